Background: an optimization exercise with open tools, aiming at small area, a short achievable clock period and few clock cycles. Do not read the settings as production practice.
In this exercise RTL edits were held to simulation tests only and were not proved equivalent to the original.
The runs stand in the order in which they began. Some may have run side by side, so a run need not build on the results above it, and the first need not be the original design.
Not every run is shown, and edits may drop behaviour that the tests do not exercise.
Power is estimated from default activity; no workload was simulated.

--- flow/config.mk ---
export PLATFORM = sky130hd
export DESIGN_NAME = rau_top
export DESIGN_NICKNAME = rau_top
export VERILOG_FILES = /design/flow/design.v
export SDC_FILE = /design/flow/constraint.sdc
export NUM_CORES = 4
export LEC_CHECK = 0
export CAP_MARGIN = 20
export CORE_MARGIN = 2
export CORE_UTILIZATION = 40
export SLEW_MARGIN = 20
--- flow/constraint.sdc ---
create_clock -name core_clock -period 11.0 [get_ports {clock}]
set_input_delay 2.2000 -clock core_clock [delete_from_list [all_inputs] [get_ports {clock}]]
set_output_delay 2.2000 -clock core_clock [all_outputs]
set_load 0.01 [all_outputs]
--- flow/design.v ---
package rau_pkg;
   localparam logic [1:0] CMD_ADD = 2'd0;
   localparam logic [1:0] CMD_SUB = 2'd1;
   localparam logic [1:0] CMD_MUL = 2'd2;
   localparam logic [1:0] CMD_DIV = 2'd3;
   localparam logic [1:0] STAT_OK       = 2'd0;
   localparam logic [1:0] STAT_DIV_ZERO = 2'd1;
   localparam logic [1:0] STAT_OVERFLOW = 2'd2;
   localparam logic [1:0] MSTEP_N0  = 2'd0;
   localparam logic [1:0] MSTEP_N1  = 2'd1;
   localparam logic [1:0] MSTEP_DEN = 2'd2;
   typedef struct packed {
      logic [1:0]         cmd;
      logic signed [31:0] a_num;
      logic signed [31:0] a_den;
      logic signed [31:0] b_num;
      logic signed [31:0] b_den;
   } req_type;
   typedef struct packed {
      logic signed [31:0] res_num;
      logic signed [31:0] res_den;
      logic [1:0]         status;
   } rsp_type;
   typedef struct packed {
      logic       load;
      logic       mul_en;
      logic [1:0] mul_step;
      logic       combine;
      logic       gcd_init;
      logic       gcd_step;
      logic       g_load;
      logic       div_init;
      logic       div_step;
      logic       div_den;
      logic       emit;
   } ctrl_cmd_type;
   typedef struct packed {
      logic den_zero;
      logic gcd_done;
      logic div_last;
   } ctrl_stat_type;
endpackage
module rau_ctrl (
   input  logic          clock,
   input  logic          reset,
   input  logic          start,
   output logic          busy,
   input  rau_pkg::ctrl_stat_type stat,
   output rau_pkg::ctrl_cmd_type  cmd
);
   localparam logic [3:0] S_IDLE  = 4'd0;
   localparam logic [3:0] S_MUL0  = 4'd1;
   localparam logic [3:0] S_MUL1  = 4'd2;
   localparam logic [3:0] S_MUL2  = 4'd3;
   localparam logic [3:0] S_COMB  = 4'd4;
   localparam logic [3:0] S_GINIT = 4'd5;
   localparam logic [3:0] S_GCD   = 4'd6;
   localparam logic [3:0] S_GFIN  = 4'd7;
   localparam logic [3:0] S_DIVN  = 4'd8;
   localparam logic [3:0] S_DINIT = 4'd9;
   localparam logic [3:0] S_DIVD  = 4'd10;
   localparam logic [3:0] S_DONE  = 4'd11;
   logic [3:0] state_ff, state_in;
   always_ff @(posedge clock) begin
      if (reset) begin
         state_ff <= S_IDLE;
      end else begin
         state_ff <= state_in;
      end
   end
   assign busy = (state_ff != S_IDLE);
   always_comb begin
      state_in = state_ff;
      cmd      = '0;
      unique case (state_ff)
         S_IDLE: begin
            if (start) begin
               cmd.load = 1'b1;
               state_in = S_MUL0;
            end
         end
         S_MUL0: begin
            cmd.mul_en   = 1'b1;
            cmd.mul_step = rau_pkg::MSTEP_N0;
            state_in     = S_MUL1;
         end
         S_MUL1: begin
            cmd.mul_en   = 1'b1;
            cmd.mul_step = rau_pkg::MSTEP_N1;
            state_in     = S_MUL2;
         end
         S_MUL2: begin
            cmd.mul_en   = 1'b1;
            cmd.mul_step = rau_pkg::MSTEP_DEN;
            state_in     = S_COMB;
         end
         S_COMB: begin
            cmd.combine = 1'b1;
            state_in    = stat.den_zero ? S_DONE : S_GINIT;
         end
         S_GINIT: begin
            cmd.gcd_init = 1'b1;
            state_in     = S_GCD;
         end
         S_GCD: begin
            if (stat.gcd_done) begin
               state_in = S_GFIN;
            end else begin
               cmd.gcd_step = 1'b1;
            end
         end
         S_GFIN: begin
            cmd.g_load   = 1'b1;
            cmd.div_init = 1'b1;
            state_in     = S_DIVN;
         end
         S_DIVN: begin
            cmd.div_step = 1'b1;
            if (stat.div_last) state_in = S_DINIT;
         end
         S_DINIT: begin
            cmd.div_init = 1'b1;
            cmd.div_den  = 1'b1;
            state_in     = S_DIVD;
         end
         S_DIVD: begin
            cmd.div_step = 1'b1;
            cmd.div_den  = 1'b1;
            if (stat.div_last) state_in = S_DONE;
         end
         S_DONE: begin
            cmd.emit = 1'b1;
            state_in = S_IDLE;
         end
         default: begin
            state_in = S_IDLE;
         end
      endcase
   end
endmodule
module rau_datapath #(
   parameter int WORD_BITS = 32
) (
   input  logic          clock,
   input  logic          reset,
   input  rau_pkg::req_type       req_data,
   input  rau_pkg::ctrl_cmd_type  cmd,
   output rau_pkg::ctrl_stat_type stat,
   output logic          rsp_valid,
   output rau_pkg::rsp_type       rsp_data
);
   localparam int MW = 2 * WORD_BITS;
   localparam int SW = $clog2(MW);
   logic [1:0]           op_ff;
   logic [3:0]           sgn_ff;
   logic [WORD_BITS-1:0] mag_ff [4];
   logic [WORD_BITS-1:0] raw    [4];
   logic [MW-1:0] p0_mag_ff, p1_mag_ff, n_mag_ff, d_mag_ff;
   logic          p0_neg_ff, p1_neg_ff, n_neg_ff, d_neg_ff;
   logic [MW-1:0] u_ff, v_ff, g_ff, qn_ff, qd_ff, quot_ff;
   logic [MW:0]   rem_ff;
   logic [SW-1:0] k_ff, cnt_ff;
   logic          rsp_valid_ff;
   rau_pkg::rsp_type       rsp_ff;
   logic [WORD_BITS-1:0] mx_mag, my_mag;
   logic                 mx_neg, my_neg;
   logic [MW-1:0]        prod_mag;
   logic                 prod_neg;
   logic                 b_neg;
   logic [MW-1:0]        sum_mag;
   logic                 sum_neg;
   logic [MW:0]          shifted, rem_in;
   logic                 ge;
   logic [MW-1:0]        quot_in;
   logic [MW-1:0]        lim;
   logic                 fits_n, fits_d;
   logic signed [WORD_BITS-1:0] enc_n, enc_d;
   assign raw[0] = req_data.a_num[WORD_BITS-1:0];
   assign raw[1] = req_data.a_den[WORD_BITS-1:0];
   assign raw[2] = req_data.b_num[WORD_BITS-1:0];
   assign raw[3] = req_data.b_den[WORD_BITS-1:0];
   always_ff @(posedge clock) begin
      if (cmd.load) begin
         op_ff <= req_data.cmd;
         for (int i = 0; i < 4; i++) begin
            sgn_ff[i] <= raw[i][WORD_BITS-1];
            mag_ff[i] <= raw[i][WORD_BITS-1] ? (~raw[i] + 1'b1) : raw[i];
         end
      end
   end
   always_comb begin
      unique case (cmd.mul_step)
         rau_pkg::MSTEP_N0: begin
            mx_mag = mag_ff[0];
            mx_neg = sgn_ff[0];
            my_mag = (op_ff == rau_pkg::CMD_MUL) ? mag_ff[2] : mag_ff[3];
            my_neg = (op_ff == rau_pkg::CMD_MUL) ? sgn_ff[2] : sgn_ff[3];
         end
         rau_pkg::MSTEP_N1: begin
            mx_mag = mag_ff[2];
            mx_neg = sgn_ff[2];
            my_mag = mag_ff[1];
            my_neg = sgn_ff[1];
         end
         default: begin
            mx_mag = mag_ff[1];
            mx_neg = sgn_ff[1];
            my_mag = (op_ff == rau_pkg::CMD_DIV) ? mag_ff[2] : mag_ff[3];
            my_neg = (op_ff == rau_pkg::CMD_DIV) ? sgn_ff[2] : sgn_ff[3];
         end
      endcase
      prod_mag = MW'(mx_mag) * MW'(my_mag);
      prod_neg = (prod_mag != '0) && (mx_neg ^ my_neg);
   end
   always_ff @(posedge clock) begin
      if (cmd.mul_en) begin
         unique case (cmd.mul_step)
            rau_pkg::MSTEP_N0: begin
               p0_mag_ff <= prod_mag;
               p0_neg_ff <= prod_neg;
            end
            rau_pkg::MSTEP_N1: begin
               p1_mag_ff <= prod_mag;
               p1_neg_ff <= prod_neg;
            end
            default: begin
               d_mag_ff <= prod_mag;
               d_neg_ff <= prod_neg;
            end
         endcase
      end
   end
   always_comb begin
      b_neg = p1_neg_ff ^ ((op_ff == rau_pkg::CMD_SUB) && (p1_mag_ff != '0));
      priority if (p0_neg_ff == b_neg) begin
         sum_mag = p0_mag_ff + p1_mag_ff;
         sum_neg = p0_neg_ff;
      end else if (p0_mag_ff >= p1_mag_ff) begin
         sum_mag = p0_mag_ff - p1_mag_ff;
         sum_neg = p0_neg_ff;
      end else begin
         sum_mag = p1_mag_ff - p0_mag_ff;
         sum_neg = b_neg;
      end
      if (sum_mag == '0) sum_neg = 1'b0;
   end
   always_ff @(posedge clock) begin
      if (cmd.combine) begin
         if ((op_ff == rau_pkg::CMD_ADD) || (op_ff == rau_pkg::CMD_SUB)) begin
            n_mag_ff <= sum_mag;
            n_neg_ff <= sum_neg;
         end else begin
            n_mag_ff <= p0_mag_ff;
            n_neg_ff <= p0_neg_ff;
         end
      end
   end
   always_ff @(posedge clock) begin
      if (cmd.gcd_init) begin
         u_ff <= n_mag_ff;
         v_ff <= d_mag_ff;
         k_ff <= '0;
      end else if (cmd.gcd_step) begin
         priority if (!u_ff[0] && !v_ff[0]) begin
            u_ff <= u_ff >> 1;
            v_ff <= v_ff >> 1;
            k_ff <= k_ff + 1'b1;
         end else if (!u_ff[0]) begin
            u_ff <= u_ff >> 1;
         end else if (!v_ff[0]) begin
            v_ff <= v_ff >> 1;
         end else if (u_ff >= v_ff) begin
            u_ff <= (u_ff - v_ff) >> 1;
         end else begin
            v_ff <= (v_ff - u_ff) >> 1;
         end
      end
      if (cmd.g_load) g_ff <= v_ff << k_ff;
   end
   always_comb begin
      shifted = {rem_ff[MW-1:0], quot_ff[MW-1]};
      ge      = (shifted >= {1'b0, g_ff});
      rem_in  = ge ? (shifted - {1'b0, g_ff}) : shifted;
      quot_in = {quot_ff[MW-2:0], ge};
   end
   always_ff @(posedge clock) begin
      if (cmd.div_init) begin
         rem_ff  <= '0;
         quot_ff <= cmd.div_den ? d_mag_ff : n_mag_ff;
         cnt_ff  <= '0;
      end else if (cmd.div_step) begin
         rem_ff  <= rem_in;
         quot_ff <= quot_in;
         cnt_ff  <= cnt_ff + 1'b1;
         if (stat.div_last) begin
            if (cmd.div_den) qd_ff <= quot_in;
            else             qn_ff <= quot_in;
         end
      end
   end
   assign stat.den_zero = (d_mag_ff == '0);
   assign stat.gcd_done = (u_ff == '0);
   assign stat.div_last = (cnt_ff == SW'(MW - 1));
   always_comb begin
      lim    = MW'(1) << (WORD_BITS - 1);
      fits_n = n_neg_ff ? (qn_ff <= lim) : (qn_ff < lim);
      fits_d = d_neg_ff ? (qd_ff <= lim) : (qd_ff < lim);
      enc_n  = n_neg_ff ? (~qn_ff[WORD_BITS-1:0] + 1'b1) : qn_ff[WORD_BITS-1:0];
      enc_d  = d_neg_ff ? (~qd_ff[WORD_BITS-1:0] + 1'b1) : qd_ff[WORD_BITS-1:0];
   end
   always_ff @(posedge clock) begin
      if (reset) begin
         rsp_valid_ff <= 1'b0;
      end else begin
         rsp_valid_ff <= cmd.emit;
      end
   end
   always_ff @(posedge clock) begin
      if (cmd.emit) begin
         priority if (d_mag_ff == '0) begin
            rsp_ff.res_num <= '0;
            rsp_ff.res_den <= 32'sd1;
            rsp_ff.status  <= rau_pkg::STAT_DIV_ZERO;
         end else if (!fits_n || !fits_d) begin
            rsp_ff.res_num <= '0;
            rsp_ff.res_den <= 32'sd1;
            rsp_ff.status  <= rau_pkg::STAT_OVERFLOW;
         end else begin
            rsp_ff.res_num <= 32'(enc_n);
            rsp_ff.res_den <= 32'(enc_d);
            rsp_ff.status  <= rau_pkg::STAT_OK;
         end
      end
   end
   assign rsp_valid = rsp_valid_ff;
   assign rsp_data  = rsp_ff;
endmodule
module rational_arith_unit #(
   parameter int WORD_BITS = 32
) (
   input  logic    clock,
   input  logic    reset,
   input  logic    start,
   output logic    busy,
   input  rau_pkg::req_type req_data,
   output logic    rsp_valid,
   output rau_pkg::rsp_type rsp_data
);
   rau_pkg::ctrl_cmd_type  cmd;
   rau_pkg::ctrl_stat_type stat;
   rau_ctrl u_ctrl (
      .clock (clock),
      .reset (reset),
      .start (start),
      .busy  (busy),
      .stat  (stat),
      .cmd   (cmd)
   );
   rau_datapath #(
      .WORD_BITS (WORD_BITS)
   ) u_datapath (
      .clock     (clock),
      .reset     (reset),
      .req_data  (req_data),
      .cmd       (cmd),
      .stat      (stat),
      .rsp_valid (rsp_valid),
      .rsp_data  (rsp_data)
   );
endmodule
module rau_top (
   input  logic        clock,
   input  logic        reset,
   input  logic        start,
   output logic        busy,
   input  logic [1:0]  req_cmd,
   input  logic [31:0] req_a_num,
   input  logic [31:0] req_a_den,
   input  logic [31:0] req_b_num,
   input  logic [31:0] req_b_den,
   output logic        rsp_valid,
   output logic [31:0] rsp_num,
   output logic [31:0] rsp_den,
   output logic [1:0]  rsp_status
);
   rau_pkg::req_type req_data;
   rau_pkg::rsp_type rsp_data;
   assign req_data.cmd   = req_cmd;
   assign req_data.a_num = req_a_num;
   assign req_data.a_den = req_a_den;
   assign req_data.b_num = req_b_num;
   assign req_data.b_den = req_b_den;
   rational_arith_unit u_rau (
      .clock     (clock),
      .reset     (reset),
      .start     (start),
      .busy      (busy),
      .req_data  (req_data),
      .rsp_valid (rsp_valid),
      .rsp_data  (rsp_data)
   );
   assign rsp_num    = rsp_data.res_num;
   assign rsp_den    = rsp_data.res_den;
   assign rsp_status = rsp_data.status;
endmodule
--- flow/run.sh ---
#!/bin/bash
# synth_recipe.tcl (not shown) runs the flow's synth.tcl, then flattens the netlist and writes it again
# the make line also repeats each setting of config.mk as NAME=value (left out here)
make -C /OpenROAD-flow-scripts/flow DESIGN_CONFIG=/design/flow/config.mk WORK_HOME=/design/flow/orfs CLKGATE_MAP_FILE= SYNTH_SCRIPT=/design/flow/synth_recipe.tcl finish
==> key figures, run 1 <==
Clock network
  – Clk buf depth: 3
  – Worst-skew pair later-pin latency: 820 ps
  – Clock root cell: clkbuf_16
  – Cts hold-fix bufs: 0
  – Total CTS buffers: 108
  – Clk slew on worst S/H paths: 60 ps
  – Clk sinks: 925
  – TritonCTS clock tree: done
  – CTS HTree Levels: 3

Logic synthesis
  – Seq/Total Area, Yosys: 27.6%
  – Cell taking the most area after synthesis: edfxtp_1
  – Syn_nets: 12600
  – Synth top cells by count: nor2_1, inv_1, nand2_1
  – Synthesized area per cell: 8.94 um2
  – Post-synth ARST share: 0%
  – Cell count after synthesis: 10900
  – Synth unique cells: 91
  – Synth area leaders: edfxtp_1, fa_1, ha_1
  – Seq cells post-synth: 925
  – Ys Warns: 4
  – Most used DFF post-synth: edfxtp_1
  – EDFF count, synth: 844
  – Most frequent cell after synthesis: nor2_1
  – Post-Syn Area: 97800 um2
  – Post-synth top area share: 25.9%

Floorplan
  – Die span in x: 498 um
  – Initial Util: 40.2%
  – Ports: 201
  – Core Area: 243000 um2
  – DIE AREA: 248000 um2
  – Rows: 181
  – Die Y: 498 um

Route
  – Pre-antenna DRT Iters: 6
  – Routed Antenna Nets: 0
  – DR iter-0 viols: 8584
  – Post-DR vias/cell: 5.93
  – Wire per inst: 28.4 um
  – DRC viols: 0
  – WL final: 406 mm
  – Via count: 84600

STA
  – Layout Skew: 85.5 ps
  – Tmin final: 10690 ps
  – Final hold violation count: 0
  – Final period util: 97.2%
  – Normalized max-slew margin: 13.7%
  – Slew Limit Fails: 0
  – RSZ-0062 raised after global routing: no
  – Least-Margin Pin Slew: 1290 ps
  – Final Setup Violations: 0
  – Post-route setup slack: 309 ps
  – Fmax: 93.5 MHz

Global route
  – Global route overflow: 0
  – First-pass GRT wire length: 589 mm
  – Largest net degree at the start of global routing: 98
  – Initial antenna violation count: 31
  – Vias in the first global route: 84800
  – GR Util All Layers: 32.0%

Worst setup path
  – CP Launch Type: flip-flop
  – Max stage delay on crit path: 570 ps
  – Worst Path Required: 11510 ps
  – Buffers & Inverters on Critical Path: 9
  – CP top delay family: adder cells
  – WS Path Type: reg2reg
  – Register-to-register setup slack: 310 ps
  – CP endpoint kind: flip-flop
  – CP max FO: 32
  – Critical Path AT: 11200 ps
  – Worst path slowest cell: fa_1
  – Top cell by count, worst path: fa_1

Status
  – Status: no timing/DRC/antenna violations

Placed design
  – PortBufs: 200
  – Dpl hpwl: 330 mm
  – GPL Wtd Cong: 1.03
  – Dpl ws: -348 ps

Cells and area
  – Area Growth Syn to Fin: 11.1%
  – Share of layout cells above drive strength 1: 7.01%
  – Fill cells: 23800
  – Multi-input logic area: 64500 um2
  – Final layout net count: 12600
  – Sequential standard cell area: 27000 um2

Hold path
  – Min-delay worst type: reg2reg

Flow run
  – Max Cap Viol: 0
[routing by layer]
layer | up-vias | part of all wire [%] | global-route usage [%]
met1 | 42600 | 41 | 41.0
met5 | - | 0.0076 | 0
met4 | 4 | 5.8 | 15.4
met3 | 768 | 7.3 | 5.13
li1 | 37500 | - | -
met2 | 3753 | 46 | 52.8
[state kept, by name, summed over array words and instances (netlist names)]
register                       flops
u_rau.u_datapath.d_neg_ff          1
u_rau.u_datapath.p0_neg_ff         1
u_rau.u_datapath.cnt_ff            6
u_rau.u_datapath.g_ff             64
u_rau.u_datapath.op_ff             2
u_rau.u_datapath.qn_ff            64
u_rau.u_datapath.qd_ff            64
u_rau.u_datapath.sgn_ff            4
u_rau.u_ctrl.state_ff              4
u_rau.u_datapath.p1_mag_ff        64
u_rau.u_datapath.rsp_ff           66
u_rau.u_datapath.p1_neg_ff         1
u_rau.u_datapath.k_ff              6
u_rau.u_datapath.u_ff             64
u_rau.u_datapath.rsp_valid_ff      1
u_rau.u_datapath.mag_ff          128
u_rau.u_datapath.quot_ff          64
u_rau.u_datapath.rem_ff           64
u_rau.u_datapath.n_mag_ff         64
u_rau.u_datapath.d_mag_ff         64
u_rau.u_datapath.n_neg_ff          1
u_rau.u_datapath.v_ff             64
u_rau.u_datapath.p0_mag_ff        64
[cells in the final DEF (no fill, tap or decap), types with 132 or more instances in the layout]
cell type / instances
xnor2_1: 319
nand2_1: 1214
ha_1: 653
inv_1: 1287
clkdlybuf4s50_1: 199
buf_4: 300
o21ai_0: 558
a21oi_1: 592
fa_1: 902
nor2_1: 1327
a31oi_1: 141
xor2_1: 160
nand3_1: 195
edfxtp_1: 844
mux2i_1: 132
a21o_1: 255
[cell type report]
type / count / share of cell area, %
multi-input combinational: 8101 / 59.4
sequential: 925 / 24.8
inverter: 1298 / 4.49
timing repair buffer: 521 / 4.25
tap: 3202 / 3.69
clock buffer: 126 / 2.63
clock inverter: 77 / 0.691
antenna: 22 / 0.0507
[cells by family after synthesis]
kind of cell / share of synthesized area [%]
AO/OA/AOI/OAI: 15.4
multiplexers: 2.49
flip-flops: 27.6
adder cells (fa/ha/maj): 26.8
AND/OR/NAND/NOR: 15.9
XOR/XNOR: 4.37
buffers and inverters: 7.37
[stage by stage]
| step | area, um2 | setup TNS, ps | std cells | util [%] | hold WS [ps] |
|---|---|---|---|---|---|
| after floorplan | 97800 | 0 | 10900 | - | 445 |
| after detailed placement | 105000 | -1040 | 14000 | 43.1 | 471 |
| final | 109000 | 0 | 14300 | 44.7 | 451 |
| after global placement | 105000 | -763 | 14000 | 43.0 | 460 |
| after CTS | 108000 | 0 | 14200 | 44.6 | 430 |
| after global routing | 109000 | 0 | 14300 | 44.6 | 460 |
[path summary, 6_finish.rpt]
check	from	to	depth (start not counted)
worst min-delay path	u_rau.u_datapath.quot_ff[39]$_DFFE_PP_	u_rau.u_datapath.qd_ff[40]$_DFFE_PP_	0
worst max-delay path	u_rau.u_ctrl.state_ff[1]$_SDFFE_PP0P_	u_rau.u_datapath.d_neg_ff$_DFFE_PP_	35
worst min register to register	u_rau.u_datapath.quot_ff[39]$_DFFE_PP_	u_rau.u_datapath.qd_ff[40]$_DFFE_PP_	0
worst max register to register	u_rau.u_ctrl.state_ff[1]$_SDFFE_PP0P_	u_rau.u_datapath.d_neg_ff$_DFFE_PP_	35
[repair_timing]
action,4_1_cts,5_1_grt
gates cloned,0,0
gates resized for setup,2,17
hold endpoints to repair,0,0
endpoints found under the setup margin,3,3
setup buffers,1,2
pin swaps,1,0
Testbench counts, summed over its fixed seeds: cycles 401,623.
Power of run 1 is not shown: default switching activity piles up to over one toggle a cycle in this logic, so the estimate is an artifact.
==> run 2, diff against run 1 <==
==> flow/design.v (replaced) <==
package rau_pkg;
   localparam logic [1:0] CMD_ADD = 2'd0;
   localparam logic [1:0] CMD_SUB = 2'd1;
   localparam logic [1:0] CMD_MUL = 2'd2;
   localparam logic [1:0] CMD_DIV = 2'd3;
   localparam logic [1:0] STAT_OK       = 2'd0;
   localparam logic [1:0] STAT_DIV_ZERO = 2'd1;
   localparam logic [1:0] STAT_OVERFLOW = 2'd2;
   localparam logic [1:0] MSTEP_N0  = 2'd0;
   localparam logic [1:0] MSTEP_N1  = 2'd1;
   localparam logic [1:0] MSTEP_DEN = 2'd2;
   typedef struct packed {
      logic [1:0]         cmd;
      logic signed [31:0] a_num;
      logic signed [31:0] a_den;
      logic signed [31:0] b_num;
      logic signed [31:0] b_den;
   } req_type;
   typedef struct packed {
      logic signed [31:0] res_num;
      logic signed [31:0] res_den;
      logic [1:0]         status;
   } rsp_type;
   typedef struct packed {
      logic       load;
      logic       mul_en;
      logic [1:0] mul_step;
      logic       combine;
      logic       gcd_init;
      logic       gcd_step;
      logic       g_load;
      logic       div_init;
      logic       div_step;
      logic       div_den;
      logic       emit;
   } ctrl_cmd_type;
   typedef struct packed {
      logic den_zero;
      logic gcd_done;
      logic div_last;
   } ctrl_stat_type;
endpackage
module rau_ctrl (
   input  logic                clock,
   input  logic                reset,
   input  logic                start,
   output logic                busy,
   input  rau_pkg::req_type    req_data,
   output logic                done,
   output logic                dz,
   output logic [64:0]         n,
   output logic [63:0]         d,
   input  logic                take
);
   localparam int R  = 4;            
   localparam int HW = 36;           
   logic          full_ff, done_ff, dz_ff;
   logic [2:0]    cnt_ff;
   logic [1:0]    op_ff;
   logic [31:0]   an_ff, ad_ff, bn_ff, bd_ff;
   logic signed [HW-1:0] nh_ff, dh_ff;
   logic          accept, dz_in, last;
   logic signed [R:0]    ca, cd;
   logic signed [31:0]   xa, xb, xc;
   logic signed [R+32:0] pa, pb, pc;
   logic signed [HW:0]   sn, sd;
   assign busy   = full_ff;
   assign accept = start && !full_ff;
   assign dz_in  = (req_data.a_den == '0) ||
                   ((req_data.cmd == rau_pkg::CMD_DIV) ? (req_data.b_num == '0)
                                                       : (req_data.b_den == '0));
   assign last = (cnt_ff == 3'd7);
   assign ca   = {last & an_ff[R-1], an_ff[R-1:0]};
   assign cd   = {last & ad_ff[R-1], ad_ff[R-1:0]};
   assign xa   = (op_ff == rau_pkg::CMD_MUL) ? bn_ff : bd_ff;
   assign xb   = op_ff[1] ? 32'sd0 : bn_ff;
   assign xc   = (op_ff == rau_pkg::CMD_DIV) ? bn_ff : bd_ff;
   assign pa   = xa * ca;
   assign pb   = xb * cd;
   assign pc   = xc * cd;
   assign sn   = (op_ff == rau_pkg::CMD_SUB) ? (nh_ff + pa - pb)
                                             : (nh_ff + pa + pb);
   assign sd   = dh_ff + pc;
   always_ff @(posedge clock) begin
      if (reset) begin
         full_ff <= 1'b0;
         done_ff <= 1'b0;
      end else if (accept) begin
         full_ff <= 1'b1;
         done_ff <= dz_in;
      end else if (take) begin
         full_ff <= 1'b0;
         done_ff <= 1'b0;
      end else if (full_ff && !done_ff && last) begin
         done_ff <= 1'b1;
      end
   end
   always_ff @(posedge clock) begin
      if (accept) begin
         op_ff  <= req_data.cmd;
         an_ff  <= req_data.a_num;
         ad_ff  <= req_data.a_den;
         bn_ff  <= req_data.b_num;
         bd_ff  <= req_data.b_den;
         nh_ff  <= '0;
         dh_ff  <= '0;
         cnt_ff <= '0;
         dz_ff  <= dz_in;
      end else if (full_ff && !done_ff) begin
         an_ff  <= {sn[R-1:0], an_ff[31:R]};
         ad_ff  <= {sd[R-1:0], ad_ff[31:R]};
         nh_ff  <= HW'(sn >>> R);
         dh_ff  <= HW'(sd >>> R);
         cnt_ff <= cnt_ff + 1'b1;
      end
   end
   assign done = done_ff;
   assign dz   = dz_ff;
   assign n    = {nh_ff[32:0], an_ff};
   assign d    = {dh_ff[31:0], ad_ff};
endmodule
module rau_datapath (
   input  logic             clock,
   input  logic             reset,
   input  logic             in_valid,
   input  logic             in_dz,
   input  logic [64:0]      in_n,
   input  logic [63:0]      in_d,
   output logic             take,
   output logic             rsp_valid,
   output rau_pkg::rsp_type rsp_data
);
   localparam int MS = 4;            
   localparam int CW = 32 + MS;      
   logic          busy_ff, abs_ff, dz_ff, tv_ff, nneg_ff, dneg_ff;
   logic [63:0]   u_ff, v_ff;
   logic [32:0]   t_ff;
   logic [CW-1:0] m11_ff, m12_ff, m21_ff, m22_ff;
   logic          rsp_valid_ff;
   rau_pkg::rsp_type rsp_ff;
   logic          uo, vo, ge, u_zero, c_ovf, t_hit, fin;
   logic [64:0]   s1, s2;
   logic [63:0]   xu, xv, ku, kv, un, vn;
   logic          u_en, v_en, c1_sh, c2_sh, c1_add, c2_add;
   logic [CW-1:0] sum1, sum2;
   logic [31:0]   enc_n, enc_d;
   logic          fits_n, fits_d;
   function automatic logic [63:0] shr(input logic [63:0] x, input logic [63:0] k);
      if (k[1])      shr = {1'b0, x[63:1]};
      else if (k[2]) shr = {2'b0, x[63:2]};
      else if (k[3]) shr = {3'b0, x[63:3]};
      else           shr = {4'b0, x[63:4]};
   endfunction
   function automatic logic [CW-1:0] shl(input logic [CW-1:0] x, input logic [63:0] k);
      if (k[1])      shl = {x[CW-2:0], 1'b0};
      else if (k[2]) shl = {x[CW-3:0], 2'b0};
      else if (k[3]) shl = {x[CW-4:0], 3'b0};
      else           shl = {x[CW-5:0], 4'b0};
   endfunction
   assign uo = u_ff[0];
   assign vo = v_ff[0];
   assign s1 = {1'b0, (abs_ff ? 64'd0 : u_ff)} - {1'b0, v_ff};
   assign s2 = {1'b0, (abs_ff ? 64'd0 : v_ff)} - {1'b0, u_ff};
   assign ge = !s1[64];
   assign u_zero = (u_ff == '0);
   assign c_ovf  = (m11_ff[CW-1:32] != '0) || (m12_ff[CW-1:32] != '0) ||
                   (m21_ff[CW-1:32] != '0) || (m22_ff[CW-1:32] != '0);
   assign t_hit  = tv_ff && (((u_ff[63:33] == '0) && (u_ff[32:0] < t_ff)) ||
                             ((v_ff[63:33] == '0) && (v_ff[32:0] < t_ff)));
   assign fin    = busy_ff && (dz_ff || (!abs_ff && (u_zero || c_ovf || t_hit)));
   assign take   = in_valid && (!busy_ff || fin);
   assign xu = uo ? s1[63:0] : u_ff;
   assign xv = vo ? s2[63:0] : v_ff;
   assign ku = (!uo && !vo) ? (u_ff | v_ff) : xu;
   assign kv = (!uo && !vo) ? (u_ff | v_ff) : xv;
   assign un = shr(xu, ku);
   assign vn = shr(xv, kv);
   assign u_en   = !uo || (vo && ge);
   assign v_en   = !vo || (uo && !ge);
   assign c1_sh  = u_en && vo;            
   assign c2_sh  = v_en && uo;
   assign c2_add = uo && vo && ge;        
   assign c1_add = uo && vo && !ge;       
   assign sum1   = m11_ff + m12_ff;
   assign sum2   = m21_ff + m22_ff;
   always_ff @(posedge clock) begin
      if (reset) begin
         busy_ff <= 1'b0;
      end else if (take) begin
         busy_ff <= 1'b1;
      end else if (fin) begin
         busy_ff <= 1'b0;
      end
   end
   always_ff @(posedge clock) begin
      if (take) begin
         u_ff    <= in_n[63:0];
         v_ff    <= in_d;
         nneg_ff <= in_n[64];
         dneg_ff <= in_d[63];
         abs_ff  <= in_n[64] || in_d[63];
         dz_ff   <= in_dz;
         tv_ff   <= 1'b0;
         m11_ff  <= CW'(1);
         m12_ff  <= '0;
         m21_ff  <= '0;
         m22_ff  <= CW'(1);
      end else if (busy_ff && abs_ff) begin
         if (nneg_ff) u_ff <= s2[63:0];
         if (dneg_ff) v_ff <= s1[63:0];
         abs_ff <= 1'b0;
      end else if (busy_ff && !fin) begin
         if (u_en) u_ff <= un;
         if (v_en) v_ff <= vn;
         if (!tv_ff && (uo || vo)) begin
            t_ff  <= ge ? u_ff[63:31] : v_ff[63:31];
            tv_ff <= 1'b1;
         end
         if (c1_sh) begin
            m11_ff <= shl(m11_ff, xu);
            m21_ff <= shl(m21_ff, xu);
         end else if (c1_add) begin
            m11_ff <= sum1;
            m21_ff <= sum2;
         end
         if (c2_sh) begin
            m12_ff <= shl(m12_ff, xv);
            m22_ff <= shl(m22_ff, xv);
         end else if (c2_add) begin
            m12_ff <= sum1;
            m22_ff <= sum2;
         end
      end
   end
   assign fits_n = (m12_ff[CW-1:32] == '0) && (!m12_ff[31] || (nneg_ff && (m12_ff[30:0] == '0)));
   assign fits_d = (m22_ff[CW-1:32] == '0) && (!m22_ff[31] || (dneg_ff && (m22_ff[30:0] == '0)));
   assign enc_n  = nneg_ff ? (32'd0 - m12_ff[31:0]) : m12_ff[31:0];
   assign enc_d  = dneg_ff ? (32'd0 - m22_ff[31:0]) : m22_ff[31:0];
   always_ff @(posedge clock) begin
      if (reset) begin
         rsp_valid_ff <= 1'b0;
      end else begin
         rsp_valid_ff <= fin;
      end
   end
   always_ff @(posedge clock) begin
      if (fin) begin
         if (dz_ff) begin
            rsp_ff.res_num <= '0;
            rsp_ff.res_den <= 32'sd1;
            rsp_ff.status  <= rau_pkg::STAT_DIV_ZERO;
         end else if (!u_zero || !fits_n || !fits_d) begin
            rsp_ff.res_num <= '0;
            rsp_ff.res_den <= 32'sd1;
            rsp_ff.status  <= rau_pkg::STAT_OVERFLOW;
         end else begin
            rsp_ff.res_num <= enc_n;
            rsp_ff.res_den <= enc_d;
            rsp_ff.status  <= rau_pkg::STAT_OK;
         end
      end
   end
   assign rsp_valid = rsp_valid_ff;
   assign rsp_data  = rsp_ff;
endmodule
module rational_arith_unit #(
   parameter int WORD_BITS = 32
) (
   input  logic    clock,
   input  logic    reset,
   input  logic    start,
   output logic    busy,
   input  rau_pkg::req_type req_data,
   output logic    rsp_valid,
   output rau_pkg::rsp_type rsp_data
);
   logic        f_done, f_dz, take;
   logic [64:0] f_n;
   logic [63:0] f_d;
   rau_ctrl u_front (
      .clock    (clock),
      .reset    (reset),
      .start    (start),
      .busy     (busy),
      .req_data (req_data),
      .done     (f_done),
      .dz       (f_dz),
      .n        (f_n),
      .d        (f_d),
      .take     (take)
   );
   rau_datapath u_reduce (
      .clock     (clock),
      .reset     (reset),
      .in_valid  (f_done),
      .in_dz     (f_dz),
      .in_n      (f_n),
      .in_d      (f_d),
      .take      (take),
      .rsp_valid (rsp_valid),
      .rsp_data  (rsp_data)
   );
endmodule
module rau_top (
   input  logic        clock,
   input  logic        reset,
   input  logic        start,
   output logic        busy,
   input  logic [1:0]  req_cmd,
   input  logic [31:0] req_a_num,
   input  logic [31:0] req_a_den,
   input  logic [31:0] req_b_num,
   input  logic [31:0] req_b_den,
   output logic        rsp_valid,
   output logic [31:0] rsp_num,
   output logic [31:0] rsp_den,
   output logic [1:0]  rsp_status
);
   rau_pkg::req_type req_data;
   rau_pkg::rsp_type rsp_data;
   assign req_data.cmd   = req_cmd;
   assign req_data.a_num = req_a_num;
   assign req_data.a_den = req_a_den;
   assign req_data.b_num = req_b_num;
   assign req_data.b_den = req_b_den;
   rational_arith_unit u_rau (
      .clock     (clock),
      .reset     (reset),
      .start     (start),
      .busy      (busy),
      .req_data  (req_data),
      .rsp_valid (rsp_valid),
      .rsp_data  (rsp_data)
   );
   assign rsp_num    = rsp_data.res_num;
   assign rsp_den    = rsp_data.res_den;
   assign rsp_status = rsp_data.status;
endmodule
--- a/flow/config.mk
+++ b/flow/config.mk
@@ -10,2 +10,3 @@
 export CORE_UTILIZATION = 40
+export SETUP_SLACK_MARGIN = 5
 export SLEW_MARGIN = 20
==> run 2 against run 1 <==
Still clean on timing, DRC and antenna. Critical path type unchanged. Die area is 28% lower. Worst setup slack better by 3200 ps. Count of clock-buffer cells in the layout is 27 lower. Non-clock buffer count is 65 lower.
==> key figures, run 2 <==
Floorplan
  – Core Area: 174000 um2
  – Die span in x: 423 um
  – Initial Util: 40.4%
  – Die Y: 423 um
  – Ports: 201
  – DIE AREA: 179000 um2
  – Rows: 153

Logic synthesis
  – Cell taking the most area after synthesis: edfxtp_1
  – Synthesized area per cell: 7.91 um2
  – Most used DFF post-synth: edfxtp_1
  – Synth area leaders: edfxtp_1, fa_1, ha_1
  – Seq/Total Area, Yosys: 21.7%
  – EDFF count, synth: 362
  – Syn_nets: 9903
  – Post-Syn Area: 70300 um2
  – Post-synth top area share: 15.5%
  – Synth top cells by count: nand2_1, a21oi_1, nor2_1
  – Cell count after synthesis: 8884
  – Seq cells post-synth: 580
  – Ys Warns: 2
  – Post-synth ARST share: 0%
  – Most frequent cell after synthesis: nand2_1
  – Synth unique cells: 97

Route
  – Pre-antenna DRT Iters: 9
  – DR iter-0 viols: 7353
  – DRC viols: 0
  – Via count: 69400
  – Wire per inst: 26.8 um
  – Post-DR vias/cell: 6.16
  – WL final: 302 mm
  – Routed Antenna Nets: 0

Global route
  – Largest net degree at the start of global routing: 107
  – Global route overflow: 0
  – First-pass GRT wire length: 440 mm
  – Initial antenna violation count: 20
  – GR Util All Layers: 32.5%
  – Vias in the first global route: 66600

Pwr
  – Peak supply drop: 0.239 mV
  – PwrDens: 207 nW/um2
  – Leak: 0.0337 uW

Worst setup path
  – Worst Path Required: 11620 ps
  – FF-to-FF path depth: 36
  – Reg-to-Reg Start: u_rau.u_front.ad_ff[3]$_DFFE_PP_
  – Worst path slowest cell: fa_1
  – R2R Path End: u_rau.u_front.nh_ff[27]$_SDFFE_PP0P_
  – Top cell by count, worst path: a21o_1
  – Critical Path AT: 8140 ps
  – CP Launch Type: flip-flop
  – CP max FO: 8
  – Max stage delay on crit path: 550 ps
  – WS Path Type: reg2reg
  – Register-to-register setup slack: 3480 ps
  – CP endpoint kind: flip-flop

Placed design
  – GPL Wtd Cong: 0.992
  – PortBufs: 200
  – Dpl ws: 2490 ps
  – Dpl hpwl: 227 mm

Clock network
  – Total CTS buffers: 77
  – Clk slew on worst S/H paths: 60 ps
  – Clock root cell: clkbuf_16
  – Worst-skew pair later-pin latency: 730 ps
  – TritonCTS clock tree: done
  – Clk sinks: 580
  – Clk buf depth: 3
  – CTS HTree Levels: 3

Cells and area
  – Final Core Density: 45.8%
  – Share of layout cells above drive strength 1: 9.40%
  – Largest regs: u_rau.u_reduce.rsp_ff (66), u_rau.u_reduce.u_ff (64), u_rau.u_reduce.v_ff (64)
  – Area Growth Syn to Fin: 13.5%
  – Largest register FFs: 66
  – Final layout net count: 9885
  – Most common cell after layout, fill and taps aside: nand2_1
  – Top reg by flops: u_rau.u_reduce.rsp_ff
  – Fill cells: 17200
  – Most frequent cells in the layout: nand2_1, a21oi_1, nor2_1

STA
  – Slew Limit Fails: 0
  – Least-Margin Pin Slew: 1330 ps
  – Final hold violation count: 0
  – Post-route setup slack: 3480 ps
  – Normalized max-slew margin: 10.7%
  – Tmin final: 7520 ps
  – Post-route setup TNS: 0 ps
  – Layout Skew: 43.5 ps
  – Final Setup Violations: 0
  – Final period util: 68.4%
  – Fmax: 133 MHz
  – RSZ-0062 raised after global routing: yes

Flow run
  – Max Cap Viol: 0

Hold path
  – Worst Min Path Start: u_rau.u_front.dz_ff$_DFFE_PP_
  – Min-delay worst type: reg2reg
  – Worst Hold Path EP: u_rau.u_reduce.dz_ff$_DFFE_PP_
  – Hold Path Cell Cnt: 0

Status
  – Status: no timing/DRC/antenna violations
[run 2: what timing repair did]
action	in CTS	in global routing
cloned	7	5
hold buffers	0	0
setup endpoints to repair	232	155
setup buffers	87	46
resized for setup	175	98
pin swaps	63	63
[run 2: kinds of logic after synthesis]
family	count (synthesis)	synth area share, %
compound gates	2605	23.6
buf+inv	1279	6.97
fa+ha+maj	886	19.6
xor+xnor	387	4.84
mux	296	4.42
flops	580	21.7
simple gates	2851	18.9
[run 2: layer usage]
layer,up-vias,GRT usage (%),part of all wire (%),wire length (um)
met5,-,0,0.046,138
met4,20,17.7,6.7,20100
met3,772,6.07,8.5,25600
met2,3344,52.2,45,137000
met1,33900,41.1,40,119000
li1,31400,-,-,-
[run 2: critical path: cells and delay by family (launching register included)]
family / cells / cell delay [ps]
flops: 1 / 430
simple gates: 4 / 850
xor+xnor: 2 / 350
buf+inv: 8 / 790
compound gates: 17 / 2940
fa+ha+maj: 5 / 2060
[run 2: power breakdown]
part / leakage (uW) / switching, uW / total (uW) / internal, uW
logic: 0.0275 / 5980 / 11000 / 5040
registers: 0.00500 / 339 / 2830 / 2490
clock network: 0.00124 / 1140 / 2640 / 1500
total: 0.0337 / 7460 / 16500 / 9030
[run 2: area by class of cell]
class / instances / area (um2) / share of cell area, %
tap: 2325 / 2910 / 3.65
timing repair inverter: 3 / 48.8 / 0.0612
timing repair buffer: 456 / 4330 / 5.43
clock inverter: 44 / 472 / 0.591
clock buffer: 99 / 2060 / 2.58
inverter: 720 / 2740 / 3.44
sequential: 580 / 15200 / 19.1
multi-input combinational: 7028 / 52000 / 65.1
antenna: 7 / 17.5 / 0.0220
[run 2: how the worst max path moves through the flow]
stage	cells past startpoint	to	start
3_3_place_gp	30	u_rau.u_front.nh_ff[32]$_SDFFE_PP0P_	u_rau.u_front.ad_ff[0]$_DFFE_PP_
5_1_grt	31	u_rau.u_front.nh_ff[31]$_SDFFE_PP0P_	u_rau.u_front.op_ff[1]$_DFFE_PP_
6_report	36	u_rau.u_front.nh_ff[27]$_SDFFE_PP0P_	u_rau.u_front.ad_ff[3]$_DFFE_PP_
2_1_floorplan	33	u_rau.u_front.nh_ff[31]$_SDFFE_PP0P_	u_rau.u_front.cnt_ff[0]$_SDFFE_PP0P_
4_1_cts	34	u_rau.u_front.nh_ff[32]$_SDFFE_PP0P_	u_rau.u_front.ad_ff[3]$_DFFE_PP_
3_5_place_dp	30	u_rau.u_front.nh_ff[32]$_SDFFE_PP0P_	u_rau.u_front.ad_ff[0]$_DFFE_PP_
[run 2: metrics by stage]
stage / total power (uW) / hold WS [ps] / cells / instance area, um2
floorplan: 9400 / 400 / 8884 / 70800
global placement: 11500 / 404 / 11000 / 74600
detailed placement: 11600 / 412 / 11000 / 74600
CTS: 15600 / 396 / 11200 / 78800
global route: 17700 / 410 / 11300 / 79800
finish: 16500 / 403 / 11300 / 79800
Testbench counts for the RTL of run 2, summed over its fixed seeds: cycles 40,666.
==> run 3, diff against run 2 <==
--- a/flow/design.v
+++ b/flow/design.v
@@ -52,2 +52,4 @@
    output logic [63:0]         d,
+   output logic                n_flip,
+   output logic                d_flip,
    input  logic                take
@@ -56,29 +58,61 @@
    localparam int HW = 36;           
+   localparam int W  = HW + R;       
    logic          full_ff, done_ff, dz_ff;
    logic [2:0]    cnt_ff;
-   logic [1:0]    op_ff;
-   logic [31:0]   an_ff, ad_ff, bn_ff, bd_ff;
-   logic signed [HW-1:0] nh_ff, dh_ff;
-   logic          accept, dz_in, last;
-   logic signed [R:0]    ca, cd;
-   logic signed [31:0]   xa, xb, xc;
-   logic signed [R+32:0] pa, pb, pc;
-   logic signed [HW:0]   sn, sd;
+   logic          ma_ff, mb_ff, mc_ff, ub_ff;
+   logic          ya_ff, yd_ff;      
+   logic [31:0]   an_ff, ad_ff;
+   logic [31:0]   xa_ff, xb_ff, xc_ff;
+   logic [HW-1:0] nh_ff, dh_ff;
+   logic          accept, is_mul, is_div, is_sub, sa_in, sc_in, step, last, dz_s;
+   logic [W-1:0]  a0, a1, b0, b1, c0, c1, kn, kd;
+   logic [W-1:0]  t1s, t1c, t2s, t2c, t3s, t3c, t4s, t4c, u1s, u1c, u2s, u2c;
+   logic [W-1:0]  sn, sd;
+   function automatic logic [W-1:0] bpp(input logic [31:0] x, input logic [2:0] y,
+                                        input logic m, input logic en);
+      logic          one, two, neg;
+      logic [W-1:0]  xe;
+      one = en && (y[1] ^ y[0]);
+      two = en && ((y[2] & ~y[1] & ~y[0]) | (~y[2] & y[1] & y[0]));
+      neg = en && (y[2] ^ m);
+      xe  = W'(signed'(x));
+      bpp = ((one ? xe : '0) | (two ? (xe << 1) : '0)) ^ {W{neg}};
+   endfunction
+   function automatic logic bneg(input logic [2:0] y, input logic m, input logic en);
+      bneg = en && (y[2] ^ m);
+   endfunction
+   function automatic logic [2*W-1:0] csa(input logic [W-1:0] x, input logic [W-1:0] y,
+                                          input logic [W-1:0] z);
+      logic [W-1:0] s, c;
+      s   = x ^ y ^ z;
+      c   = ((x & y) | (x & z) | (y & z)) << 1;
+      csa = {s, c};
+   endfunction
    assign busy   = full_ff;
    assign accept = start && !full_ff;
-   assign dz_in  = (req_data.a_den == '0) ||
-                   ((req_data.cmd == rau_pkg::CMD_DIV) ? (req_data.b_num == '0)
-                                                       : (req_data.b_den == '0));
+   assign is_mul = (req_data.cmd == rau_pkg::CMD_MUL);
+   assign is_div = (req_data.cmd == rau_pkg::CMD_DIV);
+   assign is_sub = (req_data.cmd == rau_pkg::CMD_SUB);
+   assign sa_in  = req_data.a_num[31] ^ (is_mul ? req_data.b_num[31] : req_data.b_den[31]);
+   assign sc_in  = req_data.a_den[31] ^ (is_div ? req_data.b_num[31] : req_data.b_den[31]);
+   assign step = full_ff && !done_ff;
    assign last = (cnt_ff == 3'd7);
-   assign ca   = {last & an_ff[R-1], an_ff[R-1:0]};
-   assign cd   = {last & ad_ff[R-1], ad_ff[R-1:0]};
-   assign xa   = (op_ff == rau_pkg::CMD_MUL) ? bn_ff : bd_ff;
-   assign xb   = op_ff[1] ? 32'sd0 : bn_ff;
-   assign xc   = (op_ff == rau_pkg::CMD_DIV) ? bn_ff : bd_ff;
-   assign pa   = xa * ca;
-   assign pb   = xb * cd;
-   assign pc   = xc * cd;
-   assign sn   = (op_ff == rau_pkg::CMD_SUB) ? (nh_ff + pa - pb)
-                                             : (nh_ff + pa + pb);
-   assign sd   = dh_ff + pc;
+   assign dz_s = (cnt_ff == 3'd0) && ((ad_ff == '0) || (xc_ff == '0));
+   assign a0 = bpp(xa_ff, {an_ff[1:0], ya_ff}, ma_ff, 1'b1);
+   assign a1 = bpp(xa_ff, an_ff[3:1],          ma_ff, 1'b1) << 2;
+   assign b0 = bpp(xb_ff, {ad_ff[1:0], yd_ff}, mb_ff, ub_ff);
+   assign b1 = bpp(xb_ff, ad_ff[3:1],          mb_ff, ub_ff) << 2;
+   assign c0 = bpp(xc_ff, {ad_ff[1:0], yd_ff}, mc_ff, 1'b1);
+   assign c1 = bpp(xc_ff, ad_ff[3:1],          mc_ff, 1'b1) << 2;
+   assign kn = W'({bneg(an_ff[3:1], ma_ff, 1'b1), 1'b0, bneg({an_ff[1:0], ya_ff}, ma_ff, 1'b1)}) +
+               W'({bneg(ad_ff[3:1], mb_ff, ub_ff), 1'b0, bneg({ad_ff[1:0], yd_ff}, mb_ff, ub_ff)});
+   assign kd = W'({bneg(ad_ff[3:1], mc_ff, 1'b1), 1'b0, bneg({ad_ff[1:0], yd_ff}, mc_ff, 1'b1)});
+   assign {t1s, t1c} = csa(W'(signed'(nh_ff)), a0, a1);
+   assign {t2s, t2c} = csa(b0, b1, kn);
+   assign {t3s, t3c} = csa(t1s, t1c, t2s);
+   assign {t4s, t4c} = csa(t3s, t3c, t2c);
+   assign sn = t4s + t4c;
+   assign {u1s, u1c} = csa(W'(signed'(dh_ff)), c0, c1);
+   assign {u2s, u2c} = csa(u1s, u1c, kd);
+   assign sd = u2s + u2c;
    always_ff @(posedge clock) begin
@@ -89,3 +123,3 @@
          full_ff <= 1'b1;
-         done_ff <= dz_in;
+         done_ff <= 1'b0;
       end else if (take) begin
@@ -93,3 +127,3 @@
          done_ff <= 1'b0;
-      end else if (full_ff && !done_ff && last) begin
+      end else if (step && (last || dz_s)) begin
          done_ff <= 1'b1;
@@ -99,7 +133,13 @@
       if (accept) begin
-         op_ff  <= req_data.cmd;
          an_ff  <= req_data.a_num;
          ad_ff  <= req_data.a_den;
-         bn_ff  <= req_data.b_num;
-         bd_ff  <= req_data.b_den;
+         xa_ff  <= is_mul ? req_data.b_num : req_data.b_den;
+         xb_ff  <= req_data.b_num;
+         xc_ff  <= is_div ? req_data.b_num : req_data.b_den;
+         ma_ff  <= sa_in;
+         mb_ff  <= sa_in ^ is_sub;
+         mc_ff  <= sc_in;
+         ub_ff  <= !req_data.cmd[1];
+         ya_ff  <= 1'b0;
+         yd_ff  <= 1'b0;
          nh_ff  <= '0;
@@ -107,15 +147,19 @@
          cnt_ff <= '0;
-         dz_ff  <= dz_in;
-      end else if (full_ff && !done_ff) begin
+      end else if (step) begin
          an_ff  <= {sn[R-1:0], an_ff[31:R]};
          ad_ff  <= {sd[R-1:0], ad_ff[31:R]};
-         nh_ff  <= HW'(sn >>> R);
-         dh_ff  <= HW'(sd >>> R);
+         ya_ff  <= an_ff[R-1];
+         yd_ff  <= ad_ff[R-1];
+         nh_ff  <= sn[R+HW-1:R];
+         dh_ff  <= sd[R+HW-1:R];
          cnt_ff <= cnt_ff + 1'b1;
+         if (cnt_ff == 3'd0) dz_ff <= dz_s;
       end
    end
-   assign done = done_ff;
-   assign dz   = dz_ff;
-   assign n    = {nh_ff[32:0], an_ff};
-   assign d    = {dh_ff[31:0], ad_ff};
+   assign done   = done_ff;
+   assign dz     = dz_ff;
+   assign n      = {nh_ff[32:0], an_ff};
+   assign d      = {dh_ff[31:0], ad_ff};
+   assign n_flip = ma_ff;
+   assign d_flip = mc_ff;
 endmodule
@@ -128,2 +172,4 @@
    input  logic [63:0]      in_d,
+   input  logic             in_n_flip,
+   input  logic             in_d_flip,
    output logic             take,
@@ -161,5 +207,9 @@
    assign vo = v_ff[0];
-   assign s1 = {1'b0, (abs_ff ? 64'd0 : u_ff)} - {1'b0, v_ff};
-   assign s2 = {1'b0, (abs_ff ? 64'd0 : v_ff)} - {1'b0, u_ff};
-   assign ge = !s1[64];
+   logic [63:0] sb;
+   logic        cge;
+   assign sb = abs_ff ? 64'd0 : v_ff;
+   rau_csub #(.W(64)) u_csub (.a(u_ff), .b(sb), .amb(s1[63:0]), .bma(s2[63:0]), .age(cge));
+   assign s1[64] = !cge;
+   assign s2[64] = 1'b0;
+   assign ge = cge;
    assign u_zero = (u_ff == '0);
@@ -198,5 +248,5 @@
          v_ff    <= in_d;
-         nneg_ff <= in_n[64];
-         dneg_ff <= in_d[63];
-         abs_ff  <= in_n[64] || in_d[63];
+         nneg_ff <= in_n[64] ^ in_n_flip;
+         dneg_ff <= in_d_flip;
+         abs_ff  <= in_n[64];
          dz_ff   <= in_dz;
@@ -208,4 +258,3 @@
       end else if (busy_ff && abs_ff) begin
-         if (nneg_ff) u_ff <= s2[63:0];
-         if (dneg_ff) v_ff <= s1[63:0];
+         u_ff <= s2[63:0];
          abs_ff <= 1'b0;
@@ -265,2 +314,36 @@
 endmodule
+module rau_csub #(
+   parameter int W = 64
+) (
+   input  logic [W-1:0] a,
+   input  logic [W-1:0] b,
+   output logic [W-1:0] amb,
+   output logic [W-1:0] bma,
+   output logic         age
+);
+   localparam int L = $clog2(W);
+   logic [W-1:0] g [L+1];
+   logic [W-1:0] p [L+1];
+   logic [W-1:0] hp;
+   logic [W:0]   c0, c1;
+   assign hp   = a ^ ~b;
+   assign g[0] = a & ~b;
+   assign p[0] = hp;
+   for (genvar l = 0; l < L; l++) begin : g_lvl
+      for (genvar i = 0; i < W; i++) begin : g_bit
+         if (i >= (1 << l)) begin : g_op
+            assign g[l+1][i] = g[l][i] | (p[l][i] & g[l][i - (1 << l)]);
+            assign p[l+1][i] = p[l][i] & p[l][i - (1 << l)];
+         end else begin : g_pass
+            assign g[l+1][i] = g[l][i];
+            assign p[l+1][i] = p[l][i];
+         end
+      end
+   end
+   assign c0 = {g[L], 1'b0};
+   assign c1 = {g[L] | p[L], 1'b1};
+   assign amb = hp ^ c1[W-1:0];
+   assign bma = ~(hp ^ c0[W-1:0]);
+   assign age = c1[W];
+endmodule
 module rational_arith_unit #(
@@ -276,3 +359,3 @@
 );
-   logic        f_done, f_dz, take;
+   logic        f_done, f_dz, f_n_flip, f_d_flip, take;
    logic [64:0] f_n;
@@ -289,2 +372,4 @@
       .d        (f_d),
+      .n_flip   (f_n_flip),
+      .d_flip   (f_d_flip),
       .take     (take)
@@ -298,2 +383,4 @@
       .in_d      (f_d),
+      .in_n_flip (f_n_flip),
+      .in_d_flip (f_d_flip),
       .take      (take),
==> run 3 against run 2 <==
Still clean on timing, DRC and antenna. Sequential cell count grew 42. Synthesized area shrank 17%. Sequential share of layout area grew 6.2 points. Worst setup slack gained 1500 ps. Die area shrank 17%. Fmax grew 25%. Cell count shrank 20%. Largest cell class unchanged. Highest routed layer is now met4.
==> key figures, run 3 <==
Status
  – Status: no timing/DRC/antenna violations

STA
  – Final Setup Violations: 0
  – Slew Limit Fails: 0
  – Final period util: 54.8%
  – Tmin final: 6030 ps
  – Layout Skew: 44.6 ps
  – Least-Margin Pin Slew: 1320 ps
  – RSZ-0062 raised after global routing: yes
  – Normalized max-slew margin: 12.3%
  – Fmax: 166 MHz
  – Post-route setup TNS: 0 ps
  – Final hold violation count: 0

Logic synthesis
  – Synthesized area per cell: 8.22 um2
  – EDFF count, synth: 396
  – Seq/Total Area, Yosys: 28.2%
  – Ys Warns: 5
  – Cell taking the most area after synthesis: edfxtp_1
  – Synth top cells by count: nand2_1, a21oi_1, nor2_1
  – Most frequent cell after synthesis: nand2_1
  – Seq cells post-synth: 622
  – Syn_nets: 7715
  – Synth unique cells: 93
  – Most used DFF post-synth: edfxtp_1
  – Post-synth ARST share: 0%
  – Cell count after synthesis: 7080
  – Post-synth top area share: 20.4%
  – Post-Syn Area: 58200 um2
  – Synth area leaders: edfxtp_1, dfxtp_1, ha_1

Route
  – WL final: 235 mm
  – Pre-antenna DRT Iters: 6
  – DR iter-0 viols: 6582
  – Post-DR vias/cell: 6.19
  – Routed Antenna Nets: 0
  – DRC viols: 0
  – Wire per inst: 26.2 um
  – Via count: 55400

Pwr
  – PwrDens: 254 nW/um2
  – Peak supply drop: 0.357 mV
  – Leak: 0.0252 uW
  – Clock Power Share: 17.0%
  – Comb power frac: 64.2%
  – Seq pwr share: 18.8%
  – Sw Ratio: 45.8%
  – Int Power: 8960 uW
  – Psw: 7560 uW

Placed design
  – GPL Wtd Cong: 1.04
  – PortBufs: 200
  – Dpl hpwl: 175 mm

Clock network
  – Cts hold-fix bufs: 0
  – Total CTS buffers: 81
  – Clk slew on worst S/H paths: 60 ps
  – Worst-skew pair later-pin latency: 720 ps
  – TritonCTS clock tree: done
  – Clock root cell: clkbuf_16
  – Clk buf depth: 3
  – CTS HTree Levels: 3
  – Clk sinks: 622

Floorplan
  – Core Area: 144000 um2
  – Initial Util: 40.4%
  – Rows: 139
  – DIE AREA: 149000 um2
  – Die Y: 385 um
  – Die span in x: 385 um
  – Ports: 201

Global route
  – Vias in the first global route: 51700
  – Global route overflow: 0
  – GR Util All Layers: 30.6%
  – Initial antenna violation count: 11
  – Largest net degree at the start of global routing: 101
  – First-pass GRT wire length: 343 mm

Worst setup path
  – CP endpoint kind: flip-flop
  – CP startpoint: u_rau.u_reduce.abs_ff$_SDFFCE_PN0N_
  – Reg-to-Reg Start: u_rau.u_reduce.abs_ff$_SDFFCE_PN0N_
  – CP max FO: 48
  – WS Path Type: reg2reg
  – CP Launch Type: flip-flop
  – Worst Path Required: 11410 ps
  – Critical Path AT: 6440 ps

Cells and area
  – Final Core Density: 45.1%
  – N_diodes: 0
  – Most frequent cells in the layout: nand2_1, a21oi_1, nor2_1
  – Top reg by flops: u_rau.u_reduce.rsp_ff
  – Most common cell after layout, fill and taps aside: nand2_1
  – Largest register FFs: 66
  – Share of layout cells above drive strength 1: 7.08%
  – Final layout net count: 7621
  – Area Growth Syn to Fin: 11.6%
  – Largest regs: u_rau.u_reduce.rsp_ff (66), u_rau.u_reduce.u_ff (64), u_rau.u_reduce.v_ff (64)

Flow run
  – Max Cap Viol: 0

Hold path
  – Worst Min Path Start: u_rau.u_front.dz_ff$_DFFE_PP_
  – Min-delay worst type: reg2reg
run 3: changes by cell type in the layout (fill, tap and decap cells not counted), sizes merged, moves of 147 or more:
| cell | change |
|---|---|
| a21oi | -204 |
| and2 | -235 |
| inv | -378 |
| ha | -170 |
| fa | -214 |
| nor2 | -210 |
| a22oi | +161 |
| nand2 | -218 |
| xnor2 | +147 |
run 3: power groups by stage:
stage / logic (uW) / registers, uW / clock network (uW)
after floorplan: 8120 / 2910 / 0
after global placement: 10200 / 3130 / 0
after detailed placement: 10300 / 3140 / 0
after CTS: 10400 / 3090 / 2860
after global routing: 12100 / 3110 / 2930
final: 10600 / 3110 / 2810
run 3: repair_timing:
item	CTS	global route
setup buffers	9	12
cloned	1	8
endpoints found under the setup margin	18	137
gates resized for setup	15	62
pin swaps	1	11
run 3: final timing paths:
path / to / slack (ps) / cells past startpoint
worst max register to register: u_rau.u_reduce.u_ff[57]$_DFFE_PP_ / 4970 / 17
worst max-delay path: u_rau.u_reduce.u_ff[57]$_DFFE_PP_ / 4970 / 17
worst min register to register: u_rau.u_reduce.dz_ff$_DFFE_PP_ / 430 / 0
worst min-delay path: u_rau.u_reduce.dz_ff$_DFFE_PP_ / 430 / 0
run 3: cell type report:
type | instances | area, um2
Clock inverter | 40 | 514
Tap cell | 1903 | 2380
Clock buffer | 108 | 2220
Fill cell | 14300 | 79000
Inverter | 341 | 1300
Sequential cell | 622 | 16400
Multi-Input combinational cell | 5617 | 38900
Timing Repair Buffer | 323 | 3180
run 3: metal layers:
metal | wire length (um) | vias to the layer above | global-route usage [%]
met5 | 0 | - | 0
met3 | 19100 | 490 | 5.13
met2 | 103000 | 2541 | 46.9
met1 | 99200 | 26800 | 41.1
li1 | - | 25500 | -
met4 | 14000 | 0 | 16.0
run 3: cell families after synthesis:
| family | count (synthesis) | share of synthesized area, % |
|---|---|---|
| buffers and inverters | 844 | 5.67 |
| multiplexers | 288 | 5.21 |
| AND/OR/NAND/NOR | 2019 | 15.6 |
| AO/OA/AOI/OAI | 2303 | 25.0 |
| flip-flops | 622 | 28.2 |
| adder cells (fa/ha/maj) | 502 | 12.7 |
| XOR/XNOR | 502 | 7.56 |
run 3: metrics by stage:
stage	area, um2	hold WS, ps	instances	setup WS (ps)	total power [uW]
global route	65000	436	8954	4830	18100
finish	65000	427	8954	4970	16500
CTS	64400	431	8934	4970	16300
floorplan	58200	400	7080	5100	11000
global placement	61600	418	8776	4460	13300
detailed placement	61600	416	8776	4420	13400
run 3: worst max-delay path: stages (launching register included):
cell,delay (ps)
edfxtp_1,320
buf_4,260
buf_4,520
nand2b_1,210
ha_1,190
inv_1,60
fa_1,440
nor2b_1,350
o31a_1,280
o21a_1,380
o21ai_1,230
a31o_2,380
o21ai_0,970
a21boi_0,380
a21oi_1,260
o22ai_1,100
a211oi_1,260
o31ai_1,120
Testbench counts for the RTL of run 3, summed over its fixed seeds: cycles 39,823.
==> run 4, diff against run 3 <==
--- a/flow/design.v
+++ b/flow/design.v
@@ -57,4 +57,7 @@
    localparam int R  = 4;            
-   localparam int HW = 36;           
-   localparam int W  = HW + R;       
+   localparam int PW = 34;           
+   localparam int W  = 40;           
+   localparam int HW = W - R;        
+   localparam logic [HW-1:0] KN = HW'(64'd20 * 64'h11111111);
+   localparam logic [HW-1:0] KD = HW'(64'd10 * 64'h11111111);
    logic          full_ff, done_ff, dz_ff;
@@ -62,22 +65,28 @@
    logic          ma_ff, mb_ff, mc_ff, ub_ff;
-   logic          ya_ff, yd_ff;      
+   logic [5:0]    ea_ff;
+   logic [3:0]    ed_ff;
+   logic [1:0]    eb_ff, ec_ff;
    logic [31:0]   an_ff, ad_ff;
    logic [31:0]   xa_ff, xb_ff, xc_ff;
-   logic [HW-1:0] nh_ff, dh_ff;
+   logic [HW-1:0] ns_ff, nc_ff, ds_ff, dc_ff;
+   logic          nci_ff, dci_ff;
    logic          accept, is_mul, is_div, is_sub, sa_in, sc_in, step, last, dz_s;
+   logic [2:0]    e_a0, e_a1, e_b0, e_b1, e_c0, e_c1;
+   logic [2:0]    i_a0, i_a1, i_b0, i_b1, i_c0, i_c1;
    logic [W-1:0]  a0, a1, b0, b1, c0, c1, kn, kd;
-   logic [W-1:0]  t1s, t1c, t2s, t2c, t3s, t3c, t4s, t4c, u1s, u1c, u2s, u2c;
-   logic [W-1:0]  sn, sd;
-   function automatic logic [W-1:0] bpp(input logic [31:0] x, input logic [2:0] y,
-                                        input logic m, input logic en);
-      logic          one, two, neg;
-      logic [W-1:0]  xe;
-      one = en && (y[1] ^ y[0]);
-      two = en && ((y[2] & ~y[1] & ~y[0]) | (~y[2] & y[1] & y[0]));
-      neg = en && (y[2] ^ m);
-      xe  = W'(signed'(x));
-      bpp = ((one ? xe : '0) | (two ? (xe << 1) : '0)) ^ {W{neg}};
+   logic [W-1:0]  t1s, t1c, t2s, t2c, t3s, t3c, t4s, t4c, t5s, t5c;
+   logic [W-1:0]  u1s, u1c, u2s, u2c, u3s, u3c;
+   logic [R:0]    ln, ld;
+   logic [HW-1:0] rn_s, rn_c, rd_s, rd_c, nh, dh;
+   function automatic logic [2:0] benc(input logic [2:0] y, input logic m, input logic en);
+      benc[2] = en && (y[1] ^ y[0]);
+      benc[1] = en && ((y[2] & ~y[1] & ~y[0]) | (~y[2] & y[1] & y[0]));
+      benc[0] = en && (y[2] ^ m);
    endfunction
-   function automatic logic bneg(input logic [2:0] y, input logic m, input logic en);
-      bneg = en && (y[2] ^ m);
+   function automatic logic [W-1:0] bpp(input logic [31:0] x, input logic one,
+                                        input logic two, input logic neg);
+      logic [PW-1:0] xe, v;
+      xe  = PW'(signed'(x));
+      v   = ((one ? xe : '0) | (two ? (xe << 1) : '0)) ^ {PW{neg}};
+      bpp = W'({~v[PW-1], v[PW-2:0]});
    endfunction
@@ -90,2 +99,9 @@
    endfunction
+   function automatic logic [2*HW-1:0] csah(input logic [HW-1:0] x, input logic [HW-1:0] y,
+                                            input logic [HW-1:0] z);
+      logic [HW-1:0] s, c;
+      s    = x ^ y ^ z;
+      c    = ((x & y) | (x & z) | (y & z)) << 1;
+      csah = {s, c};
+   endfunction
    assign busy   = full_ff;
@@ -100,19 +116,36 @@
    assign dz_s = (cnt_ff == 3'd0) && ((ad_ff == '0) || (xc_ff == '0));
-   assign a0 = bpp(xa_ff, {an_ff[1:0], ya_ff}, ma_ff, 1'b1);
-   assign a1 = bpp(xa_ff, an_ff[3:1],          ma_ff, 1'b1) << 2;
-   assign b0 = bpp(xb_ff, {ad_ff[1:0], yd_ff}, mb_ff, ub_ff);
-   assign b1 = bpp(xb_ff, ad_ff[3:1],          mb_ff, ub_ff) << 2;
-   assign c0 = bpp(xc_ff, {ad_ff[1:0], yd_ff}, mc_ff, 1'b1);
-   assign c1 = bpp(xc_ff, ad_ff[3:1],          mc_ff, 1'b1) << 2;
-   assign kn = W'({bneg(an_ff[3:1], ma_ff, 1'b1), 1'b0, bneg({an_ff[1:0], ya_ff}, ma_ff, 1'b1)}) +
-               W'({bneg(ad_ff[3:1], mb_ff, ub_ff), 1'b0, bneg({ad_ff[1:0], yd_ff}, mb_ff, ub_ff)});
-   assign kd = W'({bneg(ad_ff[3:1], mc_ff, 1'b1), 1'b0, bneg({ad_ff[1:0], yd_ff}, mc_ff, 1'b1)});
-   assign {t1s, t1c} = csa(W'(signed'(nh_ff)), a0, a1);
-   assign {t2s, t2c} = csa(b0, b1, kn);
+   assign i_a0 = benc({req_data.a_num[1:0], 1'b0}, sa_in, 1'b1);
+   assign i_a1 = benc(req_data.a_num[3:1],         sa_in, 1'b1);
+   assign i_b0 = benc({req_data.a_den[1:0], 1'b0}, sa_in ^ is_sub, !req_data.cmd[1]);
+   assign i_b1 = benc(req_data.a_den[3:1],         sa_in ^ is_sub, !req_data.cmd[1]);
+   assign i_c0 = benc({req_data.a_den[1:0], 1'b0}, sc_in, 1'b1);
+   assign i_c1 = benc(req_data.a_den[3:1],         sc_in, 1'b1);
+   assign e_a0 = benc(an_ff[5:3], ma_ff, 1'b1);
+   assign e_a1 = benc(an_ff[7:5], ma_ff, 1'b1);
+   assign e_b0 = benc(ad_ff[5:3], mb_ff, ub_ff);
+   assign e_b1 = benc(ad_ff[7:5], mb_ff, ub_ff);
+   assign e_c0 = benc(ad_ff[5:3], mc_ff, 1'b1);
+   assign e_c1 = benc(ad_ff[7:5], mc_ff, 1'b1);
+   assign a0 = bpp(xa_ff, ea_ff[5], ea_ff[4], ea_ff[3]);
+   assign a1 = bpp(xa_ff, ea_ff[2], ea_ff[1], ea_ff[0]) << 2;
+   assign b0 = bpp(xb_ff, ed_ff[3] & ub_ff, ed_ff[2] & ub_ff, eb_ff[1]);
+   assign b1 = bpp(xb_ff, ed_ff[1] & ub_ff, ed_ff[0] & ub_ff, eb_ff[0]) << 2;
+   assign c0 = bpp(xc_ff, ed_ff[3], ed_ff[2], ec_ff[1]);
+   assign c1 = bpp(xc_ff, ed_ff[1], ed_ff[0], ec_ff[0]) << 2;
+   assign kn = W'({ea_ff[0], 1'b0, ea_ff[3]}) + W'({eb_ff[0], 1'b0, eb_ff[1]});
+   assign kd = W'({ec_ff[0], 1'b0, ec_ff[1]});
+   assign {t1s, t1c} = csa(W'(ns_ff), W'(nc_ff), a0);
+   assign {t2s, t2c} = csa(a1, b0, b1);
    assign {t3s, t3c} = csa(t1s, t1c, t2s);
    assign {t4s, t4c} = csa(t3s, t3c, t2c);
-   assign sn = t4s + t4c;
-   assign {u1s, u1c} = csa(W'(signed'(dh_ff)), c0, c1);
-   assign {u2s, u2c} = csa(u1s, u1c, kd);
-   assign sd = u2s + u2c;
+   assign {t5s, t5c} = csa(t4s, t4c, kn);
+   assign ln = t5s[R-1:0] + t5c[R-1:0] + nci_ff;
+   assign {u1s, u1c} = csa(W'(ds_ff), W'(dc_ff), c0);
+   assign {u2s, u2c} = csa(u1s, u1c, c1);
+   assign {u3s, u3c} = csa(u2s, u2c, kd);
+   assign ld = u3s[R-1:0] + u3c[R-1:0] + dci_ff;
+   assign {rn_s, rn_c} = csah(ns_ff, nc_ff, ~KN);
+   assign {rd_s, rd_c} = csah(ds_ff, dc_ff, ~KD);
+   assign nh = rn_s + {rn_c[HW-1:1], nci_ff} + 1'b1;
+   assign dh = rd_s + {rd_c[HW-1:1], dci_ff} + 1'b1;
    always_ff @(posedge clock) begin
@@ -132,3 +165,3 @@
    always_ff @(posedge clock) begin
-      if (accept) begin
+      if (!full_ff) begin
          an_ff  <= req_data.a_num;
@@ -142,14 +175,26 @@
          ub_ff  <= !req_data.cmd[1];
-         ya_ff  <= 1'b0;
-         yd_ff  <= 1'b0;
-         nh_ff  <= '0;
-         dh_ff  <= '0;
+         ea_ff  <= {i_a0, i_a1};
+         ed_ff  <= {i_c0[2:1], i_c1[2:1]};
+         eb_ff  <= {i_b0[0], i_b1[0]};
+         ec_ff  <= {i_c0[0], i_c1[0]};
+         ns_ff  <= '0;
+         nc_ff  <= '0;
+         ds_ff  <= '0;
+         dc_ff  <= '0;
+         nci_ff <= 1'b0;
+         dci_ff <= 1'b0;
          cnt_ff <= '0;
       end else if (step) begin
-         an_ff  <= {sn[R-1:0], an_ff[31:R]};
-         ad_ff  <= {sd[R-1:0], ad_ff[31:R]};
-         ya_ff  <= an_ff[R-1];
-         yd_ff  <= ad_ff[R-1];
-         nh_ff  <= sn[R+HW-1:R];
-         dh_ff  <= sd[R+HW-1:R];
+         an_ff  <= {ln[R-1:0], an_ff[31:R]};
+         ad_ff  <= {ld[R-1:0], ad_ff[31:R]};
+         ea_ff  <= {e_a0, e_a1};
+         ed_ff  <= {e_c0[2:1], e_c1[2:1]};
+         eb_ff  <= {e_b0[0], e_b1[0]};
+         ec_ff  <= {e_c0[0], e_c1[0]};
+         ns_ff  <= t5s[W-1:R];
+         nc_ff  <= t5c[W-1:R];
+         ds_ff  <= u3s[W-1:R];
+         dc_ff  <= u3c[W-1:R];
+         nci_ff <= ln[R];
+         dci_ff <= ld[R];
          cnt_ff <= cnt_ff + 1'b1;
@@ -160,4 +205,4 @@
    assign dz     = dz_ff;
-   assign n      = {nh_ff[32:0], an_ff};
-   assign d      = {dh_ff[31:0], ad_ff};
+   assign n      = {nh[32:0], an_ff};
+   assign d      = {dh[31:0], ad_ff};
    assign n_flip = ma_ff;
@@ -186,3 +231,3 @@
    rau_pkg::rsp_type rsp_ff;
-   logic          uo, vo, ge, u_zero, c_ovf, t_hit, fin;
+   logic          uo, vo, ge, u_zero, c_ovf, t_hit, fin, load;
    logic [64:0]   s1, s2;
@@ -207,6 +252,4 @@
    assign vo = v_ff[0];
-   logic [63:0] sb;
    logic        cge;
-   assign sb = abs_ff ? 64'd0 : v_ff;
-   rau_csub #(.W(64)) u_csub (.a(u_ff), .b(sb), .amb(s1[63:0]), .bma(s2[63:0]), .age(cge));
+   rau_csub #(.W(64)) u_csub (.a(u_ff), .b(v_ff), .amb(s1[63:0]), .bma(s2[63:0]), .age(cge));
    assign s1[64] = !cge;
@@ -220,3 +263,4 @@
    assign fin    = busy_ff && (dz_ff || (!abs_ff && (u_zero || c_ovf || t_hit)));
-   assign take   = in_valid && (!busy_ff || fin);
+   assign load   = in_valid && (!busy_ff || fin);
+   assign take   = (load && !(in_n[64] && !in_dz)) || (busy_ff && abs_ff);
    assign xu = uo ? s1[63:0] : u_ff;
@@ -238,3 +282,3 @@
          busy_ff <= 1'b0;
-      end else if (take) begin
+      end else if (load) begin
          busy_ff <= 1'b1;
@@ -245,8 +289,8 @@
    always_ff @(posedge clock) begin
-      if (take) begin
+      if (load) begin
          u_ff    <= in_n[63:0];
-         v_ff    <= in_d;
+         v_ff    <= (in_n[64] && !in_dz) ? 64'd0 : in_d;
          nneg_ff <= in_n[64] ^ in_n_flip;
          dneg_ff <= in_d_flip;
-         abs_ff  <= in_n[64];
+         abs_ff  <= in_n[64] && !in_dz;
          dz_ff   <= in_dz;
@@ -259,2 +303,3 @@
          u_ff <= s2[63:0];
+         v_ff <= in_d;
          abs_ff <= 1'b0;
==> run 4 against run 3 <==
Still clean on timing, DRC and antenna. Global-route usage shrank 1.5 points. Sequential cell count is 73 higher. Synthesized area rose by 9.0%. Combinational power is 44% lower. Wire length up 3.0%. Total power shrank 26%. Cell area is 7.7% higher. Register-to-register slack improved by 30 ps.
==> key figures, run 4 <==
STA
  – Post-route setup slack: 5000 ps
  – Post-route setup TNS: 0 ps
  – RSZ-0062 raised after global routing: no
  – Layout Skew: 39.1 ps
  – Normalized max-slew margin: 17.1%
  – Final period util: 54.6%
  – Slew Limit Fails: 0
  – Least-Margin Pin Slew: 1240 ps
  – Fmax: 167 MHz
  – Worst Hold Slack: 497 ps
  – Final hold violation count: 0
  – Tmin final: 6000 ps
  – Final Setup Violations: 0

Global route
  – Global route overflow: 0
  – GR Util All Layers: 29.0%
  – Largest net degree at the start of global routing: 131
  – Initial antenna violation count: 10
  – Vias in the first global route: 54700
  – First-pass GRT wire length: 359 mm

Clock network
  – TritonCTS clock tree: done
  – Clk slew on worst S/H paths: 60 ps
  – Clock root cell: clkbuf_16
  – Clk buf depth: 3
  – Total CTS buffers: 88
  – Setup Buffers After CTS: 0
  – Cts hold-fix bufs: 0
  – CTS HTree Levels: 3
  – Clk sinks: 695
  – Worst-skew pair later-pin latency: 740 ps

Worst setup path
  – CP Launch Type: flip-flop
  – Worst Path Required: 11560 ps
  – Max stage delay on crit path: 1040 ps
  – Reg-to-Reg Start: u_rau.u_reduce.u_ff[0]$_DFFE_PP_
  – Worst path slowest cell: nor2_1
  – CP Cell Sequence: buf_6 > inv_1 > buf_4 > ha_1 > xnor2_1 > a21o_1 > buf_4 > o21ai_2 > buf_4 > nor2_1 > buf_4 > nand2_1 > nor2_1 > o211ai_1 > nand3_1
  – CP max FO: 50
  – R2R Path End: u_rau.u_reduce.u_ff[24]$_DFFE_PP_
  – CP endpoint kind: flip-flop
  – WS Path Type: reg2reg
  – Top cell by count, worst path: buf_4
  – Register-to-register setup slack: 5000 ps
  – FF-to-FF path depth: 15
  – Critical Path AT: 6560 ps

Cells and area
  – Share of layout cells above drive strength 1: 6.55%
  – Top reg by flops: u_rau.u_reduce.rsp_ff
  – Most frequent cells in the layout: nor2_1, nand2_1, a21oi_1
  – Final layout net count: 8113
  – Most common cell after layout, fill and taps aside: nor2_1
  – Largest regs: u_rau.u_reduce.rsp_ff (66), u_rau.u_reduce.u_ff (64), u_rau.u_reduce.v_ff (64)
  – Area Growth Syn to Fin: 10.4%
  – Fill cells: 15600
  – Cell area after layout: 70000 um2
  – Largest register FFs: 66
  – Final Core Density: 44.3%

Floorplan
  – Initial Util: 40.2%
  – Die Y: 402 um
  – Ports: 201
  – DIE AREA: 162000 um2
  – Die span in x: 402 um
  – Core Area: 158000 um2
  – Rows: 146

Flow run
  – Max Cap Viol: 0

Route
  – Pre-antenna DRT Iters: 9
  – Post-DR vias/cell: 6.09
  – DRC viols: 0
  – Routed Antenna Nets: 0
  – Wire per inst: 25.5 um
  – Via count: 57900
  – WL final: 242 mm
  – DR iter-0 viols: 6088

Hold path
  – Min-delay worst type: reg2reg
  – Worst Min Path Start: u_rau.u_front.dc_ff[6]$_SDFFE_PN0P_
  – Hold Path Cell Cnt: 2
  – Worst Hold Path EP: u_rau.u_front.dc_ff[6]$_SDFFE_PN0P_

Pwr
  – PwrDens: 175 nW/um2
  – Comb power frac: 48.3%
  – Leak: 0.0278 uW
  – Peak supply drop: 0.132 mV
  – Seq pwr share: 27.2%
  – Clock Power Share: 24.4%
  – Int Power: 7240 uW
  – Sw Ratio: 40.8%
  – Psw: 5000 uW

Logic synthesis
  – Synthesized area per cell: 8.47 um2
  – Cell taking the most area after synthesis: edfxtp_1
  – Syn_nets: 8251
  – Synth top cells by count: nor2_1, nand2_1, a21oi_1
  – Post-Syn Area: 63400 um2
  – Synth unique cells: 88
  – Most used DFF post-synth: edfxtp_1
  – Post-synth ARST share: 0%
  – Most frequent cell after synthesis: nor2_1
  – Ys Warns: 5
  – EDFF count, synth: 410
  – Synth area leaders: edfxtp_1, dfxtp_1, ha_1
  – Cell count after synthesis: 7490
  – Seq cells post-synth: 695
  – Seq/Total Area, Yosys: 28.4%
  – Post-synth top area share: 19.4%

Placed design
  – GPL Wtd Cong: 1.01
  – Dpl hpwl: 183 mm
  – DP Area: 67000 um2
  – PortBufs: 200
  – Dpl ws: 4620 ps

Status
  – Status: no timing/DRC/antenna violations
[run 4: cell types whose count changed in the layout (fill, tap and decap cells not counted), moves of 56 or more]
cell      delta
a211o_1     +57
dfxtp_1     +58
fa_1        +56
ha_1        +71
inv_1      +224
mux2i_1    +144
nand2_1    -172
nand2b_1    -57
nand3_1     +87
nor2_1      +99
o21ai_0    -138
xnor2_1    -140
xor2_1     +144
[run 4: timing repair]
item / 4_1_cts / 5_1_grt
pin swaps: 1 / 0
cloned: 1 / 0
resized for setup: 2 / 5
setup endpoints to repair: 133 / 150
[run 4: cell type report]
class                   instances  area [um2]  area share (%)
inverters                     561        2120            3.03
multi-input cells            5706       41600            59.4
diodes                          2        5.00         0.00715
repair buffers                300        2800            4.00
flip-flops and latches        695       18000            25.8
well taps                    2072        2590            3.70
clock buffers                 110        2290            3.28
clock inverters                52         593           0.847
[run 4: power by group through the flow]
stage / Combinational [uW] / Sequential, uW / Clock, uW
global placement: 5750 / 3370 / 0
global route: 6860 / 3350 / 3130
floorplan: 4350 / 3200 / 0
finish: 5920 / 3330 / 2990
detailed placement: 5900 / 3370 / 0
CTS: 5970 / 3320 / 3040
[run 4: critical path: cells and delay by family (launching register included)]
| kind | cells | cell delay, ps |
|---|---|---|
| flip-flops | 1 | 340 |
| adder cells (fa/ha/maj) | 1 | 330 |
| XOR/XNOR | 1 | 310 |
| AO/OA/AOI/OAI | 3 | 450 |
| AND/OR/NAND/NOR | 4 | 2340 |
| buffers and inverters | 6 | 2020 |
[run 4: layer usage]
metal	GRT usage [%]	vias to the layer above	share of wire, %
met1	39.4	28000	42
met2	44.4	2718	44
met3	5.60	495	8.8
met4	13.4	0	5.1
li1	-	26700	-
met5	0	-	0
[run 4: how the worst max path moves through the flow]
stage                                      from                                      to  slack (ps)  depth (start not counted)
2_1_floorplan  u_rau.u_reduce.u_ff[0]$_DFFE_PP_        u_rau.u_reduce.u_ff[0]$_DFFE_PP_        5010                         16
3_3_place_gp   u_rau.u_reduce.u_ff[0]$_DFFE_PP_  u_rau.u_reduce.m12_ff[29]$_SDFFE_PP0P_        4840                         15
3_5_place_dp   u_rau.u_reduce.u_ff[0]$_DFFE_PP_  u_rau.u_reduce.m12_ff[29]$_SDFFE_PP0P_        4620                         15
4_1_cts        u_rau.u_reduce.u_ff[0]$_DFFE_PP_  u_rau.u_reduce.m11_ff[29]$_SDFFE_PP0P_        5020                         17
5_1_grt        u_rau.u_reduce.u_ff[0]$_DFFE_PP_       u_rau.u_reduce.u_ff[58]$_DFFE_PP_        5000                         15
6_report       u_rau.u_reduce.u_ff[0]$_DFFE_PP_       u_rau.u_reduce.u_ff[24]$_DFFE_PP_        5000                         15
[run 4: through the flow]
stage | total power, uW | std cells
global route | 13300 | 9496
detailed placement | 9270 | 9332
CTS | 12300 | 9495
global placement | 9120 | 9331
finish | 12200 | 9498
floorplan | 7550 | 7490
[run 4: kinds of logic (layout without fill, tap and decap cells)]
group	count (synthesis)	in the layout	share of synthesized area, %
AND/OR/NAND/NOR	1947	1947	13.8
buffers and inverters	1090	1023	6.50
adder cells (fa/ha/maj)	628	628	14.8
AO/OA/AOI/OAI	2172	2173	22.1
multiplexers	460	460	7.55
other	0	2	0
flip-flops	695	695	28.4
XOR/XNOR	498	498	6.88
Testbench counts for the RTL of run 4, summed over its fixed seeds: cycles 39,847.
==> run 5, diff against run 4 <==
--- a/flow/design.v
+++ b/flow/design.v
@@ -58,3 +58,3 @@
    localparam int PW = 34;           
-   localparam int W  = 40;           
+   localparam int W  = 38;           
    localparam int HW = W - R;        
@@ -224,3 +224,3 @@
    localparam int MS = 4;            
-   localparam int CW = 32 + MS;      
+   localparam int CW = 33;           
    logic          busy_ff, abs_ff, dz_ff, tv_ff, nneg_ff, dneg_ff;
@@ -231,3 +231,3 @@
    rau_pkg::rsp_type rsp_ff;
-   logic          uo, vo, ge, u_zero, c_ovf, t_hit, fin, load;
+   logic          uo, vo, ge, u_zero, t_hit, fin, load;
    logic [64:0]   s1, s2;
@@ -258,7 +258,5 @@
    assign u_zero = (u_ff == '0);
-   assign c_ovf  = (m11_ff[CW-1:32] != '0) || (m12_ff[CW-1:32] != '0) ||
-                   (m21_ff[CW-1:32] != '0) || (m22_ff[CW-1:32] != '0);
    assign t_hit  = tv_ff && (((u_ff[63:33] == '0) && (u_ff[32:0] < t_ff)) ||
                              ((v_ff[63:33] == '0) && (v_ff[32:0] < t_ff)));
-   assign fin    = busy_ff && (dz_ff || (!abs_ff && (u_zero || c_ovf || t_hit)));
+   assign fin    = busy_ff && (dz_ff || (!abs_ff && (u_zero || t_hit)));
    assign load   = in_valid && (!busy_ff || fin);
==> flow/flow/run.sh (new file) <==
#!/bin/bash
set -euo pipefail
bash standard.sh SETUP_SLACK_MARGIN=7 finish > standard_flow.log 2>&1
==> flow/standard.sh (new file) <==
#!/bin/bash
# synth_recipe.tcl (not shown) runs the flow's synth.tcl, then flattens the netlist and writes it again
# the make line also repeats each setting of config.mk as NAME=value (left out here)
make -C /OpenROAD-flow-scripts/flow DESIGN_CONFIG=/design/flow/config.mk WORK_HOME=/design/flow/orfs CLKGATE_MAP_FILE= SYNTH_SCRIPT=/design/flow/synth_recipe.tcl "${@:-finish}"
--- a/flow/config.mk
+++ b/flow/config.mk
@@ -10,3 +10,2 @@
 export CORE_UTILIZATION = 40
-export SETUP_SLACK_MARGIN = 5
 export SLEW_MARGIN = 20
removed: flow/run.sh
==> run 5 against run 4 <==
Still clean. Cell count grew 1.7%. Sequential share of layout area shrank 3.2 points. Utilization grew 7.0 points. Wire length grew 12%. Sequential cell count shrank 12. Register-to-register slack gained 1700 ps. Global-route usage grew 1.9 points. Critical path type unchanged. Largest power group unchanged.
==> key figures, run 5 <==
Status
  – Status: no timing/DRC/antenna violations

Cells and area
  – Share of layout cells above drive strength 1: 20.7%
  – Final layout net count: 8294
  – Fill cells: 14100
  – Multi-input logic area: 45100 um2
  – Final Core Density: 51.4%
  – Most common cell after layout, fill and taps aside: nor2_1
  – Most frequent cells in the layout: nor2_1, inv_1, a21oi_1
  – Largest regs: u_rau.u_reduce.rsp_ff (66), u_rau.u_reduce.u_ff (64), u_rau.u_reduce.v_ff (64)
  – Top reg by flops: u_rau.u_reduce.rsp_ff
  – Sequential standard cell area: 17800 um2
  – Largest register FFs: 66
  – Cell area after layout: 79100 um2
  – Area Growth Syn to Fin: 27.4%

Logic synthesis
  – Post-Syn Area: 62100 um2
  – Most used DFF post-synth: edfxtp_1
  – Seq cells post-synth: 683
  – Syn_nets: 7962
  – Synth area leaders: edfxtp_1, dfxtp_1, ha_1
  – Most frequent cell after synthesis: nor2_1
  – Synthesized area per cell: 8.62 um2
  – EDFF count, synth: 410
  – Post-synth top area share: 19.8%
  – Cell count after synthesis: 7207
  – Synth top cells by count: nor2_1, a21oi_1, inv_1
  – Synth unique cells: 104
  – Cell taking the most area after synthesis: edfxtp_1
  – Post-synth ARST share: 0%
  – Seq/Total Area, Yosys: 28.6%
  – Ys Warns: 5

Route
  – Post-DR vias/cell: 6.30
  – DR iter-0 viols: 7421
  – Wire per inst: 28.1 um
  – Routed Antenna Nets: 0
  – DRC viols: 0
  – Pre-antenna DRT Iters: 8
  – Via count: 60800
  – WL final: 271 mm

Global route
  – Global route overflow: 0
  – Initial antenna violation count: 10
  – Vias in the first global route: 55000
  – GR Util All Layers: 30.9%
  – Largest net degree at the start of global routing: 136
  – First-pass GRT wire length: 369 mm

Pwr
  – Comb power frac: 49.6%
  – PwrDens: 159 nW/um2
  – Sw Ratio: 40.5%
  – Clock Power Share: 24.6%
  – Seq pwr share: 25.8%
  – Peak supply drop: 0.222 mV
  – Int Power: 7510 uW
  – Psw: 5100 uW
  – Leak: 0.0315 uW

Hold path
  – Worst Min Path Start: u_rau.u_front.dc_ff[30]$_SDFFE_PN0P_
  – Hold Path Cell Cnt: 2
  – Min-delay worst type: reg2reg
  – Worst Hold Path EP: u_rau.u_front.dc_ff[30]$_SDFFE_PN0P_

Worst setup path
  – FF-to-FF path depth: 22
  – Max stage delay on crit path: 470 ps
  – Worst path slowest cell: edfxtp_1
  – CP Launch Type: flip-flop
  – CP Cell Sequence: buf_12 > ha_4 > fa_2 > nor2b_4 > o21ai_4 > buf_6 > buf_6 > a21oi_4 > o21ai_2 > buf_6 > buf_6 > a211oi_4 > o21ai_4 > a31oi_4 > buf_12 > clkbuf_16 > a21o_4 > a21o_4 > clkbuf_16 > buf_4 > a21oi_2 > a32o_1
  – Register-to-register setup slack: 6750 ps
  – CP max FO: 7
  – WS Path Type: reg2reg
  – Top cell by count, worst path: buf_6
  – Critical Path AT: 4910 ps
  – R2R Path End: u_rau.u_reduce.m12_ff[32]$_SDFFE_PP0P_
  – CP endpoint kind: flip-flop
  – Worst Path Required: 11660 ps
  – Reg-to-Reg Start: u_rau.u_reduce.u_ff[0]$_DFFE_PP_

STA
  – Final hold violation count: 0
  – Final Setup Violations: 0
  – Fmax: 235 MHz
  – Post-route setup TNS: 0 ps
  – Layout Skew: 44.1 ps
  – RSZ-0062 raised after global routing: yes
  – Tmin final: 4250 ps
  – Slew Limit Fails: 0
  – Least-Margin Pin Slew: 1060 ps
  – Normalized max-slew margin: 29.6%
  – Worst Hold Slack: 496 ps
  – Post-route setup slack: 6750 ps
  – Final period util: 38.7%

Clock network
  – Clk slew on worst S/H paths: 70 ps
  – Clock root cell: clkbuf_16
  – Clk sinks: 683
  – Worst-skew pair later-pin latency: 720 ps
  – TritonCTS clock tree: done
  – Clk buf depth: 3
  – Cts hold-fix bufs: 0
  – Total CTS buffers: 86
  – CTS HTree Levels: 3

Floorplan
  – Ports: 201
  – Die span in x: 398 um
  – Rows: 144
  – Core Area: 154000 um2
  – Die Y: 398 um
  – DIE AREA: 158000 um2
  – Initial Util: 40.3%

Placed design
  – DP Area: 65600 um2
  – PortBufs: 200
  – Dpl ws: 4420 ps
  – GPL Wtd Cong: 0.988
  – Dpl hpwl: 176 mm

Flow run
  – Max Cap Viol: 0
## run 5: cell count changes after synthesis, sizes merged, moves of 25 or more
cell,change
clkbuf,-79
nand2,-88
a211oi,+32
xnor2,+26
nand3,-67
o21ai,-90
nor2,+25
o211ai,+53
buf,+58
a211o,-55
## run 5: worst max path at each step
| stage | from | endpoint | slack (ps) | cells after the start |
|---|---|---|---|---|
| floorplan | u_rau.u_front.ed_ff[3]$_DFFE_PP_ | u_rau.u_front.an_ff[31]$_DFFE_PP_ | 6940 | 16 |
| global placement | u_rau.u_reduce.u_ff[0]$_DFFE_PP_ | u_rau.u_reduce.m22_ff[4]$_SDFFE_PP0P_ | 4590 | 17 |
| detailed placement | u_rau.u_reduce.u_ff[0]$_DFFE_PP_ | u_rau.u_reduce.m22_ff[32]$_SDFFE_PP0P_ | 4420 | 17 |
| CTS | u_rau.u_front.ed_ff[2]$_DFFE_PP_ | u_rau.u_front.an_ff[31]$_DFFE_PP_ | 6710 | 15 |
| global route | u_rau.u_reduce.u_ff[0]$_DFFE_PP_ | u_rau.u_reduce.m22_ff[32]$_SDFFE_PP0P_ | 6660 | 22 |
| finish | u_rau.u_reduce.u_ff[0]$_DFFE_PP_ | u_rau.u_reduce.m12_ff[32]$_SDFFE_PP0P_ | 6750 | 22 |
## run 5: cell type report
cell class	instances	area share, %
well taps	2044	3.23
flip-flops and latches	683	22.5
inverters	578	2.84
clock buffers	115	3.03
repair buffers	723	10.6
multi-input cells	5465	57.0
diodes	2	0.00632
clock inverters	43	0.734
repair inverters	2	0.0190
## run 5: cells by family (layout without fill, tap and decap cells)
| logic type | after synthesis | count (layout) | share of synthesized area [%] |
|---|---|---|---|
| compound gates | 2062 | 2071 | 21.7 |
| xor+xnor | 510 | 510 | 7.19 |
| fa+ha+maj | 622 | 622 | 15.0 |
| buf+inv | 1086 | 1461 | 6.88 |
| flops | 683 | 683 | 28.6 |
| mux | 473 | 473 | 7.98 |
| other cells | 0 | 2 | 0 |
| simple gates | 1771 | 1789 | 12.6 |
## run 5: what timing repair did
action,in CTS,in global routing
setup buffers,162,191
setup endpoints to repair,496,405
pin swaps,135,273
cloned,38,69
gates resized for setup,592,606
## run 5: power groups by stage
stage | registers, uW | logic [uW] | clock network, uW
after floorplan | 3130 | 4180 | 0
final | 3250 | 6260 | 3100
after detailed placement | 3280 | 5770 | 0
after global routing | 3270 | 7180 | 3210
after CTS | 3230 | 6190 | 3100
after global placement | 3270 | 5660 | 0
## run 5: stage by stage
step | total power [uW] | cells
5_1_grt | 13700 | 9653
6_report | 12600 | 9655
4_1_cts | 12500 | 9392
3_5_place_dp | 9050 | 9034
2_1_floorplan | 7310 | 7207
3_3_place_gp | 8940 | 9032
## run 5: worst max-delay path: cells and delay by family, from the launching register on
kind,cells,cell delay [ps]
AOI/OAI and AO/OA,10,1750
buffers and inverters,9,1300
adders and majority gates,2,500
DFF,1,470
and+or+nand+nor,1,160
## run 5: per-layer routing
metal	vias to the layer above	track usage, %	part of all wire, %
li1	26600	-	-
met1	29500	41.5	40
met2	3747	47.5	42
met3	960	6.96	11
met4	10	13.4	6.5
met5	-	0	0.027
Testbench counts for the RTL of run 5, summed over its fixed seeds: cycles 39,847.
==> run 6, diff against run 5 <==
--- a/flow/design.v
+++ b/flow/design.v
@@ -63,2 +63,5 @@
    logic          full_ff, done_ff, dz_ff;
+   logic          bv_ff, bdz_ff, bnf_ff, bdf_ff, xfer;
+   logic [64:0]   bn_ff;
+   logic [63:0]   bd_ff;
    logic [2:0]    cnt_ff;
@@ -114,2 +117,3 @@
    assign step = full_ff && !done_ff;
+   assign xfer = done_ff && (!bv_ff || take);
    assign last = (cnt_ff == 3'd7);
@@ -157,3 +161,3 @@
          done_ff <= 1'b0;
-      end else if (take) begin
+      end else if (xfer) begin
          full_ff <= 1'b0;
@@ -165,2 +169,20 @@
    always_ff @(posedge clock) begin
+      if (reset) begin
+         bv_ff <= 1'b0;
+      end else if (xfer) begin
+         bv_ff <= 1'b1;
+      end else if (take) begin
+         bv_ff <= 1'b0;
+      end
+   end
+   always_ff @(posedge clock) begin
+      if (xfer) begin
+         bn_ff  <= {nh[32:0], an_ff};
+         bd_ff  <= {dh[31:0], ad_ff};
+         bdz_ff <= dz_ff;
+         bnf_ff <= ma_ff;
+         bdf_ff <= mc_ff;
+      end
+   end
+   always_ff @(posedge clock) begin
       if (!full_ff) begin
@@ -203,8 +225,8 @@
    end
-   assign done   = done_ff;
-   assign dz     = dz_ff;
-   assign n      = {nh[32:0], an_ff};
-   assign d      = {dh[31:0], ad_ff};
-   assign n_flip = ma_ff;
-   assign d_flip = mc_ff;
+   assign done   = bv_ff;
+   assign dz     = bdz_ff;
+   assign n      = bn_ff;
+   assign d      = bd_ff;
+   assign n_flip = bnf_ff;
+   assign d_flip = bdf_ff;
 endmodule
@@ -338,16 +360,14 @@
    always_ff @(posedge clock) begin
-      if (fin) begin
-         if (dz_ff) begin
-            rsp_ff.res_num <= '0;
-            rsp_ff.res_den <= 32'sd1;
-            rsp_ff.status  <= rau_pkg::STAT_DIV_ZERO;
-         end else if (!u_zero || !fits_n || !fits_d) begin
-            rsp_ff.res_num <= '0;
-            rsp_ff.res_den <= 32'sd1;
-            rsp_ff.status  <= rau_pkg::STAT_OVERFLOW;
-         end else begin
-            rsp_ff.res_num <= enc_n;
-            rsp_ff.res_den <= enc_d;
-            rsp_ff.status  <= rau_pkg::STAT_OK;
-         end
+      if (dz_ff) begin
+         rsp_ff.res_num <= '0;
+         rsp_ff.res_den <= 32'sd1;
+         rsp_ff.status  <= rau_pkg::STAT_DIV_ZERO;
+      end else if (!u_zero || !fits_n || !fits_d) begin
+         rsp_ff.res_num <= '0;
+         rsp_ff.res_den <= 32'sd1;
+         rsp_ff.status  <= rau_pkg::STAT_OVERFLOW;
+      end else begin
+         rsp_ff.res_num <= enc_n;
+         rsp_ff.res_den <= enc_d;
+         rsp_ff.status  <= rau_pkg::STAT_OK;
       end
==> run 6 against run 5 <==
Clock power increased by 17%. First-iteration DRC count increased by 10%. Fmax decreased by 0.65%. Worst setup slack got worse by 28 ps. Synthesized cell count increased by 5.4%. Cell area increased by 4.9%. Largest cell class unchanged. Wire length increased by 2.5%. Non-clock buffer count decreased by 38. Still clean on timing, DRC and antenna. Worst hold slack got worse by 75 ps. Synthesized area increased by 7.1%.
==> key figures, run 6 <==
Status
  – Status: no timing/DRC/antenna violations

STA
  – RSZ-0062 raised after global routing: yes
  – Worst Hold Slack: 420 ps
  – Final Setup Violations: 0
  – Final period util: 38.9%
  – Layout Skew: 61.4 ps
  – Slew Limit Fails: 0
  – Least-Margin Pin Slew: 1170 ps
  – Post-route setup TNS: 0 ps
  – Final hold violation count: 0
  – Tmin final: 4280 ps
  – Fmax: 234 MHz
  – Normalized max-slew margin: 22.0%

Worst setup path
  – Max stage delay on crit path: 540 ps
  – Critical Path AT: 4790 ps
  – WS Path Type: reg2reg
  – Top cell by count, worst path: fa_1
  – Worst Path Required: 11510 ps
  – CP max FO: 8
  – CP top delay family: adder cells
  – CP endpoint kind: flip-flop
  – Worst path slowest cell: fa_1
  – Buffers & Inverters on Critical Path: 5
  – CP Cell Sequence: buf_12 > and2_4 > buf_12 > a22oi_2 > xor2_1 > fa_1 > inv_1 > fa_1 > inv_2 > fa_1 > inv_1 > fa_1 > ha_4 > xnor2_1 > mux2_2
  – CP Launch Type: flip-flop

Logic synthesis
  – Cell taking the most area after synthesis: edfxtp_1
  – Post-synth ARST share: 0%
  – Cell count after synthesis: 7599
  – Most used DFF post-synth: edfxtp_1
  – Ys Warns: 5
  – Post-synth top area share: 21.5%
  – EDFF count, synth: 476
  – Seq/Total Area, Yosys: 31.7%
  – Synthesized area per cell: 8.75 um2
  – Seq cells post-synth: 816
  – Synth unique cells: 102
  – Synth top cells by count: nand2_1, nor2_1, a21oi_1
  – Syn_nets: 8354
  – Synth area leaders: edfxtp_1, dfxtp_1, ha_1
  – Most frequent cell after synthesis: nand2_1
  – Post-Syn Area: 66500 um2

Pwr
  – Tot Pwr: 14400 uW
  – PwrDens: 174 nW/um2
  – Peak supply drop: 0.152 mV
  – Leak: 0.0329 uW

Clock network
  – Clk sinks: 816
  – TritonCTS clock tree: done
  – CTS HTree Levels: 3
  – Clk buf depth: 3
  – Clk slew on worst S/H paths: 60 ps
  – Total CTS buffers: 101
  – Worst-skew pair later-pin latency: 800 ps
  – Clock root cell: clkbuf_16

Cells and area
  – Most common cell after layout, fill and taps aside: nand2_1
  – Top reg by flops: u_rau.u_reduce.rsp_ff
  – Fill cells: 15100
  – Area Growth Syn to Fin: 24.8%
  – Largest regs: u_rau.u_reduce.rsp_ff (66), u_rau.u_front.bn_ff (65)
  – Largest register FFs: 66
  – Final layout net count: 8630
  – Share of layout cells above drive strength 1: 18.0%
  – Most frequent cells in the layout: nand2_1, nor2_1, inv_1

Route
  – Routed Antenna Nets: 0
  – WL final: 278 mm
  – Pre-antenna DRT Iters: 7
  – DR iter-0 viols: 8193
  – Post-DR vias/cell: 6.26
  – Wire per inst: 27.4 um
  – DRC viols: 0
  – Via count: 63500

Floorplan
  – Rows: 149
  – DIE AREA: 170000 um2
  – Core Area: 165000 um2
  – Die span in x: 412 um
  – Initial Util: 40.3%
  – Die Y: 412 um
  – Ports: 201

Global route
  – GR Layer Usage met3: 6.86%
  – First-pass GRT wire length: 393 mm
  – Global route overflow: 0
  – Initial antenna violation count: 8
  – GR Util All Layers: 30.7%
  – GRT met1 Usage: 41.9%
  – Vias in the first global route: 58600
  – M2 GR Usage: 45.2%
  – Largest net degree at the start of global routing: 130
  – GR peak layer: met2

Placed design
  – Dpl hpwl: 188 mm
  – GPL Wtd Cong: 1.15
  – PortBufs: 200

Flow run
  – Max Cap Viol: 0

Hold path
  – Min-delay worst type: reg2reg
run 6: kinds of logic after synthesis:
logic type / after synthesis / synth area share, %
AOI/OAI and AO/OA: 2155 / 21.3
and+or+nand+nor: 1946 / 12.8
buffers and inverters: 1104 / 6.46
DFF: 816 / 31.7
adders and majority gates: 622 / 14.0
xor gates and xnor gates: 503 / 6.62
muxes: 453 / 7.10
run 6: layout make-up:
class | count | area [um2] | area share, %
diodes | 2 | 5.00 | 0.00603
clock buffers | 122 | 2710 | 3.26
clock inverters | 66 | 855 | 1.03
inverters | 579 | 2260 | 2.72
multi-input cells | 5688 | 45400 | 54.7
flip-flops and latches | 816 | 21100 | 25.4
well taps | 2189 | 2740 | 3.30
repair buffers | 685 | 7890 | 9.51
repair inverters | 4 | 37.5 | 0.0452
run 6: repair_timing:
action	CTS	global route
pin swaps	80	246
cloned	44	31
hold endpoints to repair	0	0
setup endpoints to repair	596	543
hold buffers	0	0
setup buffers	156	169
gates resized for setup	531	484
run 6: path summary, 6_finish.rpt:
| path | from | endpoint | slack, ps | cells past startpoint |
|---|---|---|---|---|
| max | u_rau.u_front.ed_ff[2]$_DFFE_PP_ | u_rau.u_front.an_ff[31]$_DFFE_PP_ | 6720 | 15 |
| min | u_rau.u_front.an_ff[2]$_DFFE_PP_ | u_rau.u_front.bn_ff[2]$_DFFE_PP_ | 420 | 0 |
| max reg2reg | u_rau.u_front.ed_ff[2]$_DFFE_PP_ | u_rau.u_front.an_ff[31]$_DFFE_PP_ | 6720 | 15 |
| min reg2reg | u_rau.u_front.an_ff[2]$_DFFE_PP_ | u_rau.u_front.bn_ff[2]$_DFFE_PP_ | 420 | 0 |
run 6: stage by stage:
step	utilization [%]	area (um2)	std cells	setup WS, ps
after floorplan	-	66800	7599	6140
after global routing	50.3	83000	10100	6600
after global placement	42.6	70200	9561	5150
final	50.3	83000	10200	6720
after detailed placement	42.6	70200	9561	5200
after CTS	47.7	78700	9949	6720
run 6: where the power goes:
part	total (uW)	internal [uW]	switching (uW)
clock network	3640	2120	1520
registers	4140	3680	464
logic	6640	2920	3720
run 6: layer usage:
| layer | vias to the layer above | part of all wire (%) |
|---|---|---|
| li1 | 27900 | - |
| met1 | 30600 | 40 |
| met2 | 4062 | 41 |
| met3 | 943 | 12 |
| met4 | 10 | 7.1 |
| met5 | - | 0.024 |
Testbench counts for the RTL of run 6, summed over its fixed seeds: cycles 35,837.
==> run 7, diff against run 6 <==
==> flow/flow/run.sh (replaced) <==
#!/bin/bash
set -euo pipefail
bash standard.sh SETUP_SLACK_MARGIN=7 cts > standard_flow_cts.log 2>&1
bash standard.sh SETUP_SLACK_MARGIN=6.3 finish > standard_flow_finish.log 2>&1
==> run 7 against run 6 <==
Still clean on timing, DRC and antenna. Clock skew decreased by 5.2 ps. Wire length down 4.3%. Global-route usage did not move. Die area unchanged. Clock power is essentially flat. Largest cell class unchanged. Largest power group unchanged. Highest routed layer unchanged.
==> key figures, run 7 <==
Pwr
  – Tot Pwr: 14300 uW
  – Peak supply drop: 0.152 mV
  – Leak: 0.0313 uW
  – PwrDens: 182 nW/um2

Clock network
  – CTS HTree Levels: 3
  – Worst-skew pair later-pin latency: 790 ps
  – Clock root cell: clkbuf_16
  – Total CTS buffers: 101
  – Clk sinks: 816
  – Clk buf depth: 3
  – Clk slew on worst S/H paths: 60 ps
  – TritonCTS clock tree: done

Logic synthesis
  – Cell count after synthesis: 7599
  – Syn_nets: 8354
  – Post-Syn Area: 66500 um2
  – Cell taking the most area after synthesis: edfxtp_1
  – Seq/Total Area, Yosys: 31.7%
  – Seq cells post-synth: 816
  – Most frequent cell after synthesis: nand2_1
  – Post-synth top area share: 21.5%
  – Synth top cells by count: nand2_1, nor2_1, a21oi_1
  – Ys Warns: 5
  – Synth area leaders: edfxtp_1, dfxtp_1, ha_1
  – Synth unique cells: 102
  – Synthesized area per cell: 8.75 um2
  – EDFF count, synth: 476
  – Most used DFF post-synth: edfxtp_1
  – Post-synth ARST share: 0%

Flow run
  – Max Cap Viol: 0

STA
  – Final Setup Violations: 0
  – Slew Limit Fails: 0
  – Post-route setup TNS: 0 ps
  – Normalized max-slew margin: 24.0%
  – Final hold violation count: 0
  – Final period util: 39.1%
  – RSZ-0062 raised after global routing: no
  – Fmax: 232 MHz
  – Tmin final: 4300 ps
  – Layout Skew: 56.2 ps
  – Least-Margin Pin Slew: 1140 ps
  – Worst Hold Slack: 419 ps
  – Post-route setup slack: 6700 ps

Floorplan
  – Ports: 201
  – Die span in x: 412 um
  – DIE AREA: 170000 um2
  – Rows: 149
  – Initial Util: 40.3%
  – Core Area: 165000 um2
  – Die Y: 412 um

Worst setup path
  – Critical Path AT: 4880 ps
  – Worst path depth: 13
  – R2R Path End: u_rau.u_reduce.v_ff[26]$_DFFE_PP_
  – Max stage delay on crit path: 510 ps
  – CP endpoint: u_rau.u_reduce.v_ff[26]$_DFFE_PP_
  – CP top delay family: compound AO/OA/AOI/OAI gates
  – Worst path slowest cell: edfxtp_1
  – Reg-to-Reg Start: u_rau.u_reduce.u_ff[26]$_DFFE_PP_
  – CP Launch Type: flip-flop
  – FF-to-FF path depth: 13
  – Buffers & Inverters on Critical Path: 1
  – CP startpoint: u_rau.u_reduce.u_ff[26]$_DFFE_PP_
  – Register-to-register setup slack: 6700 ps
  – CP Cell Sequence: ha_1 > a21oi_1 > o21ai_1 > a221oi_1 > o21ai_0 > a31oi_2 > buf_4 > xnor2_2 > a21oi_2 > a221oi_1 > mux2i_1 > a21oi_1 > nor2_1
  – Worst Path Required: 11580 ps
  – WS Path Type: reg2reg
  – CP endpoint kind: flip-flop
  – CP max FO: 8

Cells and area
  – Share of layout cells above drive strength 1: 12.7%
  – Most common cell after layout, fill and taps aside: nand2_1
  – Largest register FFs: 66
  – Largest regs: u_rau.u_reduce.rsp_ff (66), u_rau.u_front.bn_ff (65)
  – Top reg by flops: u_rau.u_reduce.rsp_ff
  – Final layout net count: 8430
  – Area Growth Syn to Fin: 18.3%
  – Most frequent cells in the layout: nand2_1, nor2_1, a21oi_1

Global route
  – Global route overflow: 0
  – First-pass GRT wire length: 393 mm
  – GR Util All Layers: 30.7%
  – Initial antenna violation count: 6
  – Vias in the first global route: 58600
  – Largest net degree at the start of global routing: 130

Hold path
  – Min-delay worst type: reg2reg

Route
  – Post-DR vias/cell: 6.20
  – Via count: 61700
  – WL final: 266 mm
  – Routed Antenna Nets: 0
  – Wire per inst: 26.8 um
  – DR iter-0 viols: 7583
  – DRC viols: 0
  – Pre-antenna DRT Iters: 7

Placed design
  – Dpl ws: 5200 ps
  – Dpl hpwl: 188 mm
  – PortBufs: 200
  – GPL Wtd Cong: 1.15

Status
  – Status: no timing/DRC/antenna violations
run 7: cell types whose count changed in the layout (fill, tap and decap cells not counted), sizes merged, moves of 2 or more:
cell / previous run / this run
bufbuf: 18 / 25
nand2b: 43 / 40
clkinv: 36 / 34
clkbuf: 143 / 122
buf: 446 / 265
inv: 587 / 589
run 7: through the flow:
stage	util, %	cell area (um2)	std cells
CTS	47.7	78700	9949
global route	47.7	78700	9949
finish	47.7	78700	9952
global placement	42.6	70200	9561
floorplan	-	66800	7599
detailed placement	42.6	70200	9561
run 7: worst min-delay path by stage:
| stage | startpoint | depth (start not counted) | slack (ps) | endpoint |
|---|---|---|---|---|
| after floorplan | u_rau.u_reduce.dz_ff$_DFFE_PP_ | 0 | 350 | u_rau.u_reduce.rsp_ff[0]$_SDFF_PP1_ |
| after global placement | u_rau.u_front.an_ff[0]$_DFFE_PP_ | 0 | 420 | u_rau.u_front.bn_ff[0]$_DFFE_PP_ |
| after detailed placement | u_rau.u_front.an_ff[0]$_DFFE_PP_ | 0 | 410 | u_rau.u_front.bn_ff[0]$_DFFE_PP_ |
| after CTS | u_rau.u_front.an_ff[0]$_DFFE_PP_ | 0 | 430 | u_rau.u_front.bn_ff[0]$_DFFE_PP_ |
| after global routing | u_rau.u_front.an_ff[0]$_DFFE_PP_ | 0 | 450 | u_rau.u_front.bn_ff[0]$_DFFE_PP_ |
| final | u_rau.u_front.an_ff[2]$_DFFE_PP_ | 0 | 420 | u_rau.u_front.bn_ff[2]$_DFFE_PP_ |
run 7: cell type report:
type | instances | area [um2]
Antenna cell | 3 | 7.51
Clock buffer | 122 | 2710
Clock inverter | 66 | 855
Fill cell | 15600 | 86300
Inverter | 579 | 2230
Multi-Input combinational cell | 5684 | 43300
Sequential cell | 816 | 21100
Tap cell | 2189 | 2740
Timing Repair Buffer | 490 | 5710
Timing Repair inverter | 3 | 26.3
run 7: cell families after synthesis:
kind of cell / Yosys count / synth area share (%)
AO/OA/AOI/OAI: 2155 / 21.3
AND/OR/NAND/NOR: 1946 / 12.8
buffers and inverters: 1104 / 6.46
flip-flops: 816 / 31.7
adder cells (fa/ha/maj): 622 / 14.0
XOR/XNOR: 503 / 6.62
multiplexers: 453 / 7.10
run 7: timing repair:
| action | 4_1_cts | 5_1_grt |
|---|---|---|
| hold buffers | 0 | 0 |
| hold endpoints to repair | 0 | 0 |
| setup buffers | 156 | 0 |
| resized for setup | 531 | 0 |
| setup endpoints to repair | 596 | 0 |
run 7: report_power, final:
group | total, uW | switching, uW | internal, uW | leakage (uW)
combinational | 6580 | 3690 | 2890 | 0.0223
clock | 3630 | 1510 | 2120 | 0.00172
sequential | 4140 | 461 | 3680 | 0.00728
run 7: metal layers:
metal	vias up	GRT usage, %	part of all wire (%)
li1	27500	-	-
met1	29800	41.9	41
met2	3618	45.2	42
met3	761	6.86	10
met4	6	16.4	6.6
met5	-	0	0.016
==> run 8, diff against run 7 <==
--- a/flow/design.v
+++ b/flow/design.v
@@ -67,2 +67,3 @@
    logic [2:0]    cnt_ff;
+   logic [R-1:0]  nls_ff, nlc_ff, dls_ff, dlc_ff;    
    logic          ma_ff, mb_ff, mc_ff, ub_ff;
@@ -82,3 +83,3 @@
    logic [R:0]    ln, ld;
-   logic [HW-1:0] rn_s, rn_c, rd_s, rd_c, nh, dh;
+   logic [W-1:0]  rn_s, rn_c, rd_s, rd_c, nf, df;
    function automatic logic [2:0] benc(input logic [2:0] y, input logic m, input logic en);
@@ -102,9 +103,2 @@
    endfunction
-   function automatic logic [2*HW-1:0] csah(input logic [HW-1:0] x, input logic [HW-1:0] y,
-                                            input logic [HW-1:0] z);
-      logic [HW-1:0] s, c;
-      s    = x ^ y ^ z;
-      c    = ((x & y) | (x & z) | (y & z)) << 1;
-      csah = {s, c};
-   endfunction
    assign busy   = full_ff;
@@ -118,4 +112,4 @@
    assign xfer = done_ff && (!bv_ff || take);
-   assign last = (cnt_ff == 3'd7);
-   assign dz_s = (cnt_ff == 3'd0) && ((ad_ff == '0) || (xc_ff == '0));
+   assign last  = (cnt_ff == 3'd7);
+   assign dz_s  = (cnt_ff == 3'd0) && ((ad_ff == '0) || (xc_ff == '0));
    assign i_a0 = benc({req_data.a_num[1:0], 1'b0}, sa_in, 1'b1);
@@ -145,3 +139,3 @@
    assign {t5s, t5c} = csa(t4s, t4c, kn);
-   assign ln = t5s[R-1:0] + t5c[R-1:0] + nci_ff;
+   assign ln = nls_ff + nlc_ff + nci_ff;
    assign {u1s, u1c} = csa(W'(ds_ff), W'(dc_ff), c0);
@@ -149,7 +143,7 @@
    assign {u3s, u3c} = csa(u2s, u2c, kd);
-   assign ld = u3s[R-1:0] + u3c[R-1:0] + dci_ff;
-   assign {rn_s, rn_c} = csah(ns_ff, nc_ff, ~KN);
-   assign {rd_s, rd_c} = csah(ds_ff, dc_ff, ~KD);
-   assign nh = rn_s + {rn_c[HW-1:1], nci_ff} + 1'b1;
-   assign dh = rd_s + {rd_c[HW-1:1], dci_ff} + 1'b1;
+   assign ld = dls_ff + dlc_ff + dci_ff;
+   assign {rn_s, rn_c} = csa({ns_ff, nls_ff}, {nc_ff, nlc_ff}, ~{KN, 4'b0});
+   assign {rd_s, rd_c} = csa({ds_ff, dls_ff}, {dc_ff, dlc_ff}, ~{KD, 4'b0});
+   assign nf = rn_s + {rn_c[W-1:1], nci_ff} + 1'b1;
+   assign df = rd_s + {rd_c[W-1:1], dci_ff} + 1'b1;
    always_ff @(posedge clock) begin
@@ -179,4 +173,4 @@
       if (xfer) begin
-         bn_ff  <= {nh[32:0], an_ff};
-         bd_ff  <= {dh[31:0], ad_ff};
+         bn_ff  <= {nf[R+32:0], an_ff[31:R]};
+         bd_ff  <= {df[R+31:0], ad_ff[31:R]};
          bdz_ff <= dz_ff;
@@ -207,2 +201,6 @@
          dci_ff <= 1'b0;
+         nls_ff <= '0;
+         nlc_ff <= '0;
+         dls_ff <= '0;
+         dlc_ff <= '0;
          cnt_ff <= '0;
@@ -211,10 +209,2 @@
          ad_ff  <= {ld[R-1:0], ad_ff[31:R]};
-         ea_ff  <= {e_a0, e_a1};
-         ed_ff  <= {e_c0[2:1], e_c1[2:1]};
-         eb_ff  <= {e_b0[0], e_b1[0]};
-         ec_ff  <= {e_c0[0], e_c1[0]};
-         ns_ff  <= t5s[W-1:R];
-         nc_ff  <= t5c[W-1:R];
-         ds_ff  <= u3s[W-1:R];
-         dc_ff  <= u3c[W-1:R];
          nci_ff <= ln[R];
@@ -223,2 +213,16 @@
          if (cnt_ff == 3'd0) dz_ff <= dz_s;
+         begin
+            ea_ff  <= {e_a0, e_a1};
+            ed_ff  <= {e_c0[2:1], e_c1[2:1]};
+            eb_ff  <= {e_b0[0], e_b1[0]};
+            ec_ff  <= {e_c0[0], e_c1[0]};
+            ns_ff  <= t5s[W-1:R];
+            nc_ff  <= t5c[W-1:R];
+            ds_ff  <= u3s[W-1:R];
+            dc_ff  <= u3c[W-1:R];
+            nls_ff <= t5s[R-1:0];
+            nlc_ff <= t5c[R-1:0];
+            dls_ff <= u3s[R-1:0];
+            dlc_ff <= u3c[R-1:0];
+         end
       end
@@ -255,3 +259,4 @@
    logic [64:0]   s1, s2;
-   logic [63:0]   xu, xv, ku, kv, un, vn;
+   logic [63:0]   xu, xv, ush, vsh, s1sh, s2sh, u_d, v_d;
+   logic          stp, absc, u_ce, v_ce;
    logic          u_en, v_en, c1_sh, c2_sh, c1_add, c2_add;
@@ -287,6 +292,14 @@
    assign xv = vo ? s2[63:0] : v_ff;
-   assign ku = (!uo && !vo) ? (u_ff | v_ff) : xu;
-   assign kv = (!uo && !vo) ? (u_ff | v_ff) : xv;
-   assign un = shr(xu, ku);
-   assign vn = shr(xv, kv);
+   assign ush  = shr(u_ff, vo ? u_ff : (u_ff | v_ff));
+   assign vsh  = shr(v_ff, uo ? v_ff : (u_ff | v_ff));
+   assign s1sh = shr(s1[63:0], s1[63:0]);
+   assign s2sh = shr(s2[63:0], s2[63:0]);
+   assign stp  = busy_ff && !abs_ff && !fin;
+   assign absc = busy_ff && abs_ff;
+   assign u_d  = ({64{load}} & in_n[63:0]) | ({64{absc}} & s2[63:0]) |
+                 ({64{stp && uo}} & s1sh) | ({64{stp && !uo}} & ush);
+   assign v_d  = ({64{load}} & ((in_n[64] && !in_dz) ? 64'd0 : in_d)) | ({64{absc}} & in_d) |
+                 ({64{stp && vo}} & s2sh) | ({64{stp && !vo}} & vsh);
+   assign u_ce = load || absc || (stp && (!uo || (vo && ge)));
+   assign v_ce = load || absc || (stp && (!vo || (uo && !ge)));
    assign u_en   = !uo || (vo && ge);
@@ -309,5 +322,5 @@
    always_ff @(posedge clock) begin
+      if (u_ce) u_ff <= u_d;
+      if (v_ce) v_ff <= v_d;
       if (load) begin
-         u_ff    <= in_n[63:0];
-         v_ff    <= (in_n[64] && !in_dz) ? 64'd0 : in_d;
          nneg_ff <= in_n[64] ^ in_n_flip;
@@ -322,8 +335,4 @@
       end else if (busy_ff && abs_ff) begin
-         u_ff <= s2[63:0];
-         v_ff <= in_d;
          abs_ff <= 1'b0;
       end else if (busy_ff && !fin) begin
-         if (u_en) u_ff <= un;
-         if (v_en) v_ff <= vn;
          if (!tv_ff && (uo || vo)) begin
==> flow/flow/run.sh (replaced) <==
#!/bin/bash
set -euo pipefail
bash standard.sh SETUP_SLACK_MARGIN=7 cts > standard_flow_cts.log 2>&1
bash standard.sh SETUP_SLACK_MARGIN=6.4 finish > standard_flow_finish.log 2>&1
==> run 8 against run 7 <==
Cell count increased by 3.2%. Non-clock buffer count increased by 57. Total power decreased by 4.9%. Critical endpoint is now u_rau.u_reduce.m21_ff[32]$_SDFFE_PP0P_. Largest power group unchanged. Global-route usage decreased by 0.14 points.
==> key figures, run 8 <==
Hold path
  – Min-delay worst type: reg2reg

Worst setup path
  – Critical Path AT: 5090 ps
  – Worst Path Required: 11700 ps
  – CP endpoint kind: flip-flop
  – CP top delay family: simple AND/OR/NAND/NOR gates
  – CP Cell Sequence: inv_1 > ha_2 > nand2_1 > or4_4 > o21bai_4 > a221o_2 > a2111oi_4 > buf_6 > o31ai_4 > buf_6 > nor3b_4 > buf_12 > a22oi_2 > buf_4 > buf_12 > or4_1 > a31oi_1
  – WS Path Type: reg2reg
  – Max stage delay on crit path: 620 ps
  – Worst path slowest cell: or4_4
  – CP Launch Type: flip-flop
  – CP max FO: 7
  – Buffers & Inverters on Critical Path: 6

Placed design
  – GPL Wtd Cong: 1.01
  – PortBufs: 200
  – Dpl hpwl: 192 mm

Cells and area
  – Area Growth Syn to Fin: 19.5%
  – Fill cells: 15800
  – Largest regs: u_rau.u_reduce.rsp_ff (66), u_rau.u_front.bn_ff (65)
  – Most common cell after layout, fill and taps aside: nor2_1
  – Final layout net count: 8731
  – Share of layout cells above drive strength 1: 13.2%
  – Largest register FFs: 66
  – Multi-input logic area: 44800 um2
  – Top reg by flops: u_rau.u_reduce.rsp_ff
  – Most frequent cells in the layout: nor2_1, inv_1, a21oi_1
  – Sequential standard cell area: 21300 um2

Route
  – Via count: 62800
  – Post-DR vias/cell: 6.11
  – DR iter-0 viols: 6579
  – Wire per inst: 26.6 um
  – Pre-antenna DRT Iters: 10
  – Routed Antenna Nets: 0
  – WL final: 273 mm
  – DRC viols: 0

Logic synthesis
  – Seq cells post-synth: 826
  – Cell count after synthesis: 7853
  – Post-Syn Area: 68300 um2
  – Synth area leaders: edfxtp_1, dfxtp_1, ha_1
  – Syn_nets: 8622
  – Ys Warns: 5
  – Seq/Total Area, Yosys: 31.1%
  – Post-synth ARST share: 0%
  – Cell taking the most area after synthesis: edfxtp_1
  – Synth unique cells: 89
  – Post-synth top area share: 20.8%
  – Most frequent cell after synthesis: nor2_1
  – Synthesized area per cell: 8.70 um2
  – Most used DFF post-synth: edfxtp_1
  – Synth top cells by count: nor2_1, a21oi_1, inv_1
  – EDFF count, synth: 473

Flow run
  – Max Cap Viol: 0

Pwr
  – Leak: 0.0326 uW
  – PwrDens: 167 nW/um2
  – Tot Pwr: 13600 uW
  – Peak supply drop: 0.146 mV

STA
  – Fmax: 228 MHz
  – Tmin final: 4390 ps
  – Least-Margin Pin Slew: 1190 ps
  – Worst Hold Slack: 434 ps
  – Normalized max-slew margin: 20.0%
  – Final Setup Violations: 0
  – Slew Limit Fails: 0
  – Final hold violation count: 0
  – Layout Skew: 46.9 ps
  – Final period util: 39.9%
  – Post-route setup TNS: 0 ps
  – RSZ-0062 raised after global routing: no

Global route
  – Vias in the first global route: 60500
  – Initial antenna violation count: 6
  – First-pass GRT wire length: 402 mm
  – GR Util All Layers: 30.6%
  – Largest net degree at the start of global routing: 107
  – Global route overflow: 0

Floorplan
  – Rows: 151
  – Initial Util: 40.3%
  – Die Y: 417 um
  – DIE AREA: 174000 um2
  – Ports: 201
  – Core Area: 169000 um2
  – Die span in x: 417 um

Clock network
  – Clock root cell: clkbuf_16
  – Clk buf depth: 3
  – Clk sinks: 826
  – Total CTS buffers: 104
  – Clk slew on worst S/H paths: 60 ps
  – TritonCTS clock tree: done
  – Cts hold-fix bufs: 0
  – CTS HTree Levels: 3
  – Worst-skew pair later-pin latency: 800 ps

Status
  – Status: no timing/DRC/antenna violations
[run 8: path summary, 6_finish.rpt]
check,startpoint,end,slack [ps],cells past startpoint
hold reg to reg,u_rau.u_front.dz_ff$_DFFE_PP_,u_rau.u_front.bdz_ff$_DFFE_PP_,430,0
hold / removal,u_rau.u_front.dz_ff$_DFFE_PP_,u_rau.u_front.bdz_ff$_DFFE_PP_,430,0
setup reg to reg,u_rau.u_reduce.v_ff[5]$_DFFE_PP_,u_rau.u_reduce.m21_ff[32]$_SDFFE_PP0P_,6610,17
setup / recovery,u_rau.u_reduce.v_ff[5]$_DFFE_PP_,u_rau.u_reduce.m21_ff[32]$_SDFFE_PP0P_,6610,17
[run 8: report_power, final]
group	switching [uW]	leakage (uW)	internal, uW
sequential	283	0.00739	3640
combinational	3430	0.0234	2610
clock	1530	0.00174	2150
[run 8: kinds of logic after synthesis]
family                     after synthesis  share of synthesized area [%]
adders and majority gates              636                           13.9
xor gates and xnor gates               526                           6.74
buffers and inverters                 1159                           6.47
muxes                                  527                           8.01
and+or+nand+nor                       1912                           12.1
AOI/OAI and AO/OA                     2267                           21.6
DFF                                    826                           31.1
[run 8: what timing repair did]
| action | 4_1_cts | 5_1_grt |
|---|---|---|
| setup buffers | 156 | 0 |
| resized for setup | 567 | 0 |
| endpoints found under the setup margin | 640 | 0 |
[run 8: cell type report]
type	count	area share [%]
multi-input combinational	5871	54.9
sequential	826	26.1
timing repair buffer	547	8.30
clock buffer	129	3.43
tap	2218	3.40
inverter	611	2.88
clock inverter	68	1.00
timing repair inverter	1	0.0199
antenna	2	0.00613
[run 8: per-stage QoR]
step | util [%] | cells | area (um2) | setup WS (ps)
after floorplan | - | 7853 | 68500 | 5880
after global placement | 42.7 | 9849 | 72400 | 5150
after detailed placement | 42.7 | 9851 | 72400 | 5130
after CTS | 48.1 | 10300 | 81600 | 6730
after global routing | 48.2 | 10300 | 81600 | 6490
final | 48.2 | 10300 | 81600 | 6610
[run 8: metal layers]
metal / share of wire (%) / vias up / track usage, %
met5: 0.0095 / - / 0
met1: 40 / 30500 / 38.6
met2: 45 / 2884 / 48.4
met3: 7.0 / 846 / 4.83
li1: - / 28500 / -
met4: 7.8 / 2 / 20.4
[run 8: worst reg2reg max path, cell delays in order (launching register included)]
cell       delay [ps]
edfxtp_1          470
inv_1             160
ha_2              450
nand2_1           220
or4_4             620
o21bai_4          190
a221o_2           220
a2111oi_4          60
buf_6             150
o31ai_4           220
buf_6             150
nor3b_4           270
buf_12            150
a22oi_2            90
buf_4             170
buf_12            130
or4_1             460
a31oi_1           160
Testbench counts for the RTL of run 8, summed over its fixed seeds: cycles 35,837.
==> run 9, diff against run 8 <==
==> flow/flow/run.sh (replaced) <==
#!/bin/bash
set -euo pipefail
bash standard.sh SETUP_SLACK_MARGIN=7 finish > standard_flow.log 2>&1
==> run 9 against run 8 <==
Still clean. Sequential cell count stayed put. Via count increased by 1.8%. Synthesized area unchanged. Sequential share of layout area down 0.82 points. Fmax is 0.42% higher. Critical path depth rose by 5. Worst setup slack gained 18 ps. Die area unchanged. Non-clock buffer count is 95 higher. Highest routed layer unchanged.
==> key figures, run 9 <==
Status
  – Status: no timing/DRC/antenna violations

Floorplan
  – Die span in x: 417 um
  – Initial Util: 40.3%
  – DIE AREA: 174000 um2
  – Rows: 151
  – Ports: 201
  – Core Area: 169000 um2
  – Die Y: 417 um

Cells and area
  – Sequential standard cell area: 21300 um2
  – Largest register FFs: 66
  – Top reg by flops: u_rau.u_reduce.rsp_ff
  – Most frequent cells in the layout: nor2_1, inv_1, a21oi_1
  – Cell area after layout: 84300 um2
  – Most common cell after layout, fill and taps aside: nor2_1
  – Final layout net count: 8827
  – Area Growth Syn to Fin: 23.3%
  – Fill cells: 15600
  – Multi-input logic area: 46100 um2
  – Largest regs: u_rau.u_reduce.rsp_ff (66), u_rau.u_front.bn_ff (65)
  – Share of layout cells above drive strength 1: 16.6%

Hold path
  – Hold Path Cell Cnt: 0
  – Worst Hold Path EP: u_rau.u_front.bdz_ff$_DFFE_PP_
  – Min-delay worst type: reg2reg
  – Worst Min Path Start: u_rau.u_front.dz_ff$_DFFE_PP_

Logic synthesis
  – Syn_nets: 8622
  – Seq cells post-synth: 826
  – Synthesized area per cell: 8.70 um2
  – Synth top cells by count: nor2_1, a21oi_1, inv_1
  – Most frequent cell after synthesis: nor2_1
  – Most used DFF post-synth: edfxtp_1
  – Post-Syn Area: 68300 um2
  – Cell taking the most area after synthesis: edfxtp_1
  – Synth unique cells: 89
  – Synth area leaders: edfxtp_1, dfxtp_1, ha_1
  – Cell count after synthesis: 7853
  – Post-synth top area share: 20.8%
  – Post-synth ARST share: 0%
  – Ys Warns: 5
  – EDFF count, synth: 473
  – Seq/Total Area, Yosys: 31.1%

Clock network
  – CTS HTree Levels: 3
  – TritonCTS clock tree: done
  – Total CTS buffers: 104
  – Clk sinks: 826
  – Clk slew on worst S/H paths: 60 ps
  – Cts hold-fix bufs: 0
  – Worst-skew pair later-pin latency: 800 ps
  – Clock root cell: clkbuf_16
  – Clk buf depth: 3

Pwr
  – Clock Power Share: 26.9%
  – PwrDens: 163 nW/um2
  – Peak supply drop: 0.148 mV
  – Int Power: 8440 uW
  – Seq pwr share: 28.6%
  – Psw: 5290 uW
  – Leak: 0.0336 uW
  – Sw Ratio: 38.6%
  – Comb power frac: 44.5%

Global route
  – Largest net degree at the start of global routing: 107
  – Global route overflow: 0
  – Vias in the first global route: 60500
  – Initial antenna violation count: 7
  – GR Util All Layers: 30.6%
  – First-pass GRT wire length: 402 mm

STA
  – Final Setup Violations: 0
  – Post-route setup TNS: 0 ps
  – Slew Limit Fails: 0
  – Tmin final: 4370 ps
  – Post-route setup slack: 6630 ps
  – Final hold violation count: 0
  – Least-Margin Pin Slew: 1190 ps
  – Layout Skew: 47.7 ps
  – Final period util: 39.7%
  – RSZ-0062 raised after global routing: yes
  – Normalized max-slew margin: 20.1%
  – Fmax: 229 MHz

Worst setup path
  – CP Launch Type: flip-flop
  – Critical Path AT: 5030 ps
  – Register-to-register setup slack: 6630 ps
  – CP max FO: 6
  – Reg-to-Reg Start: u_rau.u_reduce.u_ff[0]$_DFFE_PP_
  – FF-to-FF path depth: 22
  – CP endpoint kind: flip-flop
  – R2R Path End: u_rau.u_reduce.m21_ff[22]$_SDFFE_PP0P_
  – WS Path Type: reg2reg
  – Worst Path Required: 11660 ps
  – CP startpoint: u_rau.u_reduce.u_ff[0]$_DFFE_PP_

Placed design
  – DP Area: 72400 um2
  – Dpl hpwl: 192 mm
  – Dpl ws: 5130 ps
  – GPL Wtd Cong: 1.01
  – PortBufs: 200

Route
  – Via count: 63900
  – DR iter-0 viols: 7205
  – Post-DR vias/cell: 6.16
  – Wire per inst: 27.0 um
  – Routed Antenna Nets: 0
  – Pre-antenna DRT Iters: 8
  – WL final: 280 mm
  – DRC viols: 0

Flow run
  – Max Cap Viol: 0
## run 9: metal layers
layer | wire length [um] | vias up | track usage [%] | share of wire [%]
met5 | 23 | - | 0 | 0.0082
met4 | 21900 | 4 | 20.4 | 7.8
met3 | 21900 | 907 | 4.83 | 7.8
met2 | 126000 | 3212 | 48.4 | 45
met1 | 110000 | 31000 | 38.6 | 39
li1 | - | 28700 | - | -
## run 9: final cells by class
class                   count  area share [%]
clock inverters            68           0.971
flip-flops and latches    826            25.3
well taps                2218            3.29
multi-input cells        5871            54.8
clock buffers             129            3.32
diodes                      8          0.0238
repair buffers            642            9.54
repair inverters            2          0.0327
inverters                 611            2.80
## run 9: critical path, stage by stage (launching register included)
cell       delay (ps)
edfxtp_1          440
buf_12            180
inv_12             50
ha_4              200
or4_4             540
or4_4             470
o21bai_4          220
a221o_2           220
a2111oi_4          40
buf_6             150
o31ai_4           180
buf_6             150
buf_6             100
buf_12            100
buf_4             120
nand3b_1          130
buf_6             220
buf_6             150
buf_16            150
a211oi_4          170
nor3_2             60
a21oi_1           150
nor2_1             60
## run 9: stage by stage
stage / hold WS (ps) / util, % / cells / total power [uW]
after floorplan: 400 / - / 7853 / 8360
after global placement: 410 / 42.7 / 9849 / 9790
after detailed placement: 410 / 42.7 / 9851 / 9970
after CTS: 423 / 48.1 / 10300 / 13800
after global routing: 445 / 49.7 / 10400 / 14900
final: 433 / 49.7 / 10400 / 13700
## run 9: power by group through the flow
stage / Clock, uW / Sequential (uW) / Combinational, uW
global placement: 0 / 3980 / 5810
global route: 3850 / 3960 / 7100
detailed placement: 0 / 3990 / 5980
CTS: 3730 / 3920 / 6100
finish: 3690 / 3930 / 6110
floorplan: 0 / 3850 / 4510
## run 9: timing repair
action / CTS / global route
setup buffers: 156 / 77
gates cloned: 67 / 19
pin swaps: 114 / 105
endpoints found under the setup margin: 640 / 625
resized for setup: 567 / 374
## run 9: cells by family after synthesis
| kind of cell | synth area share [%] |
|---|---|
| flip-flops | 31.1 |
| buffers and inverters | 6.47 |
| XOR/XNOR | 6.74 |
| adder cells (fa/ha/maj) | 13.9 |
| multiplexers | 8.01 |
| AO/OA/AOI/OAI | 21.6 |
| AND/OR/NAND/NOR | 12.1 |
## run 9: worst max-delay path by stage
| stage | to | cells after the start | slack [ps] |
|---|---|---|---|
| after floorplan | u_rau.u_front.bd_ff[0]$_DFFE_PP_ | 14 | 5880 |
| after global placement | u_rau.u_reduce.m21_ff[32]$_SDFFE_PP0P_ | 14 | 5150 |
| after detailed placement | u_rau.u_reduce.m21_ff[32]$_SDFFE_PP0P_ | 14 | 5130 |
| after CTS | u_rau.u_reduce.u_ff[19]$_DFFE_PP_ | 19 | 6730 |
| after global routing | u_rau.u_reduce.m21_ff[5]$_SDFFE_PP0P_ | 20 | 6580 |
| final | u_rau.u_reduce.m21_ff[22]$_SDFFE_PP0P_ | 22 | 6630 |

==> separate check: timing with driven ports <==
The flow's constraints put no driver on any port. The routed layouts listed below were extracted and timed again, unchanged, in two steps.
Step 1 (the two cells are an assumption about what drives the block):
set clk [get_ports {clock}]
set_driving_cell -lib_cell sky130_fd_sc_hd__clkbuf_16 $clk
set_driving_cell -lib_cell sky130_fd_sc_hd__buf_2 [delete_from_list [all_inputs] $clk]
Step 2 times the ports against the registers' clock, not the clock port: input delays grow and output delays shrink by t, the midpoint of the rising clock arrivals with the driver on.
a / b / c = ideal ports / drivers / drivers and shift; a / b = the first two.
| run | t, ns | slack for setup (ns) | hold WS [ns] |
|---|---|---|---|
| run 1 | 0.865 | 0.309 / 0.309 / 0.309 | 0.451 / 0.451 / 0.451 |
| run 2 | 0.795 | 3.477 / 3.477 / 3.477 | 0.403 / 0.403 / 0.403 |
| run 3 | 0.778 | 4.972 / 4.972 / 4.972 | 0.427 / 0.427 / 0.427 |
| run 4 | 0.800 | 4.999 / 4.999 / 4.999 | 0.497 / 0.497 / 0.497 |
| run 5 | 0.774 | 6.746 / 6.746 / 6.208 | 0.496 / 0.496 / 0.496 |
| run 6 | 0.853 | 6.718 / 6.718 / 6.321 | 0.420 / 0.420 / 0.420 |
| run 7 | 0.851 | 6.698 / 6.698 / 6.266 | 0.419 / 0.419 / 0.419 |
| run 8 | 0.856 | 6.613 / 6.613 / 6.164 | 0.434 / 0.434 / 0.434 |
| run 9 | 0.861 | 6.631 / 6.631 / 6.320 | 0.433 / 0.433 / 0.433 |
After both steps every run listed still meets setup and hold. The setup slack of run 5, which loses most, moves by 0.000 ns with the drivers and by -0.538 ns with both steps.
